This design comes from an exercise in tuning for small area and a short achievable clock period on the open sky130 flow, not from production work. At most, simulation tests tie the RTL to the original design; equivalence was not proved. Runs are listed by start time; runs that overlapped did not see each other's results, and the first one shown may already differ from the original design. The series may have gaps, and a smaller design here may also do less where the tests do not look. For runs 2 to 6, 9 and 10, only the layout was checked, not whether the RTL still works. The clock cells of runs 9 and 10 come from the design's own scripts or RTL, not from TritonCTS. The flow treats the clock pin as an ideal source. Dropping or thinning the clock tree relies on that and would not hold on a real chip.

File: flow/run.sh
#!/bin/bash
# synth_recipe.tcl (not shown) runs the flow's synth.tcl, then flattens the netlist and writes it again
# the make line also repeats each setting of config.mk as NAME=value (left out here)
make -C /OpenROAD-flow-scripts/flow DESIGN_CONFIG=/design/flow/config.mk WORK_HOME=/design/flow/orfs CLKGATE_MAP_FILE= SYNTH_SCRIPT=/design/flow/synth_recipe.tcl finish
File: flow/config.mk
export PLATFORM = sky130hd
export DESIGN_NAME = ldtu_out_fifo
export DESIGN_NICKNAME = ldtu_out_fifo
export VERILOG_FILES = /design/flow/design.v
export SDC_FILE = /design/flow/constraint.sdc
export NUM_CORES = 4
export LEC_CHECK = 0
export CAP_MARGIN = 20
export CORE_MARGIN = 2
export CORE_UTILIZATION = 40
export SLEW_MARGIN = 20
File: flow/constraint.sdc
create_clock -name core_clock -period 3.3 [get_ports {CLK}]
set_input_delay 0.6600 -clock core_clock [delete_from_list [all_inputs] [get_ports {CLK}]]
set_output_delay 0.6600 -clock core_clock [all_outputs]
set_load 0.01 [all_outputs]
File: flow/design.v
module ldtu_out_fifo #(
    parameter int          Nbits_32       = 32,
    parameter int          FifoDepth_buff = 64,
    parameter int          bits_ptr       = 6,
    parameter logic [31:0] IdlePattern    = 32'hEAAAAAAA
) (
    input  logic                CLK,
    input  logic                rst_b,
    input  logic                write_signal,
    input  logic [Nbits_32-1:0] DATA_from_CU,
    input  logic                read_signal,
    output logic                full,
    output logic                empty,
    output logic [Nbits_32-1:0] DATA_out,
    output logic                data_valid,
    output logic [bits_ptr:0]   occupancy,
    output logic                overflow,
    output logic                underrun
);
    localparam logic [bits_ptr:0] DEPTH_C   = (bits_ptr + 1)'(FifoDepth_buff);
    localparam logic [bits_ptr:0] ALMOST_C  = (bits_ptr + 1)'(FifoDepth_buff - 1);
    localparam logic [Nbits_32-1:0] IDLE_C  = Nbits_32'(IdlePattern);
    logic [Nbits_32-1:0] mem [FifoDepth_buff];
    logic [bits_ptr-1:0] wr_ptr_q, wr_ptr_d;
    logic [bits_ptr-1:0] rd_ptr_q, rd_ptr_d;
    logic [bits_ptr:0]   occ_q, occ_d;
    logic [Nbits_32-1:0] dout_q, dout_d;
    logic                valid_q, valid_d;
    logic                ovf_q, ovf_d;
    logic                udr_q, udr_d;
    logic wr_accept;
    logic rd_accept;
    assign wr_accept = write_signal && (occ_q < DEPTH_C);
    assign rd_accept = read_signal && (occ_q != '0);
    always_comb begin
        wr_ptr_d = wr_ptr_q;
        rd_ptr_d = rd_ptr_q;
        occ_d    = occ_q;
        dout_d   = dout_q;
        valid_d  = 1'b0;
        ovf_d    = ovf_q;
        udr_d    = udr_q;
        if (wr_accept) begin
            wr_ptr_d = wr_ptr_q + 1'b1;
        end else if (write_signal) begin
            ovf_d = 1'b1;
        end
        if (rd_accept) begin
            rd_ptr_d = rd_ptr_q + 1'b1;
            dout_d   = mem[rd_ptr_q];
            valid_d  = 1'b1;
        end else if (read_signal) begin
            dout_d = IDLE_C;
            udr_d  = 1'b1;
        end
        case ({wr_accept, rd_accept})
            2'b10:   occ_d = occ_q + 1'b1;
            2'b01:   occ_d = occ_q - 1'b1;
            default: occ_d = occ_q;
        endcase
    end
    always_ff @(posedge CLK or negedge rst_b) begin
        if (!rst_b) begin
            wr_ptr_q <= '0;
            rd_ptr_q <= '0;
            occ_q    <= '0;
            dout_q   <= IDLE_C;
            valid_q  <= 1'b0;
            ovf_q    <= 1'b0;
            udr_q    <= 1'b0;
        end else begin
            wr_ptr_q <= wr_ptr_d;
            rd_ptr_q <= rd_ptr_d;
            occ_q    <= occ_d;
            dout_q   <= dout_d;
            valid_q  <= valid_d;
            ovf_q    <= ovf_d;
            udr_q    <= udr_d;
        end
    end
    always_ff @(posedge CLK) begin
        if (wr_accept) begin
            mem[wr_ptr_q] <= DATA_from_CU;
        end
    end
    assign full       = (occ_q >= ALMOST_C);
    assign empty      = (occ_q == '0);
    assign occupancy  = occ_q;
    assign DATA_out   = dout_q;
    assign data_valid = valid_q;
    assign overflow   = ovf_q;
    assign underrun   = udr_q;
endmodule
==> key figures, run 1 <==
Outcome
  – Status: finished clean

Routing
  – DRC: 0
  – DRT Pass-1 Iters: 6
  – DR vias: 39,400
  – DR iter-0 viols: 4,571
  – Post-DR wirelength/cell: around 32 microns
  – Final ANT Viol Nets: 0
  – Routed WL: between 200 and 250 mm
  – Routed vias/inst: slightly below 6

Critical path
  – Worst Path Max Fanout: 5
  – WP buf/inv: 1
  – Top Family by Delay on Critical Path: simple AND/OR/NAND/NOR gates
  – CP Capture Type: primary output
  – CP peak stage delay: between 0.5 and 0.6 ns
  – Arr. time, crit path: 2.43 ns
  – Critical Path Start Type: flop
  – Worst endpoint required time: 2.64 ns
  – Critical path class: reg -> out
  – R2r setup slk: 0.29 ns
  – Crit-path cells: nor3_1 -> and3_1 -> clkdlybuf4s50_1
  – Slowest-stage cell, CP: clkdlybuf4s50_1
  – R2r startpoint: rd_ptr_q[3]
  – FF-to-FF path depth: 8
  – Critical R2R Capture: dout_q[10]

Global routing
  – Vias in the first global route: 39,700
  – First-pass GRT wire length: 308 mm
  – Residual overflow from global routing: 0
  – GRT Total Usage: 0.213
  – Largest net degree at the start of global routing: 65
  – Initial antenna violation count: 11

Timing
  – Tcrit/Tclk final: 0.935
  – Final hold violations: 0
  – Clock skew: 0.0416 ns
  – Final setup viols: 0
  – Unrepaired setup endpoints after global routing: no
  – Worst slew pin tran: 1.07 ns
  – Tmin final: slightly above 3 ns
  – Max Clk Rate: 324 MHz
  – Rel. slew slack: 0.290
  – Max-slew violations: 0

Synthesis
  – Syn Area/Cell: 23.1 sq um
  – Dominant synthesized flop cell: edfxtp_1
  – Top-area cell type share of the netlist area: 0.764
  – Syn_nets: 3,523
  – Area leader, netlist: edfxtp_1
  – Post-synth EDFFs: 2,048
  – FF+latch count, synth: approximately 2,100
  – Post-synthesis cell type count: between 60 and 70
  – Area contributors post-synth: edfxtp_1, mux4_2, dfrtp_1
  – Sequential area share after synthesis: 0.781
  – Count leader, synth: edfxtp_1
  – Share of flip-flops with an asynchronous set or reset: 0.0257
  – Mapped Area: 80,500 sq um
  – Post-synth top cells: edfxtp_1, mux4_2, nor2_1, mux2i_1, clkbuf_1
  – Mapped Cells: 3,482
  – Synthesis Warnings: 1

Floorplanning
  – Core footprint: roughly 200,000 sq um
  – Top-level I/O count: 80
  – Die area: 205,000 sq um
  – Die Y: 453 microns
  – Initial Util: 0.403
  – FP Rows: 164
  – Die width: 453 microns

Clock tree
  – Cts bufs inserted: 210
  – Post-cts sizing count: 0
  – Worst-Skew Late Latency: 0.88 ns
  – Post-CTS Setup Inserts: 0
  – Clock slew at reported path FFs: ~0.060 ns
  – Root buf cell: clkbuf_16
  – Post-CTS Hold Buffers: 1
  – CTS max path bufs: 3
  – Sink Count: ~2,100
  – CTS tree: built
  – H-tree level count: 4

Hold path
  – Hold crit path type: in -> reg
  – Endpoint of the worst hold path: mem[9][26]
  – HP Start: DATA_from_CU[26]
  – WHS Path Cells: 1

Layout
  – Post-route cell area: 94,500 sq um
  – Nets@finish: 3,938
  – Fillers: 16,300
  – Share of layout cells above drive strength 1: 0.322
  – Multi-input gate area: 17,000 sq um
  – N_diodes: 0
  – P&R area growth vs syn: 17.4%
  – Sequential cell area: roughly 63,000 sq um

Placed design
  – Routability Congestion: 0.820
  – Port-buffer cells: 79
  – Placed Area: 87,700 sq um
  – DP HPWL: ~130 mm

Run
  – Max Cap Viol: 0
-- layout by cell type (no fill, tap or decap), drive strengths merged, types with 6 or more instances in the layout --
master         netlist  layout
o221ai              20      20
xnor2               10      10
nand4               11      11
dfrtp               37      37
nor2                97      97
mux4               548     548
mux2i               73      73
a22oi               30      30
nor2b               14      14
clkdlybuf4s50        0      45
xor2                 9       9
dfstp               17      17
clkbuf              64     256
a21oi               27      27
nor3                13      13
edfxtp            2048    2048
nand3               29      29
or3                  9       9
a211oi              13      13
buf                131     352
inv                  8      13
o22ai               50      50
nand2b               6       6
a221oi              12      12
clkinv               1     108
o2111ai             10      10
bufinv               0      16
o21ai               46      46
nand2               63      63
mux2                24      24
-- per-layer routing --
metal | routed length [microns] | GRT usage | up-vias
met2 | 107000 | 0.348 | 1792
met4 | 6620 | 0.0644 | 2
met1 | 87900 | 0.295 | 21500
met5 | 11 | 0 | -
li1 | - | - | 15700
met3 | 16100 | 0.0360 | 316
-- worst reg2reg max path, cell delays in order, from the launching register on --
cell and delay [ns]:
dfrtp_4 0.60, buf_12 0.25, and2_2 0.33, nand2_1 0.26, buf_4 0.30, o22ai_1 0.12, a211oi_1 0.59, nand2_1 0.31
nand4_1 0.15
-- per-stage QoR --
stage | setup TNS [ns] | hold slack [ns] | worst slack, ns | utilization | instances
floorplan | -88.79 | 0.364 | -0.821 | - | 3482
global placement | -0.187 | 0.441 | -0.159 | 0.439 | 6340
detailed placement | -0.117 | 0.464 | -0.117 | 0.439 | 6340
CTS | 0 | 0.213 | 0.161 | 0.473 | 6729
global route | 0 | 0.257 | 0.0833 | 0.473 | 6729
finish | 0 | 0.263 | 0.215 | 0.473 | 6729
-- registers in the layout (all words and copies together) (netlist names) --
name	cells
mem	2048
dout_q	32
occ_q	7
rd_ptr_q	6
wr_ptr_q	6
ovf_q	1
udr_q	1
valid_q	1
-- cells by family (layout without fill, tap and decap cells) --
family / count (synthesis) / count (layout) / share of synthesized area
AOI/OAI and AO/OA: 241 / 241 / 0.0204
xor gates and xnor gates: 19 / 19 / 0.00207
adders and majority gates: 5 / 5 / 0.000777
buffers and inverters: 204 / 795 / 0.0149
DFF: 2102 / 2102 / 0.781
muxes: 645 / 645 / 0.166
and+or+nand+nor: 266 / 266 / 0.0153
-- worst max-delay path by stage --
stage                 start    endpoint  slack [ns]  cells after the start
2_1_floorplan  write_signal  mem[50][0]       -0.82                      4
3_3_place_gp   write_signal    occ_q[6]       -0.16                     12
3_5_place_dp   write_signal    occ_q[6]       -0.12                     12
4_1_cts            occ_q[5]       empty        0.16                      3
5_1_grt            occ_q[5]    occ_q[6]        0.08                     12
6_report           occ_q[5]       empty        0.21                      3
-- cell type report --
class | count | share of cell area
clock buffers | 256 | 0.0580
repair buffers | 398 | 0.0475
clock inverters | 132 | 0.0141
inverters | 9 | 0.000371
well taps | 2656 | 0.0352
multi-input cells | 1176 | 0.180
flip-flops and latches | 2102 | 0.665
Power of run 1 is not shown: the default activity estimate is doubtful for this run.
==> inputs of run 2 (changes only) <==
==> flow/design.v (replaced) <==
module ldtu_out_fifo #(
    parameter int          Nbits_32       = 32,
    parameter int          FifoDepth_buff = 64,
    parameter int          bits_ptr       = 6,
    parameter logic [31:0] IdlePattern    = 32'hEAAAAAAA
) (
    input  logic                CLK,
    input  logic                rst_b,
    input  logic                write_signal,
    input  logic [Nbits_32-1:0] DATA_from_CU,
    input  logic                read_signal,
    output logic                full,
    output logic                empty,
    output logic [Nbits_32-1:0] DATA_out,
    output logic                data_valid,
    output logic [bits_ptr:0]   occupancy,
    output logic                overflow,
    output logic                underrun
);
    localparam int W  = Nbits_32;
    localparam int NL = 8;                     
    localparam int NH = FifoDepth_buff / NL;   
    localparam logic [W-1:0] IDLE_C = W'(IdlePattern);
    logic [FifoDepth_buff-1:0][W-1:0] mem;
    logic [NL-1:0] wr_lo_q, rd_lo_q;
    logic [NH-1:0] wr_hi_q, rd_hi_q;
    logic [bits_ptr:0] occ_q, occ_d;
    logic              empty_q, empty_d;    
    logic              full_q, full_d;      
    logic              top_q, top_d;        
    logic [W-1:0]      dout_q;
    logic              valid_q, ovf_q, udr_q;
    logic wr_accept, rd_accept, inc, dec;
    assign wr_accept = write_signal && !top_q;
    assign rd_accept = read_signal && !empty_q;
    assign inc = wr_accept && !rd_accept;
    assign dec = rd_accept && !wr_accept;
    always_comb begin
        occ_d   = occ_q;
        empty_d = empty_q;
        full_d  = full_q;
        top_d   = top_q;
        if (inc) begin
            occ_d   = occ_q + 1'b1;
            empty_d = 1'b0;
            full_d  = (occ_q >= 7'd62);
            top_d   = (occ_q == 7'd63);
        end else if (dec) begin
            occ_d   = occ_q - 1'b1;
            empty_d = (occ_q == 7'd1);
            full_d  = top_q;
            top_d   = 1'b0;
        end
    end
    logic [NH-1:0][W-1:0] grp;
    logic [W-1:0]         rd_word;
    always_comb begin
        for (int h = 0; h < NH; h++) begin
            grp[h] = '0;
            for (int l = 0; l < NL; l++)
                grp[h] = grp[h] | (mem[h*NL+l] & {W{rd_lo_q[l]}});
        end
        rd_word = '0;
        for (int h = 0; h < NH; h++)
            rd_word = rd_word | (grp[h] & {W{rd_hi_q[h]}});
    end
    always_ff @(posedge CLK or negedge rst_b) begin
        if (!rst_b) begin
            wr_lo_q <= NL'(1);
            wr_hi_q <= NH'(1);
            rd_lo_q <= NL'(1);
            rd_hi_q <= NH'(1);
            occ_q   <= '0;
            empty_q <= 1'b1;
            full_q  <= 1'b0;
            top_q   <= 1'b0;
            dout_q  <= IDLE_C;
            valid_q <= 1'b0;
            ovf_q   <= 1'b0;
            udr_q   <= 1'b0;
        end else begin
            occ_q   <= occ_d;
            empty_q <= empty_d;
            full_q  <= full_d;
            top_q   <= top_d;
            valid_q <= rd_accept;
            if (wr_accept) begin
                wr_lo_q <= {wr_lo_q[NL-2:0], wr_lo_q[NL-1]};
                if (wr_lo_q[NL-1]) wr_hi_q <= {wr_hi_q[NH-2:0], wr_hi_q[NH-1]};
            end else if (write_signal) begin
                ovf_q <= 1'b1;
            end
            if (rd_accept) begin
                rd_lo_q <= {rd_lo_q[NL-2:0], rd_lo_q[NL-1]};
                if (rd_lo_q[NL-1]) rd_hi_q <= {rd_hi_q[NH-2:0], rd_hi_q[NH-1]};
                dout_q  <= rd_word;
            end else if (read_signal) begin
                dout_q  <= IDLE_C;
                udr_q   <= 1'b1;
            end
        end
    end
    for (genvar g = 0; g < FifoDepth_buff; g++) begin : g_word
        always_ff @(posedge CLK) begin
            if (wr_accept && wr_hi_q[g / NL] && wr_lo_q[g % NL])
                mem[g] <= DATA_from_CU;
        end
    end
    assign full       = full_q;
    assign empty      = empty_q;
    assign occupancy  = occ_q;
    assign DATA_out   = dout_q;
    assign data_valid = valid_q;
    assign overflow   = ovf_q;
    assign underrun   = udr_q;
endmodule
==> run 2 against run 1 <==
Net effect:
- the layout now fails its checks (antenna rules)
- global-route usage increased by 1.2 points
- design area is 6.0% lower
- maximum frequency increased by 7.6%
- cell count increased by 4.4%
- clock-buffer cell count grew 6
- sequential cell count up 23
- first-iteration DRC count up 29%
- register-to-register slack better by 0.20 ns
- area after synthesis decreased by 4.7%
==> key figures, run 2 <==
Synthesis
  – Mapped Area: 76,700 sq um (-4.7%)
  – Area contributors post-synth: edfxtp_1, a22oi_1, nand4_1
  – Dominant synthesized flop cell: edfxtp_1
  – Sequential area share after synthesis: 0.827 (+0.0465)
  – Syn Area/Cell: 19.0 sq um (-18%)
  – Post-synth top cells: edfxtp_1, a22oi_1, nand4_1, buf_2, clkbuf_1
  – Synthesis Warnings: 1 (unchanged)
  – Top-area cell type share of the netlist area: 0.802 (+0.0380)
  – Mapped Cells: 4,047 (+16%)
  – Post-synthesis cell type count: 38 (-38%)
  – Post-synth EDFFs: 2,048 (unchanged)
  – FF+latch count, synth: 2,125 (+1.1%)
  – Area leader, netlist: edfxtp_1
  – Syn_nets: 4,088 (+16%)
  – Count leader, synth: edfxtp_1
  – Share of flip-flops with an asynchronous set or reset: 0.0362 (+0.0105)

Clock tree
  – Worst-Skew Late Latency: 0.86 ns (-0.02 ns)
  – Post-cts sizing count: 0 (unchanged)
  – Clock slew at reported path FFs: 0.06 ns (about the same)
  – Post-CTS Setup Inserts: 0 (unchanged)
  – Sink Count: 2,125 (+1.1%)
  – CTS tree: built
  – Root buf cell: clkbuf_16
  – CTS max path bufs: 3 (unchanged)
  – H-tree level count: 4 (unchanged)
  – Cts bufs inserted: 205 (-2.4%)
  – Post-CTS Hold Buffers: 1 (unchanged)

Timing
  – Clock skew: 0.0458 ns (+0.00415 ns)
  – PnR worst setup slack: 0.433 ns (+0.218 ns)
  – Final setup viols: 0 (unchanged)
  – Max-slew violations: 0 (unchanged)
  – Worst slew pin tran: 1.28 ns (+0.216 ns)
  – Tmin final: 2.87 ns (-0.218 ns)
  – Tcrit/Tclk final: 0.869 (-0.0660)
  – Setup TNS Final: 0 ns (unchanged)
  – Final hold violations: 0 (unchanged)
  – Unrepaired setup endpoints after global routing: no
  – Post-Route Hold Slack: 0.121 ns (-0.143 ns)
  – Rel. slew slack: 0.146 (-0.144)
  – Max Clk Rate: 349 MHz (+7.6%)

Routing
  – DRC: 0 (unchanged)
  – Routed vias/inst: 6.14 (+5.0%)
  – Post-DR wirelength/cell: 32.0 microns (-1.0%)
  – Routed WL: 225 mm (+3.4%)
  – DR iter-0 viols: 5,884 (+29%)
  – DR vias: 43,100 (+9.6%)
  – DRT Pass-1 Iters: 9 (+3)
  – Final ANT Viol Nets: 1 (+1)

Placed design
  – Dpl ws: 0.345 ns (+0.462 ns)
  – Port-buffer cells: 79 (unchanged)
  – Routability Congestion: 0.817 (-0.38%)
  – DP HPWL: 132 mm (-0.63%)

Critical path
  – Critical Path Start Type: flop
  – CP Capture Type: primary output
  – Crit-path cells: clkdlybuf4s50_1
  – Critical R2R Capture: dout_q[13]
  – Arr. time, crit path: 2.21 ns (-0.22 ns)
  – WP buf/inv: 1 (unchanged)
  – Top Family by Delay on Critical Path: flip-flops
  – CP peak stage delay: 0.76 ns (+0.22 ns)
  – R2r startpoint: rd_lo_q[0]
  – Worst endpoint required time: 2.64 ns (about the same)
  – Worst Setup SP: empty_q
  – Slowest-stage cell, CP: dfstp_2
  – Worst Path Max Fanout: 4 (-1)
  – Critical path class: reg -> out
  – R2r setup slk: 0.49 ns (+0.20 ns)
  – FF-to-FF path depth: 7 (-1)
  – Critical Path End: empty
  – WP depth: 1 (-2)

Floorplanning
  – FP Rows: 160 (-2.4%)
  – Top-level I/O count: 80 (unchanged)
  – Die area: 195,000 sq um (-4.7%)
  – Core footprint: 190,000 sq um (-4.7%)
  – Initial Util: 0.403 (about the same)
  – Die width: 442 microns (-2.4%)
  – Die Y: 442 microns (-2.4%)

Outcome
  – Violated Checks: antenna rules
  – Status: finished with violations

Layout
  – Nets@finish: 4,373 (+11%)
  – P&R area growth vs syn: 15.8%
  – Largest Register: mem
  – Share of layout cells above drive strength 1: 0.158 (-0.164)
  – Most frequent cells in the layout: edfxtp_1, a22oi_1, nand4_1, clkbuf_16, buf_4
  – Largest registers: mem x2048, dout_q x32
  – Final design utilization: 0.467 (-0.00629)
  – Leading cell type in the layout, fill and taps excluded: edfxtp_1
  – Max reg flops: 2,048 (unchanged)

Global routing
  – Initial antenna violation count: 7 (-4)
  – Vias in the first global route: 41,900 (+5.4%)
  – Largest net degree at the start of global routing: 74 (+14%)
  – GRT Total Usage: 0.225 (+0.0123)
  – Residual overflow from global routing: 0 (unchanged)
  – First-pass GRT wire length: 317 mm (+3.1%)

Hold path
  – Hold crit path type: in -> reg

Run
  – Max Cap Viol: 0 (unchanged)
[run 2: stage by stage]
step	cell area, sq um	cells
after floorplan	76700	4047
after CTS	88800	7017
after global routing	88800	7018
after global placement	82300	6635
final	88900	7027
after detailed placement	82300	6635
[run 2: worst min-delay path by stage]
| stage | start | depth (start not counted) | slack, ns | end |
|---|---|---|---|---|
| floorplan | rst_b | 0 | 0.36 | dout_q[0] |
| global placement | ovf_q | 1 | 0.44 | ovf_q |
| detailed placement | ovf_q | 1 | 0.45 | ovf_q |
| CTS | DATA_from_CU[9] | 1 | 0.07 | mem[393] |
| global route | DATA_from_CU[9] | 1 | 0.09 | mem[393] |
| finish | DATA_from_CU[9] | 1 | 0.12 | mem[393] |
[run 2: routing by layer]
metal,up-vias,track usage,share of wire
met2,2175,0.361,0.47
met4,2,0.0752,0.032
met1,22700,0.310,0.41
met5,-,0.00244,0.00028
li1,17900,-,-
met3,342,0.0434,0.088
[run 2: logic make-up (layout without fill, tap and decap cells)]
group | Yosys count | in the layout | synth area share
muxes | 15 | 15 | 0.00220
adders and majority gates | 5 | 5 | 0.000816
xor gates and xnor gates | 7 | 7 | 0.000799
AOI/OAI and AO/OA | 1206 | 1206 | 0.118
DFF | 2125 | 2125 | 0.827
and+or+nand+nor | 399 | 399 | 0.0310
other | 0 | 10 | 0
buffers and inverters | 290 | 749 | 0.0196
[run 2: layout make-up]
| class | count | area [sq um] |
|---|---|---|
| antenna | 10 | 25.0 |
| clock buffer | 262 | 5420 |
| clock inverter | 119 | 1080 |
| fill | 15700 | 102000 |
| inverter | 6 | 22.5 |
| multi-input combinational | 1632 | 11800 |
| sequential | 2125 | 63500 |
| tap | 2511 | 3140 |
| timing repair buffer | 362 | 3850 |
Power of run 2 is not shown: the default activity estimate is doubtful for this run.
==> inputs of run 3 (changes only) <==
--- a/flow/config.mk
+++ b/flow/config.mk
@@ -10,2 +10,3 @@
 export CORE_UTILIZATION = 40
+export CTS_BUF_LIST = sky130_fd_sc_hd__clkbuf_4 sky130_fd_sc_hd__clkbuf_8
 export SLEW_MARGIN = 20
==> run 3 against run 2 <==
Net effect:
- the run now finishes clean
- worst setup slack worse by 0.17 ns
- register-to-register slack worse by 0.04 ns
- cell count is 3.1% higher
- critical endpoint unchanged
- clock-buffer cell count is 217 higher
==> key figures, run 3 <==
Outcome
  – Status: finished clean

Floorplanning
  – Die width: 442 microns (unchanged)
  – Core footprint: 190,000 sq um (unchanged)
  – Die Y: 442 microns (unchanged)
  – Top-level I/O count: 80 (unchanged)
  – Initial Util: 0.403 (unchanged)
  – FP Rows: 160 (unchanged)
  – Die area: 195,000 sq um (unchanged)

Routing
  – DRT Pass-1 Iters: 7 (-2)
  – Final ANT Viol Nets: 0 (-1)
  – DR vias: 44,200 (+2.4%)
  – DRC: 0 (unchanged)
  – Routed WL: 228 mm (+1.2%)
  – Routed vias/inst: 6.10 (-0.72%)
  – Post-DR wirelength/cell: 31.4 microns (-1.9%)
  – DR iter-0 viols: 5,653 (-3.9%)

Global routing
  – M2 GR Usage: 0.364 (+0.00314)
  – Largest net degree at the start of global routing: 74 (unchanged)
  – GRT Total Usage: 0.228 (+0.00225)
  – GR Layer Usage met3: 0.0488 (+0.00540)
  – Residual overflow from global routing: 0 (unchanged)
  – Initial antenna violation count: 11 (+4)
  – Met1 usage: 0.310 (-0.000315)
  – Vias in the first global route: 43,400 (+3.7%)
  – First-pass GRT wire length: 321 mm (+1.2%)
  – Top Usage Layer GRT: met2

Synthesis
  – Post-synthesis cell type count: 38 (unchanged)
  – Sequential area share after synthesis: 0.827 (unchanged)
  – Count leader, synth: edfxtp_1
  – Area contributors post-synth: edfxtp_1, a22oi_1, nand4_1
  – Area leader, netlist: edfxtp_1
  – Syn Area/Cell: 19.0 sq um (unchanged)
  – Post-synth EDFFs: 2,048 (unchanged)
  – Syn_nets: 4,088 (unchanged)
  – Mapped Area: 76,700 sq um (unchanged)
  – Post-synth top cells: edfxtp_1, a22oi_1, nand4_1, buf_2, clkbuf_1
  – Dominant synthesized flop cell: edfxtp_1
  – Share of flip-flops with an asynchronous set or reset: 0.0362 (unchanged)
  – FF+latch count, synth: 2,125 (unchanged)
  – Mapped Cells: 4,047 (unchanged)
  – Synthesis Warnings: 1 (unchanged)
  – Top-area cell type share of the netlist area: 0.802 (unchanged)

Critical path
  – Worst Path Max Fanout: 4 (unchanged)
  – Slowest-stage cell, CP: dfstp_2
  – WP buf/inv: 1 (unchanged)
  – CP peak stage delay: 0.73 ns (-0.03 ns)
  – Top Family by Delay on Critical Path: flip-flops
  – Arr. time, crit path: 2.38 ns (+0.17 ns)
  – Critical path class: reg -> out
  – CP Capture Type: primary output
  – Worst endpoint required time: 2.64 ns (about the same)
  – Critical Path Start Type: flop
  – Crit-path cells: clkdlybuf4s50_1

Clock tree
  – Worst-Skew Late Latency: 1.08 ns (+0.22 ns)
  – H-tree level count: 5 (+1)
  – Cts bufs inserted: 353 (+72%)
  – Clock slew at reported path FFs: 0.06 ns (about the same)
  – Post-CTS Hold Buffers: 5 (+4)
  – CTS max path bufs: 4 (+1)
  – CTS tree: built
  – Post-cts sizing count: 0 (unchanged)
  – Root buf cell: clkbuf_8
  – Sink Count: 2,125 (unchanged)
  – Post-CTS Setup Inserts: 0 (unchanged)

Layout
  – Largest Register: mem
  – Most frequent cells in the layout: edfxtp_1, a22oi_1, clkbuf_8, nand4_1, buf_4
  – Leading cell type in the layout, fill and taps excluded: edfxtp_1
  – Nets@finish: 4,525 (+3.5%)
  – P&R area growth vs syn: 16.0%
  – Share of layout cells above drive strength 1: 0.205 (+0.0470)
  – Final design utilization: 0.467 (+0.000742)
  – Largest registers: mem x2048, dout_q x32
  – Max reg flops: 2,048 (unchanged)

Timing
  – Tmin final: 3.04 ns (+0.168 ns)
  – Worst slew pin tran: 1.25 ns (-0.0266 ns)
  – Rel. slew slack: 0.164 (+0.0177)
  – Max Clk Rate: 329 MHz (-5.5%)
  – Max-slew violations: 0 (unchanged)
  – Post-Route Hold Slack: 0.0752 ns (-0.0456 ns)
  – PnR worst setup slack: 0.264 ns (-0.168 ns)
  – Final setup viols: 0 (unchanged)
  – Unrepaired setup endpoints after global routing: no
  – Setup TNS Final: 0 ns (unchanged)
  – Final hold violations: 0 (unchanged)
  – Clock skew: 0.108 ns (+0.0623 ns)
  – Tcrit/Tclk final: 0.920 (+0.0510)

Placed design
  – Port-buffer cells: 79 (unchanged)
  – DP HPWL: 132 mm (unchanged)
  – Routability Congestion: 0.817 (unchanged)
  – Dpl ws: 0.345 ns (unchanged)

Run
  – Max Cap Viol: 0 (unchanged)

Hold path
  – Hold crit path type: in -> reg
run 3: final timing paths:
check                                  from          to  slack, ns  depth (start not counted)
min in group asynchronous             rst_b     valid_q       0.20                          2
max in group asynchronous             rst_b  dout_q[19]       2.22                          3
max reg2reg                      rd_lo_q[6]  dout_q[20]       0.45                          8
min reg2reg                           ovf_q       ovf_q       0.46                          1
max                                 empty_q       empty       0.26                          1
min                        DATA_from_CU[21]   mem[1397]       0.08                          1
run 3: metal layers:
metal | wire length (microns) | share of wire
met4 | 7710 | 0.034
met2 | 108000 | 0.47
met3 | 21100 | 0.093
met1 | 91200 | 0.40
met5 | 0 | 0
run 3: cells by family after synthesis:
family | after synthesis | share of synthesized area
flip-flops | 2125 | 0.827
AO/OA/AOI/OAI | 1206 | 0.118
AND/OR/NAND/NOR | 399 | 0.0310
buffers and inverters | 290 | 0.0196
multiplexers | 15 | 0.00220
XOR/XNOR | 7 | 0.000799
adder cells (fa/ha/maj) | 5 | 0.000816
run 3: per-stage QoR:
step                cells  instance area, sq um
detailed placement   6635                 82300
floorplan            4047                 76700
global placement     6635                 82300
global route         7244                 89000
CTS                  7242                 89000
finish               7247                 89000
run 3: final cells by class:
| class | count | area (sq um) |
|---|---|---|
| Fill cell | 15800 | 101000 |
| Clock inverter | 123 | 746 |
| Tap cell | 2511 | 3140 |
| Clock buffer | 479 | 5860 |
| Antenna cell | 5 | 12.5 |
| Inverter | 6 | 22.5 |
| Timing Repair Buffer | 366 | 3890 |
| Sequential cell | 2125 | 63500 |
| Multi-Input combinational cell | 1632 | 11800 |
Power of run 3 is not shown: the default activity estimate is doubtful for this run.
==> inputs of run 4 (changes only) <==
--- a/flow/config.mk
+++ b/flow/config.mk
@@ -10,3 +10,6 @@
 export CORE_UTILIZATION = 40
-export CTS_BUF_LIST = sky130_fd_sc_hd__clkbuf_4 sky130_fd_sc_hd__clkbuf_8
+export CTS_BUF_LIST = sky130_fd_sc_hd__clkbuf_8 sky130_fd_sc_hd__clkbuf_16
+export CTS_CLUSTER_DIAMETER = 80
+export CTS_CLUSTER_SIZE = 30
+export SETUP_SLACK_MARGIN = 0.6
 export SLEW_MARGIN = 20
==> run 4 against run 3 <==
Net effect:
- routed wire length shrank 0.83%
- area after synthesis is the same
- synthesized cell count stayed put
- critical path depth grew 6
- still clean on timing, DRC and antenna
- sequential cell count is the same
- die area unchanged
- sequential share of layout area increased by 2.5 points
==> key figures, run 4 <==
Layout
  – Most frequent cells in the layout: edfxtp_1, a22oi_1, nand4_1, buf_4, clkbuf_16
  – Nets@finish: 4,277 (-5.5%)
  – Leading cell type in the layout, fill and taps excluded: edfxtp_1
  – Share of layout cells above drive strength 1: 0.142 (-0.0629)
  – Max reg flops: 2,048 (unchanged)
  – P&R area growth vs syn: 12.1%
  – Fin cells: 6,826 (-5.8%)
  – Largest Register: mem
  – Largest registers: mem x2048, dout_q x32

Critical path
  – CP Capture Type: flop
  – Critical path class: reg -> reg
  – Worst endpoint required time: 3.98 ns (+1.34 ns)
  – Worst Path Max Fanout: 26 (+22)
  – Arr. time, crit path: 3.32 ns (+0.94 ns)
  – Critical Path Start Type: flop

Synthesis
  – Post-synth EDFFs: 2,048 (unchanged)
  – Syn Area/Cell: 19.0 sq um (unchanged)
  – Area contributors post-synth: edfxtp_1, a22oi_1, nand4_1
  – Dominant synthesized flop cell: edfxtp_1
  – Post-synthesis cell type count: 38 (unchanged)
  – Mapped Cells: 4,047 (unchanged)
  – FF+latch count, synth: 2,125 (unchanged)
  – Sequential area share after synthesis: 0.827 (unchanged)
  – Post-synth top cells: edfxtp_1, a22oi_1, nand4_1, buf_2, clkbuf_1
  – Share of flip-flops with an asynchronous set or reset: 0.0362 (unchanged)
  – Synthesis Warnings: 1 (unchanged)
  – Mapped Area: 76,700 sq um (unchanged)
  – Count leader, synth: edfxtp_1
  – Area leader, netlist: edfxtp_1
  – Top-area cell type share of the netlist area: 0.802 (unchanged)
  – Syn_nets: 4,088 (unchanged)

Clock tree
  – H-tree level count: 3 (-2)
  – CTS tree: built
  – Worst-Skew Late Latency: 0.80 ns (-0.28 ns)
  – Root buf cell: clkbuf_16
  – Cts bufs inserted: 99 (-72%)
  – Sink Count: 2,125 (unchanged)
  – Clock slew at reported path FFs: 0.11 ns (+0.05 ns)
  – CTS max path bufs: 3 (-1)

Floorplanning
  – Initial Util: 0.403 (unchanged)
  – Die area: 195,000 sq um (unchanged)
  – Die width: 442 microns (unchanged)
  – FP Rows: 160 (unchanged)
  – Core footprint: 190,000 sq um (unchanged)
  – Top-level I/O count: 80 (unchanged)
  – Die Y: 442 microns (unchanged)

Outcome
  – Status: finished clean

Timing
  – Unrepaired setup endpoints after global routing: yes
  – Max Clk Rate: 379 MHz (+15%)
  – Setup TNS Final: 0 ns (unchanged)
  – Final hold violations: 0 (unchanged)
  – Worst slew pin tran: 1.27 ns (+0.0119 ns)
  – Clock skew: 0.0615 ns (-0.0466 ns)
  – Tcrit/Tclk final: 0.799 (-0.121)
  – Tmin final: 2.64 ns (-0.399 ns)
  – PnR worst setup slack: 0.663 ns (+0.399 ns)
  – Max-slew violations: 0 (unchanged)
  – Rel. slew slack: 0.156 (-0.00793)
  – Final setup viols: 0 (unchanged)

Routing
  – DR vias: 42,700 (-3.3%)
  – Routed vias/inst: 6.26 (+2.7%)
  – DR iter-0 viols: 6,284 (+11%)
  – Post-DR wirelength/cell: 33.1 microns (+5.3%)
  – DRC: 0 (unchanged)
  – DRT Pass-1 Iters: 7 (unchanged)
  – Final ANT Viol Nets: 0 (unchanged)
  – Routed WL: 226 mm (-0.83%)

Global routing
  – First-pass GRT wire length: 315 mm (-1.9%)
  – GR Layer Usage met3: 0.0346 (-0.0141)
  – Top Usage Layer GRT: met2
  – Residual overflow from global routing: 0 (unchanged)
  – Met1 usage: 0.312 (+0.00272)
  – Largest net degree at the start of global routing: 74 (unchanged)
  – M2 GR Usage: 0.362 (-0.00242)
  – GRT Total Usage: 0.224 (-0.00392)
  – Vias in the first global route: 40,800 (-6.1%)
  – Initial antenna violation count: 12 (+1)

Hold path
  – Hold crit path type: in -> reg

Placed design
  – Dpl ws: 0.345 ns (unchanged)
  – Port-buffer cells: 79 (unchanged)
  – Routability Congestion: 0.817 (unchanged)
  – Placed Instances: 6,635 (unchanged)
  – DP HPWL: 132 mm (unchanged)

Run
  – Max Cap Viol: 0 (unchanged)
## run 4: cell counts after synthesis
No cell type changed its count.
## run 4: final cells by class
| type | instances | area, sq um |
|---|---|---|
| Tap cell | 2511 | 3140 |
| Fill cell | 16000 | 104000 |
| Sequential cell | 2125 | 63500 |
| Clock inverter | 77 | 925 |
| Inverter | 6 | 22.5 |
| Timing Repair Buffer | 372 | 4030 |
| Clock buffer | 102 | 2550 |
| Multi-Input combinational cell | 1632 | 11800 |
| Antenna cell | 1 | 2.50 |
## run 4: stage by stage
step,cell area (sq um),util,hold slack [ns]
after CTS,85900,0.451,0.119
final,86000,0.452,0.158
after floorplan,76700,-,0.364
after detailed placement,82300,0.432,0.452
after global placement,82300,0.432,0.444
after global routing,86000,0.452,0.151
## run 4: cells by family (layout without fill, tap and decap cells)
logic type / count (synthesis) / count (layout) / synth area share
other: 0 / 1 / 0
multiplexers: 15 / 15 / 0.00220
AND/OR/NAND/NOR: 399 / 399 / 0.0310
flip-flops: 2125 / 2125 / 0.827
XOR/XNOR: 7 / 7 / 0.000799
buffers and inverters: 290 / 557 / 0.0196
adder cells (fa/ha/maj): 5 / 5 / 0.000816
AO/OA/AOI/OAI: 1206 / 1206 / 0.118
## run 4: what timing repair did
item,4_1_cts,5_1_grt
hold buffers,1,0
endpoints found under the hold margin,38,0
setup buffers,6,4
gates resized for setup,3,0
setup endpoints to repair,8,5
pin swaps,0,2
## run 4: per-layer routing
| layer | wire length (microns) | part of all wire |
|---|---|---|
| met1 | 91500 | 0.40 |
| met2 | 108000 | 0.48 |
| met3 | 19400 | 0.086 |
| met4 | 7320 | 0.032 |
| met5 | 12 | 0.000053 |
## run 4: worst max-delay path, cell delays in order, from the launching register on
cell and delay, ns:
dfrtp_4 0.71, buf_4 0.32, buf_4 0.29, a22oi_1 0.21, nand4_1 0.20, a22oi_1 0.38, nand4_1 0.20, a22o_1 0.23
## run 4: worst paths after layout
check	startpoint	cells after the start	slack (ns)	to
min	DATA_from_CU[9]	1	0.16	mem[393]
max reg2reg	rd_lo_q[3]	7	0.66	dout_q[16]
max in group asynchronous	rst_b	3	1.94	dout_q[27]
max	rd_lo_q[3]	7	0.66	dout_q[16]
min reg2reg	ovf_q	1	0.47	ovf_q
min in group asynchronous	rst_b	2	0.49	top_q
Power of run 4 is not shown: the default activity estimate is doubtful for this run.
==> inputs of run 5 (changes only) <==
==> flow/design.v (replaced) <==
module ldtu_out_fifo #(
    parameter int          Nbits_32       = 32,
    parameter int          FifoDepth_buff = 64,
    parameter int          bits_ptr       = 6,
    parameter logic [31:0] IdlePattern    = 32'hEAAAAAAA
) (
    input  logic                CLK,
    input  logic                rst_b,
    input  logic                write_signal,
    input  logic [Nbits_32-1:0] DATA_from_CU,
    input  logic                read_signal,
    output logic                full,
    output logic                empty,
    output logic [Nbits_32-1:0] DATA_out,
    output logic                data_valid,
    output logic [bits_ptr:0]   occupancy,
    output logic                overflow,
    output logic                underrun
);
    localparam int W  = Nbits_32;
    localparam int D  = FifoDepth_buff;
    localparam int NL = 8;                     
    localparam int NH = D / NL;                
    localparam logic [W-1:0] IDLE_C = W'(IdlePattern);
    logic [D-1:0][W-1:0] mem;
    logic [NL-1:0] wr_lo_q;
    logic [NH-1:0] wr_hi_q;
    logic [D-1:0]  rd_sel_q;
    logic [bits_ptr:0] occ_q, occ_d;
    logic              nempty_q, nempty_d;  
    logic              full_q, full_d;      
    logic              top_q, top_d;        
    logic [W-1:0]      doutx_q;             
    logic              valid_q, ovf_q, udr_q;
    logic wr_accept, rd_accept, inc, dec;
    assign wr_accept = write_signal && !top_q;
    assign rd_accept = read_signal && nempty_q;
    assign inc = wr_accept && !rd_accept;
    assign dec = rd_accept && !wr_accept;
    logic [bits_ptr:0] occ_p1, occ_m1;
    assign occ_p1 = occ_q + 1'b1;
    assign occ_m1 = occ_q - 1'b1;
    always_comb begin
        occ_d    = occ_q;
        nempty_d = nempty_q;
        full_d   = full_q;
        top_d    = top_q;
        if (inc) begin
            occ_d    = occ_p1;
            nempty_d = 1'b1;
            full_d   = (occ_q >= 7'd62);
            top_d    = (occ_q == 7'd63);
        end else if (dec) begin
            occ_d    = occ_m1;
            nempty_d = (occ_q != 7'd1);
            full_d   = top_q;
            top_d    = 1'b0;
        end
    end
    logic [W-1:0] rd_word;
    always_comb begin
        rd_word = '0;
        for (int w = 0; w < D; w++)
            rd_word = rd_word | (mem[w] & {W{rd_sel_q[w]}});
    end
    always_ff @(posedge CLK or negedge rst_b) begin
        if (!rst_b) begin
            wr_lo_q  <= NL'(1);
            wr_hi_q  <= NH'(1);
            rd_sel_q <= D'(1);
            occ_q    <= '0;
            nempty_q <= 1'b0;
            full_q   <= 1'b0;
            top_q    <= 1'b0;
            doutx_q  <= '0;
            valid_q  <= 1'b0;
            ovf_q    <= 1'b0;
            udr_q    <= 1'b0;
        end else begin
            occ_q    <= occ_d;
            nempty_q <= nempty_d;
            full_q   <= full_d;
            top_q    <= top_d;
            valid_q  <= rd_accept;
            if (wr_accept) begin
                wr_lo_q <= {wr_lo_q[NL-2:0], wr_lo_q[NL-1]};
                if (wr_lo_q[NL-1]) wr_hi_q <= {wr_hi_q[NH-2:0], wr_hi_q[NH-1]};
            end else if (write_signal) begin
                ovf_q <= 1'b1;
            end
            if (rd_accept) begin
                rd_sel_q <= {rd_sel_q[D-2:0], rd_sel_q[D-1]};
                doutx_q  <= rd_word ^ IDLE_C;
            end else if (read_signal) begin
                doutx_q  <= '0;
                udr_q    <= 1'b1;
            end
        end
    end
    for (genvar g = 0; g < D; g++) begin : g_word
        always_ff @(posedge CLK) begin
            if (wr_accept && wr_hi_q[g / NL] && wr_lo_q[g % NL])
                mem[g] <= DATA_from_CU;
        end
    end
    assign full       = full_q;
    assign empty      = !nempty_q;
    assign occupancy  = occ_q;
    assign DATA_out   = doutx_q ^ IDLE_C;
    assign data_valid = valid_q;
    assign overflow   = ovf_q;
    assign underrun   = udr_q;
endmodule
==> flow/config.mk (replaced) <==
export PLATFORM = sky130hd
export DESIGN_NAME = ldtu_out_fifo
export DESIGN_NICKNAME = ldtu_out_fifo
export VERILOG_FILES = /design/flow/design.v
export SDC_FILE = /design/flow/constraint.sdc
export NUM_CORES = 4
export LEC_CHECK = 0
export ABC_CLOCK_PERIOD_IN_PS = 1800
export CAP_MARGIN = 20
export CORE_MARGIN = 2
export CORE_UTILIZATION = 50
export CTS_BUF_LIST = sky130_fd_sc_hd__clkbuf_16
export CTS_CLUSTER_DIAMETER = 60
export CTS_CLUSTER_SIZE = 25
export SETUP_SLACK_MARGIN = 1.3
export SLEW_MARGIN = 20
==> run 5 against run 4 <==
Net effect:
- routed wire length grew 35%
- register-to-register slack gained 0.06 ns
- design area grew 9.6%
- via count grew 15%
- synthesized cell count grew 1.9%
- sequential share of layout area shrank 5.0 points
- area after synthesis grew 1.4%
- worst setup slack gained 0.059 ns
- clock-buffer cell count grew 41
- critical endpoint is now doutx_q[14]
- highest routed layer unchanged
==> key figures, run 5 <==
Outcome
  – Status: finished clean

Clock tree
  – Clock slew at reported path FFs: 0.09 ns (-0.02 ns)
  – CTS tree: built
  – Sink Count: 2,173 (+2.3%)
  – H-tree level count: 4 (+1)
  – Worst-Skew Late Latency: 0.83 ns (+0.03 ns)
  – Root buf cell: clkbuf_16
  – Cts bufs inserted: 135 (+36%)
  – CTS max path bufs: 3 (unchanged)

Run
  – Max Cap Viol: 0 (unchanged)

Hold path
  – Hold crit path type: in -> reg

Layout
  – Most frequent cells in the layout: edfxtp_1, buf_4, a22o_1, a22oi_1, nand2_1
  – Nets@finish: 4,720 (+10%)
  – Max reg flops: 2,048 (unchanged)
  – Largest registers: mem x2048, rd_sel_q x64, doutx_q x32
  – Leading cell type in the layout, fill and taps excluded: edfxtp_1
  – Largest Register: mem
  – P&R area growth vs syn: 21.2%
  – Share of layout cells above drive strength 1: 0.294 (+0.152)
  – Fin cells: 6,844 (+0.26%)

Timing
  – Rel. slew slack: 0.197 (+0.0409)
  – Unrepaired setup endpoints after global routing: yes
  – Max Clk Rate: 388 MHz (+2.3%)
  – Max-slew violations: 0 (unchanged)
  – Setup TNS Final: 0 ns (unchanged)
  – Final setup viols: 0 (unchanged)
  – Worst slew pin tran: 1.21 ns (-0.0613 ns)
  – Post-Route Hold Slack: 0.0867 ns (-0.0713 ns)
  – Clock skew: 0.0514 ns (-0.0101 ns)
  – Tmin final: 2.58 ns (-0.0592 ns)
  – Final hold violations: 0 (unchanged)
  – Tcrit/Tclk final: 0.781 (-0.0180)

Synthesis
  – Mapped Area: 77,800 sq um (+1.4%)
  – FF+latch count, synth: 2,173 (+2.3%)
  – Top-area cell type share of the netlist area: 0.791 (-0.0110)
  – Post-synth EDFFs: 2,048 (unchanged)
  – Synthesis Warnings: 1 (unchanged)
  – Sequential area share after synthesis: 0.831 (+0.00384)
  – Mapped Cells: 4,122 (+1.9%)
  – Syn Area/Cell: 18.9 sq um (-0.46%)
  – Area leader, netlist: edfxtp_1
  – Syn_nets: 4,163 (+1.8%)
  – Post-synthesis cell type count: 37 (-2.6%)
  – Area contributors post-synth: edfxtp_1, dfrtp_1, a22o_1
  – Count leader, synth: edfxtp_1
  – Post-synth top cells: edfxtp_1, a22o_1, a221oi_1, a22oi_1, clkbuf_1
  – Dominant synthesized flop cell: edfxtp_1
  – Share of flip-flops with an asynchronous set or reset: 0.0575 (+0.0213)

Floorplanning
  – Die width: 398 microns (-9.9%)
  – Core footprint: 154,000 sq um (-19%)
  – Die area: 159,000 sq um (-19%)
  – FP Rows: 144 (-10%)
  – Top-level I/O count: 80 (unchanged)
  – Die Y: 398 microns (-9.9%)
  – Initial Util: 0.504 (+0.101)

Routing
  – Routed vias/inst: 7.19 (+15%)
  – Routed WL: 306 mm (+35%)
  – DR WL met2: 128 mm (+19%)
  – DRC: 0 (unchanged)
  – Post-DR wirelength/cell: 44.7 microns (+35%)
  – M1 WL: 106 mm (+16%)
  – Max layer used: met5
  – Met3 WL post-DR: 48.7 mm (+150%)
  – DR iter-0 viols: 9,486 (+51%)
  – DR vias: 49,200 (+15%)
  – Final ANT Viol Nets: 0 (unchanged)
  – DRT Pass-1 Iters: 6 (-1)

Critical path
  – Critical path class: reg -> reg
  – Worst Path Max Fanout: 6 (-77%)
  – WP buf/inv: 1 (-1)
  – Slowest-stage cell, CP: nand4_1
  – CP Capture Type: flop
  – CP peak stage delay: 0.65 ns (-0.06 ns)
  – Arr. time, crit path: 3.24 ns (-0.08 ns)
  – Top Family by Delay on Critical Path: simple AND/OR/NAND/NOR gates
  – Crit-path cells: buf_4 -> a22o_1 -> a221oi_2 -> nand4_1 -> nor4_1 -> o22ai_1
  – Worst endpoint required time: 3.96 ns (-0.02 ns)
  – Critical Path Start Type: flop

Placed design
  – Placed Instances: 6,251 (-5.8%)
  – Routability Congestion: 0.973 (+19%)
  – DP HPWL: 178 mm (+35%)
  – Port-buffer cells: 79 (unchanged)

Global routing
  – Initial antenna violation count: 7 (-5)
  – Largest net degree at the start of global routing: 65 (-12%)
  – First-pass GRT wire length: 404 mm (+29%)
  – Residual overflow from global routing: 0 (unchanged)
  – Vias in the first global route: 45,300 (+11%)
  – GRT Total Usage: 0.384 (+0.160)
[run 5: changes by cell type after synthesis, sizes merged, moves of 19 or more]
cell    before  now
a22oi     1086  318
a221oi      16  336
a22o        32  336
nand2       30  201
clkbuf      79  243
buf        205   60
nand4      274  150
dfrtp       55  122
nand3        2   34
inv          6   37
nor4         0   31
dfstp       22    3
[run 5: final cells by class]
type	instances	area [sq um]
multi-input cells	1616	14200
inverters	37	146
flip-flops and latches	2173	64900
diodes	9	22.5
repair buffers	716	7790
fillers	11000	60000
clock inverters	106	1100
clock buffers	143	3580
well taps	2044	2560
[run 5: stage by stage]
stage / utilization / instance area (sq um) / setup slack (ns)
finish: 0.611 / 94300 / 0.722
global route: 0.611 / 94300 / 0.684
CTS: 0.604 / 93100 / 0.953
detailed placement: 0.541 / 83400 / 0.400
global placement: 0.541 / 83400 / 0.369
floorplan: - / 78100 / 1.20
[run 5: what timing repair did]
item	4_1_cts	5_1_grt
cloned	10	4
hold buffers	1	0
endpoints found under the hold margin	53	0
resized for setup	646	110
setup buffers	270	50
pin swaps	128	64
endpoints found under the setup margin	552	1142
[run 5: logic make-up (layout without fill, tap and decap cells)]
group / Yosys count / after routing / synth area share
AO/OA/AOI/OAI: 1078 / 1078 / 0.115
flip-flops: 2173 / 2173 / 0.831
adder cells (fa/ha/maj): 5 / 5 / 0.000804
multiplexers: 7 / 7 / 0.00101
buffers and inverters: 340 / 1002 / 0.0176
other: 0 / 9 / 0
AND/OR/NAND/NOR: 512 / 519 / 0.0338
XOR/XNOR: 7 / 7 / 0.000788
[run 5: final timing paths]
path	start	endpoint	slack [ns]	depth (start not counted)
setup / recovery	rd_sel_q[9]	doutx_q[14]	0.72	6
hold / removal	DATA_from_CU[27]	mem[1627]	0.09	1
setup reg to reg	rd_sel_q[9]	doutx_q[14]	0.72	6
hold reg to reg	udr_q	udr_q	0.48	1
max in group asynchronous	rst_b	rd_sel_q[57]	1.73	3
min in group asynchronous	rst_b	ovf_q	0.47	2
[run 5: routing by layer]
layer  global-route usage  up-vias
li1                     -    18500
met1                0.517    25400
met2                0.540     4464
met3                0.139      801
met4                0.224        8
met5                    0        -
Power of run 5 is not shown: the default activity estimate is doubtful for this run.
==> inputs of run 6 (changes only) <==
==> flow/config.mk (replaced) <==
export PLATFORM = sky130hd
export DESIGN_NAME = ldtu_out_fifo
export DESIGN_NICKNAME = ldtu_out_fifo
export VERILOG_FILES = /design/flow/design.v
export SDC_FILE = /design/flow/constraint.sdc
export NUM_CORES = 4
export LEC_CHECK = 0
export CAP_MARGIN = 20
export CORE_MARGIN = 2
export CORE_UTILIZATION = 40
export CTS_BUF_LIST = sky130_fd_sc_hd__clkbuf_8 sky130_fd_sc_hd__clkbuf_16
export CTS_CLUSTER_DIAMETER = 80
export CTS_CLUSTER_SIZE = 30
export SETUP_SLACK_MARGIN = 1.3
export SLEW_MARGIN = 20
==> run 6 against run 5 <==
Net effect:
- still clean
- sequential share of layout area rose by 1.1 points
- clock-buffer cell count fell by 37
- die area rose by 25%
- worst setup slack improved by 0.077 ns
- clock skew rose by 0.026 ns
- critical path depth did not move
- design area fell by 1.6%
- global-route usage fell by 9.1 points
- via count fell by 2.5%
- utilization fell by 13 points
==> key figures, run 6 <==
Run
  – Max Cap Viol: 0 (unchanged)

Synthesis
  – Mux contribution to synthesized area: 0.00101 (unchanged)
  – Count leader, synth: edfxtp_1
  – Syn Area/Cell: 18.9 sq um (unchanged)
  – Share of flip-flops with an asynchronous set or reset: 0.0575 (unchanged)
  – Adder-cell share of the synthesized area: 0.000804 (unchanged)
  – Area leader, netlist: edfxtp_1
  – Synthesis Warnings: 1 (unchanged)
  – FF+latch count, synth: 2,173 (unchanged)
  – Area contributors post-synth: edfxtp_1, dfrtp_1, a22o_1
  – Syn_nets: 4,163 (unchanged)
  – Sequential area share after synthesis: 0.831 (unchanged)
  – Post-synthesis cell type count: 37 (unchanged)
  – Main combinational cell family by area after synthesis: compound AO/OA/AOI/OAI gates
  – Dominant synthesized flop cell: edfxtp_1
  – Mapped Cells: 4,122 (unchanged)
  – Simple-Gate Fraction of Synth Area: 0.0338 (unchanged)
  – XOR/XNOR Fraction of Synth Area: 0.000788 (unchanged)
  – Mapped Area: 77,800 sq um (unchanged)
  – Post-synth top cells: edfxtp_1, a22o_1, a221oi_1, a22oi_1, clkbuf_1
  – Top-area cell type share of the netlist area: 0.791 (unchanged)
  – Post-synth EDFFs: 2,048 (unchanged)
  – Complex-gate fraction of the synthesized area: 0.115 (unchanged)

Layout
  – Most frequent cells in the layout: edfxtp_1, buf_4, a22o_1, a22oi_1, nand2_1
  – Largest Register: mem
  – Leading cell type in the layout, fill and taps excluded: edfxtp_1
  – Largest registers: mem x2048, rd_sel_q x64, doutx_q x32
  – Share of layout cells above drive strength 1: 0.268 (-0.0261)
  – P&R area growth vs syn: 19.2%
  – Nets@finish: 4,658 (-1.3%)
  – Max reg flops: 2,048 (unchanged)
  – Post-route cell area: 92,700 sq um (-1.6%)

Routing
  – DRC: 0 (unchanged)
  – Final ANT Viol Nets: 0 (unchanged)
  – DRT Pass-1 Iters: 8 (+2)
  – DR vias: 48,000 (-2.5%)
  – Post-DR wirelength/cell: 41.1 microns (-8.1%)
  – DR iter-0 viols: 9,052 (-4.6%)
  – Routed WL: 297 mm (-2.8%)
  – Routed vias/inst: 6.63 (-7.8%)

Placed design
  – Routability Congestion: 0.959 (-1.5%)
  – DP HPWL: 178 mm (+0.35%)
  – Placed Area: 83,900 sq um (+0.68%)
  – Port-buffer cells: 79 (unchanged)

Timing
  – Tcrit/Tclk final: 0.758 (-0.0234)
  – Final hold violations: 0 (unchanged)
  – Rel. slew slack: 0.292 (+0.0950)
  – Worst slew pin tran: 1.06 ns (-0.142 ns)
  – Setup TNS Final: 0 ns (unchanged)
  – Clock skew: 0.0772 ns (+0.0258 ns)
  – Unrepaired setup endpoints after global routing: yes
  – Final setup viols: 0 (unchanged)
  – Max Clk Rate: 400 MHz (+3.1%)
  – Tmin final: 2.50 ns (-0.0773 ns)
  – Max-slew violations: 0 (unchanged)

Critical path
  – Worst Path Max Fanout: 8 (+2)
  – Critical Path Start Type: flop
  – Arr. time, crit path: 3.15 ns (-0.09 ns)
  – Critical path class: reg -> reg
  – CP Capture Type: flop
  – Worst endpoint required time: 3.95 ns (about the same)

Global routing
  – Initial antenna violation count: 16 (+9)
  – Residual overflow from global routing: 0 (unchanged)
  – GRT Total Usage: 0.293 (-0.0913)
  – First-pass GRT wire length: 393 mm (-2.8%)
  – Largest net degree at the start of global routing: 65 (unchanged)
  – Vias in the first global route: 44,400 (-2.0%)

Floorplanning
  – Die area: 198,000 sq um (+25%)
  – FP Rows: 161 (+12%)
  – Die Y: 445 microns (+12%)
  – Initial Util: 0.403 (-0.101)
  – Top-level I/O count: 80 (unchanged)
  – Die width: 445 microns (+12%)
  – Core footprint: 193,000 sq um (+25%)

Hold path
  – Hold crit path type: in -> reg

Clock tree
  – Cts bufs inserted: 102 (-24%)
  – Clock slew at reported path FFs: 0.11 ns (+0.02 ns)
  – Root buf cell: clkbuf_16
  – CTS max path bufs: 3 (unchanged)
  – CTS tree: built
  – Sink Count: 2,173 (unchanged)
  – Worst-Skew Late Latency: 0.85 ns (+0.02 ns)
  – H-tree level count: 3 (-1)

Outcome
  – Status: finished clean
-- run 6: cell counts after synthesis --
Identical to the previous run, type by type.
-- run 6: worst paths after layout --
| path | from | endpoint | slack [ns] | depth (start not counted) |
|---|---|---|---|---|
| worst max-delay path | rd_sel_q[16] | doutx_q[26] | 0.80 | 6 |
| worst min-delay path | DATA_from_CU[19] | mem[915] | 0.19 | 1 |
| worst max register to register | rd_sel_q[16] | doutx_q[26] | 0.80 | 6 |
| worst min register to register | ovf_q | ovf_q | 0.48 | 1 |
| max in group asynchronous | rst_b | rd_sel_q[12] | 1.97 | 3 |
| min in group asynchronous | rst_b | occ_q[3] | 0.38 | 2 |
-- run 6: final cells by class --
cell class | count | area, sq um
diodes | 9 | 22.5
clock buffers | 106 | 2640
clock inverters | 86 | 946
fillers | 15700 | 100000
inverters | 37 | 148
multi-input cells | 1620 | 13800
flip-flops and latches | 2173 | 64900
well taps | 2526 | 3160
repair buffers | 683 | 7180
-- run 6: stage by stage --
step	hold slack, ns	utilization	instances	worst slack [ns]
after floorplan	0.364	-	4122	1.20
after global placement	0.447	0.435	6724	0.225
after detailed placement	0.464	0.435	6724	0.225
after CTS	0.160	0.473	7155	0.882
after global routing	0.176	0.481	7232	0.817
final	0.195	0.481	7240	0.800
-- run 6: critical path, stage by stage, from the launching register on --
cell	delay [ns]
dfrtp_4	0.57
buf_4	0.17
buf_4	0.16
a221oi_1	0.31
nand4_1	0.64
nor4_2	0.38
o22ai_1	0.10
-- run 6: kinds of logic (layout without fill, tap and decap cells) --
| group | count (synthesis) | count (layout) |
|---|---|---|
| flops | 2173 | 2173 |
| mux | 7 | 7 |
| fa+ha+maj | 5 | 5 |
| simple gates | 512 | 523 |
| other cells | 0 | 9 |
| xor+xnor | 7 | 7 |
| buf+inv | 340 | 912 |
| compound gates | 1078 | 1078 |
-- run 6: repair_timing --
item / CTS / global route
hold buffers: 1 / 0
setup buffers: 228 / 71
setup endpoints to repair: 336 / 561
endpoints found under the hold margin: 40 / 0
pin swaps: 94 / 66
gates cloned: 10 / 5
resized for setup: 534 / 131
-- run 6: layer usage --
layer	global-route usage	vias up	share of wire
li1	-	18300	-
met1	0.386	24800	0.35
met2	0.433	4128	0.43
met3	0.0857	765	0.15
met4	0.169	6	0.075
met5	0	-	0.00014
Power of run 6 is not shown: the default activity estimate is doubtful for this run.
==> inputs of run 7 (changes only) <==
--- a/flow/design.v
+++ b/flow/design.v
@@ -19,11 +19,7 @@
 );
-    localparam int W  = Nbits_32;
-    localparam int D  = FifoDepth_buff;
-    localparam int NL = 8;                     
-    localparam int NH = D / NL;                
+    localparam int W = Nbits_32;
+    localparam int D = FifoDepth_buff;
     localparam logic [W-1:0] IDLE_C = W'(IdlePattern);
     logic [D-1:0][W-1:0] mem;
-    logic [NL-1:0] wr_lo_q;
-    logic [NH-1:0] wr_hi_q;
-    logic [D-1:0]  rd_sel_q;
+    logic [D-1:0]      head_q, head_d;      
     logic [bits_ptr:0] occ_q, occ_d;
@@ -47,2 +43,3 @@
         top_d    = top_q;
+        head_d   = head_q;
         if (inc) begin
@@ -52,2 +49,3 @@
             top_d    = (occ_q == 7'd63);
+            head_d   = {head_q[D-2:0], !nempty_q};
         end else if (dec) begin
@@ -57,2 +55,3 @@
             top_d    = 1'b0;
+            head_d   = {1'b0, head_q[D-1:1]};
         end
@@ -63,3 +62,3 @@
         for (int w = 0; w < D; w++)
-            rd_word = rd_word | (mem[w] & {W{rd_sel_q[w]}});
+            rd_word = rd_word | (mem[w] & {W{head_q[w]}});
     end
@@ -67,5 +66,3 @@
         if (!rst_b) begin
-            wr_lo_q  <= NL'(1);
-            wr_hi_q  <= NH'(1);
-            rd_sel_q <= D'(1);
+            head_q   <= '0;
             occ_q    <= '0;
@@ -79,2 +76,3 @@
         end else begin
+            head_q   <= head_d;
             occ_q    <= occ_d;
@@ -84,10 +82,4 @@
             valid_q  <= rd_accept;
-            if (wr_accept) begin
-                wr_lo_q <= {wr_lo_q[NL-2:0], wr_lo_q[NL-1]};
-                if (wr_lo_q[NL-1]) wr_hi_q <= {wr_hi_q[NH-2:0], wr_hi_q[NH-1]};
-            end else if (write_signal) begin
-                ovf_q <= 1'b1;
-            end
+            if (write_signal && !wr_accept) ovf_q <= 1'b1;
             if (rd_accept) begin
-                rd_sel_q <= {rd_sel_q[D-2:0], rd_sel_q[D-1]};
                 doutx_q  <= rd_word ^ IDLE_C;
@@ -99,7 +91,5 @@
     end
-    for (genvar g = 0; g < D; g++) begin : g_word
-        always_ff @(posedge CLK) begin
-            if (wr_accept && wr_hi_q[g / NL] && wr_lo_q[g % NL])
-                mem[g] <= DATA_from_CU;
-        end
+    always_ff @(posedge CLK) begin
+        if (wr_accept)
+            mem <= {mem[D-2:0], DATA_from_CU};
     end
==> run 7 against run 6 <==
Net effect:
- still clean
- die area shrank 0.61%
- worst hold slack better by 0.17 ns
- first-iteration DRC count rose by 20%
- non-clock buffer count down 62
- cell count decreased by 2.5%
- worst setup slack improved by 0.26 ns
- critical path type unchanged
- critical endpoint is now doutx_q[22]
==> key figures, run 7 <==
Outcome
  – Status: finished clean

Clock tree
  – Cts bufs inserted: 95 (-6.9%)
  – Root buf cell: clkbuf_16
  – Sink Count: 2,157 (-0.74%)
  – H-tree level count: 3 (unchanged)
  – Clock slew at reported path FFs: 0.11 ns (about the same)
  – Worst-Skew Late Latency: 0.81 ns (-0.04 ns)
  – CTS tree: built
  – CTS max path bufs: 3 (unchanged)

Placed design
  – Dpl ws: 0.440 ns (+0.215 ns)
  – Port-buffer cells: 79 (unchanged)
  – Placed Area: 81,600 sq um (-2.8%)
  – DP HPWL: 136 mm (-24%)
  – Routability Congestion: 0.862 (-10%)

Timing
  – Final hold violations: 0 (unchanged)
  – PnR worst setup slack: 1.06 ns (+0.258 ns)
  – Rel. slew slack: 0.440 (+0.148)
  – Unrepaired setup endpoints after global routing: yes
  – Max Clk Rate: 446 MHz (+12%)
  – Tmin final: 2.24 ns (-0.258 ns)
  – Tcrit/Tclk final: 0.679 (-0.0783)
  – Clock skew: 0.0550 ns (-0.0223 ns)
  – Final setup viols: 0 (unchanged)
  – Worst slew pin tran: 0.840 ns (-0.222 ns)
  – Setup TNS Final: 0 ns (unchanged)
  – Max-slew violations: 0 (unchanged)

Run
  – Max Cap Viol: 0 (unchanged)

Layout
  – Largest registers: mem x2048, head_q x64, doutx_q x32
  – Final design utilization: 0.480 (-0.00125)
  – Leading cell type in the layout, fill and taps excluded: edfxtp_1
  – Largest Register: mem
  – P&R area growth vs syn: 19.3% (about the same)
  – Fillers: 15,600 (-1.1%)
  – Max reg flops: 2,048 (unchanged)
  – Nets@finish: 4,474 (-4.0%)
  – Post-route cell area: 92,200 sq um (-0.57%)
  – Share of layout cells above drive strength 1: 0.229 (-0.0390)
  – Most frequent cells in the layout: edfxtp_1, a22o_1, a22oi_1, buf_4, a221oi_1

Global routing
  – Initial antenna violation count: 33 (+17)
  – Largest net degree at the start of global routing: 177 (+170%)
  – Vias in the first global route: 44,500 (+0.25%)
  – First-pass GRT wire length: 392 mm (-0.18%)
  – Residual overflow from global routing: 0 (unchanged)
  – GRT Total Usage: 0.294 (+0.00108)

Synthesis
  – Post-synth EDFFs: 2,048 (unchanged)
  – Dominant synthesized flop cell: edfxtp_1
  – Area contributors post-synth: edfxtp_1, a22o_1, a221oi_1
  – Count leader, synth: edfxtp_1
  – Top-area cell type share of the netlist area: 0.796 (+0.00486)
  – Sequential area share after synthesis: 0.831 (about the same)
  – Mapped Area: 77,300 sq um (-0.61%)
  – Synthesis Warnings: 1 (unchanged)
  – Post-synth top cells: edfxtp_1, a22o_1, a221oi_1, a22oi_1, clkbuf_1
  – Post-synthesis cell type count: 39 (+5.4%)
  – FF+latch count, synth: 2,157 (-0.74%)
  – Syn Area/Cell: 19.2 sq um (+2.0%)
  – Mapped Cells: 4,016 (-2.6%)
  – Area leader, netlist: edfxtp_1
  – Syn_nets: 4,057 (-2.5%)
  – Share of flip-flops with an asynchronous set or reset: 0.0505 (-0.00699)

Floorplanning
  – FP Rows: 161 (unchanged)
  – Core footprint: 192,000 sq um (-0.31%)
  – Die area: 197,000 sq um (-0.61%)
  – Top-level I/O count: 80 (unchanged)
  – Initial Util: 0.402 (-0.00121)
  – Die width: 444 microns (-0.30%)
  – Die Y: 444 microns (-0.30%)

Critical path
  – Crit-path cells: buf_6 -> a22o_1 -> a221oi_1 -> nand4_1 -> nor4_4 -> buf_4 -> o22ai_2
  – Arr. time, crit path: 2.88 ns (-0.27 ns)
  – Slowest-stage cell, CP: dfrtp_4
  – Worst Path Max Fanout: 6 (-2)
  – Critical Path Start Type: flop
  – Worst endpoint required time: 3.94 ns (about the same)
  – CP peak stage delay: 0.60 ns (-0.04 ns)
  – CP Capture Type: flop
  – Critical path class: reg -> reg

Routing
  – DR iter-0 viols: 10,900 (+20%)
  – DR vias: 49,200 (+2.5%)
  – Final ANT Viol Nets: 0 (unchanged)
  – Routed WL: 300 mm (+0.78%)
  – Routed vias/inst: 6.97 (+5.1%)
  – DRC: 0 (unchanged)
  – Post-DR wirelength/cell: 42.5 microns (+3.4%)
  – DRT Pass-1 Iters: 6 (-2)

Hold path
  – Hold crit path type: in -> async
[run 7: changes by cell type after synthesis, sizes merged, moves of 3 or more]
cell,previous run,this run
dfstp,3,0
and3,65,1
o21ai,6,67
mux2,7,0
nand2,201,69
dfrtp,122,109
a21o,10,2
clkbuf,243,236
buf,60,65
a21oi,22,19
mux2i,0,64
[run 7: final timing paths]
path,start,to,slack (ns),cells after the start
setup / recovery,head_q[4],doutx_q[22],1.06,7
setup reg to reg,head_q[4],doutx_q[22],1.06,7
min in group core_clock,DATA_from_CU[21],mem[21],0.41,1
hold / removal,rst_b,doutx_q[21],0.37,2
hold reg to reg,mem[293],mem[325],0.44,0
max in group asynchronous,rst_b,doutx_q[16],2.09,3
[run 7: worst max-delay path: cells and delay by family (launching register included)]
family                 cells  cell delay, ns
flip-flops                 1            0.60
AO/OA/AOI/OAI              3            0.52
buffers and inverters      2            0.39
AND/OR/NAND/NOR            2            0.56
[run 7: through the flow]
stage | hold WS (ns) | cells
2_1_floorplan | 0.364 | 4016
3_3_place_gp | 0.428 | 6457
3_5_place_dp | 0.434 | 6457
4_1_cts | 0.362 | 6985
5_1_grt | 0.370 | 7033
6_report | 0.366 | 7060
[run 7: area by class of cell]
type,instances,area (sq um),share of cell area
Tap cell,2526,3160,0.0343
Clock inverter,71,709,0.00769
Sequential cell,2157,64500,0.699
Antenna cell,29,72.6,0.000787
Inverter,37,146,0.00159
Multi-Input combinational cell,1521,13000,0.141
Clock buffer,98,2450,0.0266
Timing Repair Buffer,621,8210,0.0890
[run 7: cell families after synthesis]
group | Yosys count | synth area share
mux | 64 | 0.00829
fa+ha+maj | 5 | 0.000809
buf+inv | 338 | 0.0180
flops | 2157 | 0.831
simple gates | 314 | 0.0223
compound gates | 1131 | 0.119
xor+xnor | 7 | 0.000793
[run 7: routing by layer]
metal,up-vias,GRT usage,part of all wire
li1,17900,-,-
met1,25200,0.388,0.34
met2,4948,0.422,0.42
met3,1122,0.105,0.17
met4,32,0.165,0.073
met5,-,0,0.00082
[run 7: what timing repair did]
| item | 4_1_cts | 5_1_grt |
|---|---|---|
| endpoints found under the setup margin | 1188 | 433 |
| hold buffers | 1 | 0 |
| cloned | 10 | 4 |
| setup buffers | 348 | 42 |
| pin swaps | 79 | 79 |
| resized for setup | 434 | 135 |
| endpoints found under the hold margin | 27 | 0 |
Power of run 7 is not shown: the default activity estimate is doubtful for this run.
==> inputs of run 8 (changes only) <==
--- a/flow/config.mk
+++ b/flow/config.mk
@@ -13,3 +13,3 @@
 export CTS_CLUSTER_SIZE = 30
-export SETUP_SLACK_MARGIN = 1.3
+export SETUP_SLACK_MARGIN = 0.8
 export SLEW_MARGIN = 20
==> run 8 against run 7 <==
Net effect:
- clock skew down 0.020 ns
- critical path depth shrank 2
- non-clock buffer count down 384
- worst setup slack worse by 0.25 ns
- global-route usage fell by 3.8 points
- design area fell by 7.7%
- first-iteration DRC count shrank 11%
- cell count down 5.8%
- critical endpoint is now doutx_q[26]
- highest routed layer unchanged
==> key figures, run 8 <==
Floorplanning
  – Die area: 197,000 sq um (unchanged)
  – FP Rows: 161 (unchanged)
  – Core footprint: 192,000 sq um (unchanged)
  – Die Y: 444 microns (unchanged)
  – Top-level I/O count: 80 (unchanged)
  – Die width: 444 microns (unchanged)
  – Initial Util: 0.402 (unchanged)

Global routing
  – Largest net degree at the start of global routing: 187 (+5.6%)
  – GRT Total Usage: 0.256 (-0.0385)
  – Initial antenna violation count: 7 (-79%)
  – Vias in the first global route: 41,700 (-6.2%)
  – Residual overflow from global routing: 0 (unchanged)
  – First-pass GRT wire length: 349 mm (-11%)

Synthesis
  – Post-synth EDFFs: 2,048 (unchanged)
  – Syn_nets: 4,057 (unchanged)
  – Top-area cell type share of the netlist area: 0.796 (unchanged)
  – Mapped Area: 77,300 sq um (unchanged)
  – Syn Area/Cell: 19.2 sq um (unchanged)
  – Share of flip-flops with an asynchronous set or reset: 0.0505 (unchanged)
  – Count leader, synth: edfxtp_1
  – FF+latch count, synth: 2,157 (unchanged)
  – Dominant synthesized flop cell: edfxtp_1
  – Area leader, netlist: edfxtp_1
  – Mapped Cells: 4,016 (unchanged)
  – Post-synthesis cell type count: 39 (unchanged)
  – Synthesis Warnings: 1 (unchanged)
  – Sequential area share after synthesis: 0.831 (unchanged)
  – Area contributors post-synth: edfxtp_1, a22o_1, a221oi_1
  – Post-synth top cells: edfxtp_1, a22o_1, a221oi_1, a22oi_1, clkbuf_1

Layout
  – Nets@finish: 4,090 (-8.6%)
  – Most frequent cells in the layout: edfxtp_1, a22o_1, a221oi_1, a22oi_1, nand4_1
  – Final design utilization: 0.443 (-0.0370)
  – Largest Register: mem
  – Share of layout cells above drive strength 1: 0.0956 (-0.133)
  – Largest registers: mem x2048, head_q x64, doutx_q x32
  – Max reg flops: 2,048 (unchanged)
  – Leading cell type in the layout, fill and taps excluded: edfxtp_1
  – P&R area growth vs syn: 10.1%

Clock tree
  – Root buf cell: clkbuf_16
  – CTS max path bufs: 3 (unchanged)
  – Worst-Skew Late Latency: 0.77 ns (-0.04 ns)
  – CTS tree: built
  – H-tree level count: 3 (unchanged)
  – Sink Count: 2,157 (unchanged)
  – Cts bufs inserted: 95 (unchanged)
  – Clock slew at reported path FFs: 0.11 ns (about the same)

Outcome
  – Status: finished clean

Routing
  – DRT Pass-1 Iters: 6 (unchanged)
  – Post-DR wirelength/cell: 39.3 microns (-7.4%)
  – DR iter-0 viols: 9,701 (-11%)
  – Routed WL: 261 mm (-13%)
  – DR vias: 45,000 (-8.5%)
  – Final ANT Viol Nets: 0 (unchanged)
  – DRC: 0 (unchanged)
  – Routed vias/inst: 6.77 (-2.9%)

Critical path
  – Slowest-stage cell, CP: dfrtp_4
  – CP Capture Type: flop
  – Critical path class: reg -> reg
  – Worst Path Max Fanout: 35 (+29)
  – CP peak stage delay: 0.86 ns (+0.26 ns)
  – Worst Setup SP: head_q[10]
  – R2r startpoint: head_q[10]
  – Worst endpoint required time: 3.92 ns (-0.02 ns)
  – R2r setup slk: 0.81 ns (-0.25 ns)
  – Critical Path Start Type: flop
  – Crit-path cells: a221oi_1 -> nand4_1 -> nor4_1 -> buf_4 -> o22ai_1
  – Arr. time, crit path: 3.11 ns (+0.23 ns)

Timing
  – Tmin final: 2.49 ns (+0.251 ns)
  – Setup TNS Final: 0 ns (unchanged)
  – Rel. slew slack: 0.162 (-0.278)
  – Tcrit/Tclk final: 0.756 (+0.0762)
  – Final setup viols: 0 (unchanged)
  – Max-slew violations: 0 (unchanged)
  – Final hold violations: 0 (unchanged)
  – Clock skew: 0.0346 ns (-0.0204 ns)
  – Worst slew pin tran: 1.26 ns (+0.417 ns)
  – Max Clk Rate: 401 MHz (-10%)
  – Unrepaired setup endpoints after global routing: yes

Placed design
  – Routability Congestion: 0.862 (unchanged)
  – Port-buffer cells: 79 (unchanged)
  – DP HPWL: 136 mm (unchanged)

Hold path
  – Hold crit path type: in -> async

Run
  – Max Cap Viol: 0 (unchanged)
-- run 8: cell counts after synthesis --
Identical to the previous run, type by type.
-- run 8: logic make-up after synthesis --
logic type / count (synthesis) / share of synthesized area
flops: 2157 / 0.831
compound gates: 1131 / 0.119
buf+inv: 338 / 0.0180
simple gates: 314 / 0.0223
mux: 64 / 0.00829
xor+xnor: 7 / 0.000793
fa+ha+maj: 5 / 0.000809
-- run 8: critical path, delay by kind of cell (launching register included) --
kind / cells / cell delay (ns)
simple gates: 2 / 0.52
flops: 1 / 0.86
buf+inv: 1 / 0.20
compound gates: 2 / 0.66
-- run 8: layout make-up --
type | instances | area, sq um
Sequential cell | 2157 | 64500
Tap cell | 2526 | 3160
Clock buffer | 98 | 2450
Timing Repair Buffer | 237 | 2440
Clock inverter | 71 | 709
Multi-Input combinational cell | 1521 | 11700
Fill cell | 16400 | 107000
Antenna cell | 2 | 5.00
Inverter | 37 | 139
-- run 8: path summary, 6_finish.rpt --
kind                          endpoint  cells after the start
setup / recovery           doutx_q[26]                      5
hold / removal              doutx_q[4]                      2
setup reg to reg           doutx_q[26]                      5
hold reg to reg               mem[325]                      0
max in group asynchronous  doutx_q[18]                      3
min in group core_clock       mem[325]                      0
-- run 8: through the flow --
stage / cells / setup slack (ns) / instance area [sq um] / hold slack [ns]
2_1_floorplan: 4016 / -31.22 / 77300 / 0.364
3_3_place_gp: 6457 / 0.408 / 81600 / 0.428
3_5_place_dp: 6457 / 0.440 / 81600 / 0.434
4_1_cts: 6642 / 0.697 / 85000 / 0.362
5_1_grt: 6647 / 0.795 / 85100 / 0.384
6_report: 6649 / 0.807 / 85100 / 0.396
-- run 8: timing repair --
item	in CTS	in global routing
hold endpoints to repair	27	0
resized for setup	26	5
endpoints found under the setup margin	22	10
setup buffers	15	5
hold buffers	1	0
-- run 8: routing by layer --
layer,share of wire,routed length [microns],GRT usage,vias up
met5,0.000050,13,0,-
met4,0.050,13200,0.105,2
met3,0.13,34200,0.0607,642
met2,0.45,118000,0.392,3835
met1,0.37,95700,0.351,23500
li1,-,-,-,17100
Power of run 8 is not shown: the default activity estimate is doubtful for this run.
==> inputs of run 9 (changes only) <==
--- a/flow/design.v
+++ b/flow/design.v
@@ -49,3 +49,3 @@
             top_d    = (occ_q == 7'd63);
-            head_d   = {head_q[D-2:0], !nempty_q};
+            head_d   = nempty_q ? {head_q[D-2:0], 1'b0} : D'(1);
         end else if (dec) begin
@@ -53,3 +53,3 @@
             nempty_d = (occ_q != 7'd1);
-            full_d   = top_q;
+            full_d   = occ_q[bits_ptr];
             top_d    = 1'b0;
@@ -66,3 +66,2 @@
         if (!rst_b) begin
-            head_q   <= '0;
             occ_q    <= '0;
@@ -76,3 +75,2 @@
         end else begin
-            head_q   <= head_d;
             occ_q    <= occ_d;
@@ -92,2 +90,5 @@
     always_ff @(posedge CLK) begin
+        head_q <= head_d;
+    end
+    always_ff @(posedge CLK) begin
         if (wr_accept)
==> flow/flow/run.sh (new file) <==
#!/bin/bash
# Standard ORFS layout with two changes:
#  - port buffers are plain buf_4 cells instead of the delay cell buffer_ports picks;
#  - the clock tree is a balanced two-level tree built by flow/mytree.tcl (four root clkbuf_16 on the
#    clock port, each driving leaf clkbuf_16 placed at the centroids of clusters of nearby flip-flops)
#    in place of TritonCTS's three-level tree. Everything else in the CTS step (legalisation, timing and
#    hold repair) is ORFS's own cts.tcl.
set -euo pipefail
HERE=$(pwd)
cp standard.sh standard.sh.log
rm -rf myscripts
cp -r "$FLOW_HOME/scripts" myscripts
python3 - "$HERE" <<'PY'
import sys
here = sys.argv[1]
p = here + '/myscripts/cts.tcl'
s = open(p).read()
old = 'log_cmd clock_tree_synthesis {*}$cts_args'
assert old in s
s = s.replace(old, 'source %s/flow/mytree.tcl\nbuild_tree CLK $::env(MYTREE_LEAVES) 4 sky130_fd_sc_hd__clkbuf_16 sky130_fd_sc_hd__clkbuf_16\nset_propagated_clock [all_clocks]' % here)
open(p, 'w').write(s)
PY
export MYTREE_LEAVES=${MYTREE_LEAVES:-110}
export BUFFER_PORTS_ARGS="-buffer_cell sky130_fd_sc_hd__buf_4"
bash standard.sh SCRIPTS_DIR="$HERE/myscripts" finish > standard_run.log 2>&1
==> flow/flow/mytree.tcl (new file) <==
# Build a two-level clock tree: NR root clkbuf_16 fed by the clock port, each driving leaf clkbuf_16
# that each drive a cluster of nearby flip-flop clock pins.
proc kmeans {pts k iters} {
  # pts: list of {x y id}; returns list of cluster index per point
  set n [llength $pts]
  set sorted [lsort -real -index 0 $pts]
  set cents {}
  for {set i 0} {$i < $k} {incr i} {
    set p [lindex $sorted [expr {int(($i + 0.5) * $n / $k)}]]
    lappend cents [list [lindex $p 0] [lindex $p 1]]
  }
  for {set it 0} {$it < $iters} {incr it} {
    set asg {}
    foreach p $pts {
      set best 0; set bd 1e30; set j 0
      foreach c $cents {
        set dx [expr {[lindex $p 0] - [lindex $c 0]}]; set dy [expr {[lindex $p 1] - [lindex $c 1]}]
        set d [expr {$dx*$dx + $dy*$dy}]
        if {$d < $bd} { set bd $d; set best $j }
        incr j
      }
      lappend asg $best
    }
    for {set j 0} {$j < $k} {incr j} { set sx($j) 0.0; set sy($j) 0.0; set sn($j) 0 }
    foreach p $pts a $asg { set sx($a) [expr {$sx($a) + [lindex $p 0]}]; set sy($a) [expr {$sy($a) + [lindex $p 1]}]; incr sn($a) }
    set nc {}
    for {set j 0} {$j < $k} {incr j} {
      if {$sn($j) > 0} { lappend nc [list [expr {$sx($j)/$sn($j)}] [expr {$sy($j)/$sn($j)}]] } else { lappend nc [lindex $cents $j] }
    }
    set cents $nc
  }
  return [list $asg $cents]
}

proc build_tree {clkport nleaf nroot leafcell rootcell} {
  set block [ord::get_db_block]
  set db [ord::get_db]
  set clknet [[$block findBTerm $clkport] getNet]
  set pts {}
  set iterms {}
  foreach it [$clknet getITerms] {
    if {[[$it getMTerm] getName] ne "CLK" || ![[[$it getInst] getMaster] isSequential]} { continue }
    set inst [$it getInst]
    set bb [$inst getBBox]
    lappend pts [list [expr {([$bb xMin]+[$bb xMax])/2.0}] [expr {([$bb yMin]+[$bb yMax])/2.0}] [llength $iterms]]
    lappend iterms $it
  }
  puts "mytree: [llength $iterms] sinks, $nleaf leaves, $nroot roots"
  lassign [kmeans $pts $nleaf 30] asg cents
  set lmaster [$db findMaster $leafcell]
  set rmaster [$db findMaster $rootcell]
  set leaves {}
  set j 0
  foreach c $cents {
    set inst [odb::dbInst_create $block $lmaster "ctree_leaf_$j"]
    $inst setLocation [expr {int([lindex $c 0])}] [expr {int([lindex $c 1])}]
    $inst setPlacementStatus PLACED
    set net [odb::dbNet_create $block "ctree_leaf_net_$j"]
    $net setSigType CLOCK
    [$inst findITerm X] connect $net
    lappend leaves $inst
    set lnet($j) $net
    incr j
  }
  foreach it $iterms a $asg {
    $it disconnect
    $it connect $lnet($a)
  }
  # roots
  set lpts {}
  set j 0
  foreach c $cents { lappend lpts [list [lindex $c 0] [lindex $c 1] $j]; incr j }
  lassign [kmeans $lpts $nroot 30] rasg rcents
  set j 0
  foreach c $rcents {
    set inst [odb::dbInst_create $block $rmaster "ctree_root_$j"]
    $inst setLocation [expr {int([lindex $c 0])}] [expr {int([lindex $c 1])}]
    $inst setPlacementStatus PLACED
    set net [odb::dbNet_create $block "ctree_root_net_$j"]
    $net setSigType CLOCK
    [$inst findITerm X] connect $net
    [$inst findITerm A] connect $clknet
    set rnet($j) $net
    incr j
  }
  foreach l $leaves a $rasg {
    [$l findITerm A] connect $rnet($a)
  }
}
==> flow/standard.sh (new file) <==
#!/bin/bash
# synth_recipe.tcl (not shown) runs the flow's synth.tcl, then flattens the netlist and writes it again
# the make line also repeats each setting of config.mk as NAME=value (left out here)
make -C /OpenROAD-flow-scripts/flow DESIGN_CONFIG=/design/flow/config.mk WORK_HOME=/design/flow/orfs CLKGATE_MAP_FILE= SYNTH_SCRIPT=/design/flow/synth_recipe.tcl "${@:-finish}"
--- a/flow/config.mk
+++ b/flow/config.mk
@@ -7,5 +7,5 @@
 export LEC_CHECK = 0
-export CAP_MARGIN = 20
+export CAP_MARGIN = 50
 export CORE_MARGIN = 2
-export CORE_UTILIZATION = 40
+export CORE_UTILIZATION = 60
 export CTS_BUF_LIST = sky130_fd_sc_hd__clkbuf_8 sky130_fd_sc_hd__clkbuf_16
@@ -13,3 +13,3 @@
 export CTS_CLUSTER_SIZE = 30
-export SETUP_SLACK_MARGIN = 0.8
-export SLEW_MARGIN = 20
+export SETUP_SLACK_MARGIN = 1.2
+export SLEW_MARGIN = 70
removed: flow/run.sh
==> run 9 against run 8 <==
Net effect:
- utilization rose by 23 points
- worst setup slack improved by 0.31 ns
- critical path depth rose by 2
- area after synthesis rose by 0.53%
- synthesized cell count fell by 0.25%
- first-iteration DRC count fell by 3.9%
- cell count fell by 9.5%
- critical path type unchanged
- highest routed layer unchanged
==> key figures, run 9 <==
Placed design
  – Port-buffer cells: 79 (unchanged)
  – Routability Congestion: 0.902 (+4.6%)
  – DP HPWL: 151 mm (+11%)

Layout
  – Nets@finish: 4,310 (+5.4%)
  – Most frequent cells in the layout: edfxtp_1, a22o_1, a22oi_1, a221oi_1, buf_4
  – Largest registers: mem x2048, head_q x64, doutx_q x32
  – Leading cell type in the layout, fill and taps excluded: edfxtp_1
  – Share of layout cells above drive strength 1: 0.152 (+0.0563)
  – Largest Register: mem
  – Max reg flops: 2,048 (unchanged)
  – P&R area growth vs syn: 12.3%

Critical path
  – FF-to-FF path depth: 7 (+2)
  – CP Capture Type: flop
  – Worst endpoint required time: 3.84 ns (-0.08 ns)
  – Critical R2R Capture: doutx_q[8]
  – Critical Path Start Type: flop
  – Worst Path Max Fanout: 15 (-57%)
  – Arr. time, crit path: 2.72 ns (-0.39 ns)
  – R2r setup slk: 1.12 ns (+0.31 ns)
  – R2r startpoint: head_q[44]
  – Critical path class: reg -> reg

Timing
  – Worst slew pin tran: 0.517 ns (-0.741 ns)
  – Rel. slew slack: 0.655 (+0.494)
  – Max-slew violations: 0 (unchanged)
  – Setup TNS Final: 0 ns (unchanged)
  – Final hold violations: 0 (unchanged)
  – Max Clk Rate: 458 MHz (+14%)
  – Final setup viols: 0 (unchanged)
  – Clock skew: 0.0747 ns (+0.0401 ns)
  – Tmin final: 2.18 ns (-0.311 ns)
  – Unrepaired setup endpoints after global routing: yes
  – Tcrit/Tclk final: 0.662 (-0.0941)

Global routing
  – Largest net degree at the start of global routing: 60 (-68%)
  – Vias in the first global route: 42,900 (+2.9%)
  – Initial antenna violation count: 8 (+1)
  – First-pass GRT wire length: 348 mm (-0.25%)
  – Residual overflow from global routing: 0 (unchanged)
  – GRT Total Usage: 0.385 (+0.129)

Synthesis
  – Syn_nets: 4,047 (-0.25%)
  – Syn Area/Cell: 19.4 sq um (+0.78%)
  – Post-synth EDFFs: 2,112 (+3.1%)
  – Post-synthesis cell type count: 39 (unchanged)
  – Share of flip-flops with an asynchronous set or reset: 0.0209 (-0.0297)
  – Mapped Cells: 4,006 (-0.25%)
  – Post-synth top cells: edfxtp_1, a22o_1, a221oi_1, a22oi_1, nand4_1
  – Sequential area share after synthesis: 0.831 (about the same)
  – Synthesis Warnings: 1 (unchanged)
  – Mapped Area: 77,700 sq um (+0.53%)
  – Area contributors post-synth: edfxtp_1, a22o_1, a221oi_1
  – Dominant synthesized flop cell: edfxtp_1
  – Area leader, netlist: edfxtp_1
  – Count leader, synth: edfxtp_1
  – Top-area cell type share of the netlist area: 0.816 (+0.0205)
  – FF+latch count, synth: 2,157 (unchanged)

Floorplanning
  – Core footprint: 129,000 sq um (-33%)
  – Die area: 132,000 sq um (-33%)
  – Top-level I/O count: 80 (unchanged)
  – Initial Util: 0.602 (+0.200)
  – Die Y: 364 microns (-18%)
  – FP Rows: 132 (-18%)
  – Die width: 364 microns (-18%)

Clock tree
  – Clock slew at reported path FFs: 0.11 ns (about the same)
  – Worst-Skew Late Latency: 0.67 ns (-0.10 ns)

Routing
  – DR iter-0 viols: 9,319 (-3.9%)
  – Routed vias/inst: 7.69 (+14%)
  – Post-DR wirelength/cell: 43.4 microns (+10%)
  – DR vias: 46,200 (+2.8%)
  – DRC: 0 (unchanged)
  – Routed WL: 261 mm (-0.14%)
  – Final ANT Viol Nets: 0 (unchanged)
  – DRT Pass-1 Iters: 10 (+4)

Hold path
  – Hold crit path type: in -> reg
  – WHS Path Cells: 1
  – Endpoint of the worst hold path: mem[17]
  – HP Start: DATA_from_CU[17]

Run
  – Max Cap Viol: 0 (unchanged)

Outcome
  – Status: finished clean
-- run 9: cell count changes after synthesis, sizes merged, moves of 63 or more --
cell,delta
dfrtp,-64
mux2i,-63
clkbuf,-101
edfxtp,+64
inv,+63
buf,+93
-- run 9: final cells by class --
| type | count | area (sq um) |
|---|---|---|
| Antenna cell | 8 | 20.0 |
| Multi-Input combinational cell | 1456 | 11700 |
| Timing Repair Buffer | 440 | 5620 |
| Sequential cell | 2157 | 64500 |
| Buffer | 114 | 2850 |
| Tap cell | 1742 | 2180 |
| Inverter | 100 | 379 |
| Fill cell | 8335 | 41700 |
-- run 9: logic make-up (layout without fill, tap and decap cells) --
group           after synthesis  count (layout)  share of synthesized area
compound gates             1131            1131                      0.119
xor+xnor                      7               7                   0.000789
fa+ha+maj                     5               5                   0.000805
buf+inv                     393             654                     0.0265
flops                      2157            2157                      0.831
mux                           2               2                   0.000274
other cells                   0               8                          0
simple gates                311             311                     0.0220
-- run 9: through the flow --
stage | hold WS (ns) | worst slack, ns | instance area (sq um) | std cells | util
5_1_grt | 0.138 | 1.09 | 87200 | 6009 | 0.676
4_1_cts | 0.129 | 1.18 | 86200 | 5966 | 0.668
3_5_place_dp | 0.434 | 0.388 | 82100 | 5807 | 0.637
3_3_place_gp | 0.428 | 0.595 | 80800 | 5727 | 0.626
6_report | 0.153 | 1.12 | 87300 | 6017 | 0.676
2_1_floorplan | 0.364 | -31.60 | 77800 | 4006 | -
-- run 9: worst max path at each step --
| stage | start | endpoint | slack [ns] | cells after the start |
|---|---|---|---|---|
| after floorplan | write_signal | occ_q[5] | -31.60 | 6 |
| after global placement | write_signal | occ_q[5] | 0.60 | 7 |
| after CTS | top_q | head_q[55] | 1.18 | 8 |
| after global routing | head_q[44] | doutx_q[8] | 1.09 | 7 |
| after detailed placement | write_signal | mem[1205] | 0.39 | 7 |
| final | head_q[44] | doutx_q[8] | 1.12 | 7 |
-- run 9: critical path, cell delays in order (launching register included) --
cell	delay, ns
edfxtp_1	0.47
buf_12	0.24
a22o_1	0.23
a221oi_1	0.20
dlymetal6s4s_1	0.28
nand4_1	0.15
nor4_2	0.35
o22ai_1	0.12
-- run 9: timing repair --
| item | in CTS | in global routing |
|---|---|---|
| setup buffers | 20 | 31 |
| hold endpoints to repair | 14 | 0 |
| pin swaps | 10 | 33 |
| cloned | 24 | 9 |
| hold buffers | 1 | 0 |
| gates resized for setup | 45 | 102 |
| setup endpoints to repair | 726 | 313 |
-- run 9: layer usage --
layer | track usage | wire length (microns)
met1 | 0.540 | 90300
met5 | 0 | 46
met3 | 0.101 | 39700
met2 | 0.577 | 115000
met4 | 0.169 | 15800
Power of run 9 is not shown: the default activity estimate is doubtful for this run.
==> inputs of run 10 (changes only) <==
--- a/flow/design.v
+++ b/flow/design.v
@@ -43,3 +43,2 @@
         top_d    = top_q;
-        head_d   = head_q;
         if (inc) begin
@@ -49,3 +48,2 @@
             top_d    = (occ_q == 7'd63);
-            head_d   = nempty_q ? {head_q[D-2:0], 1'b0} : D'(1);
         end else if (dec) begin
@@ -53,7 +51,15 @@
             nempty_d = (occ_q != 7'd1);
-            full_d   = occ_q[bits_ptr];
+            full_d   = top_q;
             top_d    = 1'b0;
-            head_d   = {1'b0, head_q[D-1:1]};
         end
     end
+    logic hd_hold, hd_up, hd_down, hd_set;
+    assign hd_hold = !inc && !dec;
+    assign hd_up   = inc && nempty_q;
+    assign hd_down = dec;
+    assign hd_set  = inc && !nempty_q;
+    assign head_d = ({D{hd_hold}} & head_q)
+                  | ({D{hd_up}}   & {head_q[D-2:0], 1'b0})
+                  | ({D{hd_down}} & {1'b0, head_q[D-1:1]})
+                  | ({D{hd_set}}  & D'(1));
     logic [W-1:0] rd_word;
==> run 10 against run 9 <==
Net effect:
- still clean
- synthesized cell count is 1.2% lower
- first-iteration DRC count is 3.5% lower
- register-to-register slack better by 0.06 ns
- critical path type unchanged
- highest routed layer unchanged
==> key figures, run 10 <==
Routing
  – DRC: 0 (unchanged)
  – Final ANT Viol Nets: 0 (unchanged)
  – Post-DR wirelength/cell: 44.5 microns (+2.5%)
  – DR vias: 46,700 (+1.1%)
  – Routed vias/inst: 7.89 (+2.6%)
  – Routed WL: 263 mm (+0.95%)
  – DR iter-0 viols: 8,991 (-3.5%)
  – DRT Pass-1 Iters: 15 (+5)

Critical path
  – CP Capture Type: flop
  – Top Family by Delay on Critical Path: buffers and inverters
  – Arr. time, crit path: 2.63 ns (-0.09 ns)
  – Critical Path Start Type: flop
  – Worst endpoint required time: 3.81 ns (-0.03 ns)
  – CP peak stage delay: 0.49 ns (+0.02 ns)
  – WP buf/inv: 4 (+2)
  – R2r startpoint: top_q
  – Slowest-stage cell, CP: a222oi_1
  – Worst Path Max Fanout: 54 (+39)
  – Crit-path cells: nand2b_4 -> buf_4 -> ha_4 -> buf_8 -> buf_12 -> a222oi_1 -> inv_1
  – Worst Setup SP: top_q
  – Critical path class: reg -> reg

Synthesis
  – Area leader, netlist: edfxtp_1
  – Mux contribution to synthesized area: 0 (-0.000274)
  – Post-synth top cells: edfxtp_1, a22o_1, a221oi_1, a22oi_1, clkbuf_1
  – Syn Area/Cell: 19.4 sq um (about the same)
  – Sequential area share after synthesis: 0.833 (+0.00207)
  – Complex-gate fraction of the synthesized area: 0.124 (+0.00510)
  – Share of flip-flops with an asynchronous set or reset: 0.0209 (unchanged)
  – Mapped Area: 76,700 sq um (-1.2%)
  – XOR/XNOR Fraction of Synth Area: 0.000799 (+0.00000989)
  – Post-synth EDFFs: 2,048 (-3.0%)
  – Dominant synthesized flop cell: edfxtp_1
  – Area contributors post-synth: edfxtp_1, a22o_1, a221oi_1
  – Syn_nets: 4,000 (-1.2%)
  – Main combinational cell family by area after synthesis: compound AO/OA/AOI/OAI gates
  – Synthesis Warnings: 1 (unchanged)
  – Adder-cell share of the synthesized area: 0.000978 (+0.000173)
  – Simple-Gate Fraction of Synth Area: 0.0192 (-0.00274)
  – Mapped Cells: 3,958 (-1.2%)
  – Count leader, synth: edfxtp_1
  – Post-synthesis cell type count: 38 (-2.6%)
  – Top-area cell type share of the netlist area: 0.801 (-0.0148)
  – FF+latch count, synth: 2,157 (unchanged)

Layout
  – Max reg flops: 2,048 (unchanged)
  – Largest registers: mem x2048, head_q x64, doutx_q x32
  – Nets@finish: 4,307 (-0.070%)
  – P&R area growth vs syn: 17.8%
  – Fin cells: 5,926 (-1.5%)
  – Leading cell type in the layout, fill and taps excluded: edfxtp_1
  – Largest Register: mem
  – Final design utilization: 0.711 (+0.0344)
  – Most frequent cells in the layout: edfxtp_1, a22o_1, a22oi_1, a221oi_1, buf_16
  – Share of layout cells above drive strength 1: 0.173 (+0.0210)

Global routing
  – Vias in the first global route: 44,800 (+4.3%)
  – GRT Total Usage: 0.394 (+0.00924)
  – Largest net degree at the start of global routing: 86 (+43%)
  – Initial antenna violation count: 5 (-3)
  – Residual overflow from global routing: 0 (unchanged)
  – First-pass GRT wire length: 356 mm (+2.2%)

Placed design
  – Routability Congestion: 0.872 (-3.2%)
  – Port-buffer cells: 79 (unchanged)
  – DP HPWL: 178 mm (+18%)
  – Placed Instances: 5,743 (-1.1%)

Floorplanning
  – Top-level I/O count: 80 (unchanged)
  – Core footprint: 127,000 sq um (-1.4%)
  – Die Y: 362 microns (-0.61%)
  – Initial Util: 0.603 (+0.000945)
  – Die area: 131,000 sq um (-1.2%)
  – Die width: 362 microns (-0.61%)
  – FP Rows: 131 (-0.76%)

Timing
  – Setup TNS Final: 0 ns (unchanged)
  – Final hold violations: 0 (unchanged)
  – Max Clk Rate: 471 MHz (+2.8%)
  – Final setup viols: 0 (unchanged)
  – Worst slew pin tran: 0.512 ns (-0.00508 ns)
  – Rel. slew slack: 0.659 (+0.00339)
  – Tcrit/Tclk final: 0.643 (-0.0181)
  – Clock skew: 0.111 ns (+0.0362 ns)
  – Tmin final: 2.12 ns (-0.0598 ns)
  – Max-slew violations: 0 (unchanged)
  – Unrepaired setup endpoints after global routing: yes

Hold path
  – Hold crit path type: in -> reg
  – HP Start: DATA_from_CU[31]

Clock tree
  – Clock slew at reported path FFs: 0.10 ns (about the same)
  – Worst-Skew Late Latency: 0.68 ns (about the same)

Outcome
  – Status: finished clean

Run
  – Max Cap Viol: 0 (unchanged)
-- run 10: path summary, 6_finish.rpt --
kind | end | slack (ns) | cells past startpoint
setup / recovery | head_q[21] | 1.18 | 7
hold / removal | mem[31] | 0.15 | 1
setup reg to reg | head_q[21] | 1.18 | 7
hold reg to reg | mem[1753] | 0.42 | 0
max in group asynchronous | doutx_q[24] | 1.92 | 5
min in group asynchronous | doutx_q[14] | 0.40 | 2
-- run 10: cell families after synthesis --
group,Yosys count
DFF,2157
adders and majority gates,6
buffers and inverters,403
xor gates and xnor gates,7
AOI/OAI and AO/OA,1134
and+or+nand+nor,251
-- run 10: timing repair --
item / in CTS / in global routing
hold buffers: 1 / 0
hold endpoints to repair: 4 / 0
gates cloned: 20 / 2
setup endpoints to repair: 739 / 237
pin swaps: 5 / 30
resized for setup: 39 / 59
setup buffers: 12 / 26
-- run 10: area by class of cell --
class	count	area (sq um)
Buffer	114	2850
Sequential cell	2157	64100
Inverter	102	389
Tap cell	1662	2080
Multi-Input combinational cell	1398	11600
Antenna cell	1	2.50
Fill cell	7454	36800
Timing Repair Buffer	492	9350
-- run 10: metal layers --
metal	up-vias	track usage	part of all wire
met5	-	0	0.000095
met4	4	0.212	0.069
met3	941	0.102	0.15
met2	4554	0.582	0.44
met1	23800	0.546	0.34
li1	17500	-	-
-- run 10: metrics by stage --
step | cell area [sq um] | setup WS [ns] | hold WS [ns]
floorplan | 76700 | -29.54 | 0.364
global placement | 79100 | 0.741 | 0.430
detailed placement | 85900 | 0.386 | 0.433
CTS | 89700 | 1.16 | 0.144
global route | 90400 | 1.14 | 0.146
finish | 90400 | 1.18 | 0.149
Power of run 10 is not shown: the default activity estimate is doubtful for this run.

[port drivers added, routing unchanged]
Ports are ideal in the flow. The routed layouts listed here were re-timed in OpenROAD. Step 1 (the two cells are an assumption about what drives the block):
set clk [get_ports {CLK}]
set_driving_cell -lib_cell sky130_fd_sc_hd__clkbuf_16 $clk
set_driving_cell -lib_cell sky130_fd_sc_hd__buf_2 [delete_from_list [all_inputs] $clk]
Step 2 times the ports against the registers' clock, not the clock port: input delays grow and output delays shrink by t, the midpoint of the rising clock arrivals with the driver on. a / b / c = no drivers / after step 1 / after step 2; a / b = the first two.
run	t (ns)	setup WS [ns]	hold slack, ns	worst setup path after step 2	latest minus earliest clock arrival (ns)	worst data-port slew with drivers (ns)
run 1	0.946	0.215 / 0.131 / -0.161	0.263 / 0.209 / 0.463	input to register	0.046 / 0.046	0.22
run 2	0.915	0.433 / 0.352 / 0.318	0.121 / 0.060 / 0.464	input to register	0.049 / 0.049	0.09
run 3	1.103	0.264 / 0.186 / 0.322	0.075 / 0.031 / 0.463	input to register	0.110 / 0.110	0.08
run 4	0.859	0.663 / 0.588 / 0.335	0.158 / 0.092 / 0.471	input to register	0.062 / 0.062	0.08
run 5	0.894	0.722 / 0.722 / 0.547	0.087 / 0.018 / 0.477	input to register	0.052 / 0.052	0.04
run 6	0.901	0.800 / 0.800 / 0.503	0.195 / 0.127 / 0.477	input to register	0.083 / 0.083	0.09
run 7	0.876	1.058 / 1.039 / 0.536	0.366 / 0.292 / 0.436	input to register	0.060 / 0.060	0.07
run 8	0.843	0.807 / 0.756 / 0.383	0.396 / 0.331 / 0.439	input to register	0.045 / 0.045	0.07
run 9	0.812	1.117 / 1.057 / 0.889	0.153 / 0.008 / 0.404	input to register	0.080 / 0.079	0.11
run 10	0.808	1.177 / 1.031 / 0.788	0.149 / -0.011 / 0.417	input to register	0.112 / 0.112	0.17
Met with ideal ports but missed after step 2: setup timing in run 1. The setup slack of run 7, which loses most, moves by -0.019 ns with the drivers and by -0.522 ns with both steps.
